What follows belongs to an exercise in optimizing a design on an open flow for small area, a short achievable clock period and few clock cycles per item; a production flow would make more cautious choices.
Where RTL was checked, it was by simulation tests only, not by an equivalence proof against the original.
The runs stand in the order in which they began. Some may have run side by side, so a run need not build on the results above it, and the first need not be the original design.
Not every run is shown, and edits may drop behaviour that the tests do not exercise.
For runs 2 to 4, only the layout was checked, not whether the RTL still works.

==> flow/design.v <==
package block_pkg;
    localparam int blk_dim  = 8;
    localparam int blk_size = blk_dim * blk_dim;
    typedef logic [5:0] coef_idx_t;
    localparam coef_idx_t first_ac_idx = coef_idx_t'(1);
    localparam coef_idx_t last_ac_idx  = coef_idx_t'(blk_size - 1);
endpackage
package coef_pkg;
    localparam int run_width = 4;
    typedef logic [run_width-1:0] run_t;
    localparam run_t max_run = run_t'(15);
endpackage
`timescale 1ns/100ps
import block_pkg::*;
module coef_buffer
#(
    parameter int coef_width = 12
) (
    input  logic                    clk,
    input  logic                    rst,
    input  logic                    start,
    input  logic [blk_size-1:0][coef_width-1:0] block_in,
    input  logic                    busy,
    input  block_pkg::coef_idx_t               scan_idx,
    output logic [blk_size-1:0]     sig_map,
    output logic [coef_width-1:0]   coef_out,
    output logic                    dc_valid,
    output logic [coef_width-1:0]   dc_data,
    output logic                    captured,
    output logic                    accepted
);
    logic [blk_size-1:0][coef_width-1:0] block_q;
    logic                   accept;
    logic                   cap_q;
    assign accept = start & ~busy;
    assign accepted = accept;
    always_ff @(posedge clk) begin
        if (accept) begin
            block_q <= block_in;
            dc_data <= block_in[0];
        end
    end
    always_ff @(posedge clk or posedge rst) begin
        if (rst) begin
            cap_q <= 1'b0;
        end else begin
            cap_q <= accept;
        end
    end
    assign dc_valid = cap_q;
    assign captured = cap_q;
    always_comb begin
        for (int i = 0; i < blk_size; i++) begin
            sig_map[i] = (block_q[i] != '0);
        end
    end
    assign coef_out = block_q[scan_idx];
endmodule
`timescale 1ns/100ps
import block_pkg::*;
module eob_locator
(
    input  logic                clk,
    input  logic                rst,
    input  logic                captured,
    input  logic [blk_size-1:0] sig_map,
    output block_pkg::coef_idx_t           last_nz,
    output logic                eob_ready
);
    block_pkg::coef_idx_t  nz_idx;
    logic       found;
    always_comb begin
        found  = 1'b0;
        nz_idx = '0;
        for (int i = 1; i < blk_size; i++) begin
            if (sig_map[i]) begin
                nz_idx = block_pkg::coef_idx_t'(i);
                found  = 1'b1;
            end
        end
    end
    always_ff @(posedge clk or posedge rst) begin
        if (rst) begin
            last_nz   <= '0;
            eob_ready <= 1'b0;
        end else begin
            eob_ready <= captured;
            if (captured) begin
                last_nz <= nz_idx;
            end
        end
    end
endmodule
`timescale 1ns/100ps
import block_pkg::*;
import coef_pkg::*;
module run_scanner
#(
    parameter int coef_width = 12
) (
    input  logic                            clk,
    input  logic                            rst,
    input  logic                            accepted,
    input  logic                            eob_ready,
    input  logic                            stall,
    input  block_pkg::coef_idx_t                       last_nz,
    input  logic [coef_width-1:0]           coef_in,
    output block_pkg::coef_idx_t                       scan_idx,
    output logic                            ac_valid,
    output logic [coef_width+run_width-1:0] ac_data,
    output logic                            last,
    output logic                            busy
);
    block_pkg::coef_idx_t  idx_q;
    coef_pkg::run_t       run_q;
    logic       scan_q;
    logic       active;
    logic       step;
    logic       past_end;
    logic       coef_nz;
    logic       run_full;
    logic       finish;
    logic       emit;
    assign active   = scan_q | eob_ready;
    assign step     = active & ~stall;
    assign scan_idx = idx_q;
    assign past_end = (idx_q > last_nz);
    assign coef_nz  = (coef_in != '0);
    assign run_full = (run_q == max_run);
    assign finish = past_end | (coef_nz & (idx_q == last_ac_idx));
    assign emit   = finish | coef_nz | run_full;
    always_ff @(posedge clk or posedge rst) begin
        if (rst) begin
            scan_q <= 1'b0;
            idx_q  <= first_ac_idx;
            run_q  <= '0;
        end else if (step) begin
            if (finish) begin
                scan_q <= 1'b0;
                idx_q  <= first_ac_idx;
                run_q  <= '0;
            end else begin
                scan_q <= 1'b1;
                idx_q  <= block_pkg::coef_idx_t'(idx_q + 1'b1);
                if (coef_nz || run_full) begin
                    run_q <= '0;
                end else begin
                    run_q <= coef_pkg::run_t'(run_q + 1'b1);
                end
            end
        end else if (eob_ready) begin
            scan_q <= 1'b1;
        end
    end
    always_ff @(posedge clk or posedge rst) begin
        if (rst) begin
            ac_valid <= 1'b0;
            last     <= 1'b0;
        end else begin
            ac_valid <= step & emit;
            last     <= step & finish;
        end
    end
    always_ff @(posedge clk) begin
        if (step) begin
            if (past_end) begin
                ac_data <= '0;
            end else if (coef_nz) begin
                ac_data <= {run_q, coef_in};
            end else begin
                ac_data <= {max_run, {coef_width{1'b0}}};
            end
        end
    end
    always_ff @(posedge clk or posedge rst) begin
        if (rst) begin
            busy <= 1'b0;
        end else if (accepted) begin
            busy <= 1'b1;
        end else if (last) begin
            busy <= 1'b0;
        end
    end
endmodule
`timescale 1ns/100ps
import block_pkg::*;
import coef_pkg::*;
module rle_top
#(
    parameter int coef_width = 12
) (
    input  logic                                clk,
    input  logic                                rst,
    input  logic                                start,
    input  logic                                stall,
    input  logic [blk_size*coef_width-1:0]      block_in,
    output logic                                dc_valid,
    output logic [coef_width-1:0]               dc_data,
    output logic                                ac_valid,
    output logic [coef_width+run_width-1:0]     ac_data,
    output logic                                last,
    output logic                                busy
);
    logic [blk_size-1:0]    sig_map;
    logic                   captured;
    logic                   accepted;
    block_pkg::coef_idx_t              last_nz;
    logic                   eob_ready;
    block_pkg::coef_idx_t              scan_idx;
    logic [coef_width-1:0]  coef_val;
    coef_buffer #(
        .coef_width (coef_width)
    ) u_coef_buffer (
        .clk        (clk),
        .rst        (rst),
        .start      (start),
        .block_in   (block_in),
        .busy       (busy),
        .scan_idx   (scan_idx),
        .sig_map    (sig_map),
        .coef_out   (coef_val),
        .dc_valid   (dc_valid),
        .dc_data    (dc_data),
        .captured   (captured),
        .accepted   (accepted)
    );
    eob_locator u_eob_locator (
        .clk        (clk),
        .rst        (rst),
        .captured   (captured),
        .sig_map    (sig_map),
        .last_nz    (last_nz),
        .eob_ready  (eob_ready)
    );
    run_scanner #(
        .coef_width (coef_width)
    ) u_run_scanner (
        .clk        (clk),
        .rst        (rst),
        .accepted   (accepted),
        .eob_ready  (eob_ready),
        .stall      (stall),
        .last_nz    (last_nz),
        .coef_in    (coef_val),
        .scan_idx   (scan_idx),
        .ac_valid   (ac_valid),
        .ac_data    (ac_data),
        .last       (last),
        .busy       (busy)
    );
endmodule
==> flow/run.sh <==
#!/bin/bash
# synth_recipe.tcl (not shown) runs the flow's synth.tcl, then flattens the netlist and writes it again
# the make line also repeats each setting of config.mk as NAME=value (left out here)
make -C /OpenROAD-flow-scripts/flow DESIGN_CONFIG=/design/flow/config.mk WORK_HOME=/design/flow/orfs CLKGATE_MAP_FILE= SYNTH_SCRIPT=/design/flow/synth_recipe.tcl finish
==> flow/config.mk <==
export PLATFORM = sky130hd
export DESIGN_NAME = rle_top
export DESIGN_NICKNAME = rle_top
export VERILOG_FILES = /design/flow/design.v
export SDC_FILE = /design/flow/constraint.sdc
export NUM_CORES = 4
export LEC_CHECK = 0
export CAP_MARGIN = 20
export CORE_MARGIN = 2
export CORE_UTILIZATION = 40
export SLEW_MARGIN = 20
==> flow/constraint.sdc <==
create_clock -name core_clock -period 5.0 [get_ports {clk}]
set_input_delay 1.0000 -clock core_clock [delete_from_list [all_inputs] [get_ports {clk}]]
set_output_delay 1.0000 -clock core_clock [all_outputs]
set_load 0.01 [all_outputs]
==> summary.txt, run 1 <==
status finished clean; Num CTS Buffers 86; syn nets 2603; share of post-route cells with drive strength above 1 13.4%; number of global-route vias before repair 24000; final setup margin 497 ps; Syn Std Cell Area 33300 µm²; GRT Util Overall 32.2%; Final HPWL DP 112000 µm; antenna violations before repair 19; Netlist cell types 60; Syn Inst Count 1823; clk sinks 806; Worst Clk Skew 24.8 ps; die area 85600 µm²; cell accounting for the most synthesized area edfxtp_1; post-cts resize count 0; final wirelength 139000 µm; Synth area leaders edfxtp_1, mux4_2, nor4_1, mux2i_1, dfrtp_1; crit start category register; total gr overflow 0; CTS tree built; predominant post-synthesis flop cell edfxtp_1; slowest stage delay, CP 910 ps; largest net degree at the start of global routing 140; DRT antenna net count 0; maximum fanout along the worst path 38; Layout fillers 6378; fin. max-slew vios 0; Via Count 23200; mux share of post-synthesis cell area 14.5%; number of enable flip-flop cells after synthesis 784; max frequency 222 MHz; Hold Fails Final Rpt 0; Port Buffers 803; Starting Density 40.5%; worst slew pin tran 1070 ps; CP max-delay cell dfstp_4; slew margin rel. 28.0%; syn_area_per_cell 18.3 µm²; first-pass GRT wire length 188000 µm; R2R setup slack 500 ps; Clk Tree Root Cell clkbuf_16; footprint of the multi-input gates 8650 µm²; Die Y 292 µm; Worst Hold Class register to register; Boundary Pins 804; Area Growth Syn to Fin 37.0%; Iter 0 DRT Violations 3099; top-count cell post-synth edfxtp_1; Longest Clk Path Bufs 3; CP Buf/Inv Count 2; CTS Hold Bufs 0; largest family of logic cells by synthesized area multiplexers; Worst EP arrival 5010 ps; worst skew pair latency 670 ps; Synth Register Bits 806; critical path's top delay family compound AO/OA/AOI/OAI gates; Final Wtd Congestion 1.00; complex-gate fraction of the synthesized area 3.49%; Adder-Cell Fraction of Synth Area 0.301%; post-synthesis simple-gate area fraction 7.62%; CORE AREA 82200 µm²; row count 105; unrepaired setup endpoints after global routing false; Tcrit/Tclk final 90.1%; Residual DRC 0; critical path endpoint category register; xor/xnor share of the synthesized area 0%; Clock transition at path regs 70 ps; H-tree Lvls 3; Post-synth top cells edfxtp_1, nor4_1, mux4_2; count of final setup violators 0; Yosys warnings 3; number of post-CTS setup repair buffers 0; share of the synthesized area in the top cell type 70.7%; Vias/cell 6.09; maxcap violations 0; Critical Path, Cell by Cell buf_12 > buf_4 > mux4_2 > nand2_1 > a32o_1 > a221oi_1 > nor3_1 > o2111a_1 > o21bai_2 > o221ai_1; post-synthesis sequential area ratio 72.4%; Detailed Routing Iterations Pass 1 6; Worst Path Required 5500 ps; FF+latch area 24100 µm²; async set or reset register ratio after synthesis 2.73%; min Tclk post-route 4500 ps; Avg WL per Cell 36.4 µm; Crit Path Class register to register; Place WS 550 ps; Die X 292 µm; final net count 3456
-- stage by stage --
step / instances / utilization [%] / hold WS [ps] / instance area, µm² / setup TNS [ps]
2_1_floorplan: 1823 / - / 487 / 33300 / -6080400
3_3_place_gp: 3658 / 51.9 / 510 / 42700 / 0
3_5_place_dp: 3658 / 51.9 / 514 / 42700 / 0
4_1_cts: 3816 / 55.4 / 529 / 45600 / 0
5_1_grt: 3817 / 55.4 / 561 / 45600 / 0
6_report: 3819 / 55.5 / 531 / 45600 / 0
-- worst paths after layout --
kind,startpoint,endpoint,depth (start not counted)
max in group asynchronous,rst,u_run_scanner.idx_q[1],2
min,u_run_scanner.scan_q,u_run_scanner.scan_q,2
max reg2reg,u_run_scanner.idx_q[0],u_run_scanner.idx_q[3],10
min reg2reg,u_run_scanner.scan_q,u_run_scanner.scan_q,2
min in group asynchronous,rst,u_run_scanner.busy,2
max,u_run_scanner.idx_q[0],u_run_scanner.idx_q[3],10
-- placed cells by master, fill, tap and decap left out, types with 11 or more instances in the layout --
master and count:
clkdlybuf4s50_1 803, edfxtp_1 784, nor4_1 194, mux4_2 177, clkbuf_16 88, mux2i_1 84, nor2_1 70, nand3_1 70
nand2_1 52, a21oi_1 39, buf_4 34, a22oi_1 29, o21ai_0 25, inv_1 21, dfrtp_1 18, nor2b_1 14
nand4_1 14, clkinv_1 14, clkbuf_1 14, and3_1 13, nor3_1 13, clkinv_2 13, o22ai_1 12, o21a_1 11
buf_12 11
-- registers in the layout, summed over array words and instances, names as in the netlist --
signal / flops
u_run_scanner.idx_q: 6
u_coef_buffer.dc_data: 11
u_run_scanner.scan_q: 1
u_eob_locator.eob_ready: 1
u_coef_buffer.block_q: 757
u_run_scanner.busy: 1
u_run_scanner.ac_data: 16
u_run_scanner.ac_valid: 1
u_run_scanner.last: 1
u_coef_buffer.cap_q: 1
u_run_scanner.run_q: 4
u_eob_locator.last_nz: 6
-- tightest hold or removal path, stage by stage (launching register included) --
cell,delay [ps]
dfrtp_1,340
nor2_1,50
a21oi_1,100
-- cell families (layout without fill, tap and decap cells) --
family,Yosys count,in the layout
other cells,0,3
mux,262,262
compound gates,173,173
simple gates,468,468
flops,806,806
fa+ha+maj,8,8
buf+inv,106,1029
-- layout make-up --
type / instances / area share (%)
Clock buffer: 106 / 5.06
Antenna cell: 3 / 0.0165
Tap cell: 1070 / 2.94
Sequential cell: 806 / 52.9
Clock inverter: 52 / 1.32
Multi-Input combinational cell: 911 / 19.0
Inverter: 23 / 0.189
Timing Repair Buffer: 848 / 18.7
-- layer usage --
layer | track usage (%) | wire (µm) | vias to the layer above
met5 | 0 | 157 | -
met4 | 12.4 | 6450 | 24
met3 | 7.89 | 13000 | 321
met2 | 56.4 | 70900 | 1673
met1 | 38.3 | 48700 | 11800
li1 | - | - | 9438
Testbench counts, summed over its fixed seeds: cycles 49,612, items 1,280.
Power of run 1 is not shown: the default activity estimate is doubtful for this run.
==> inputs of run 2 (changes only) <==
==> flow/design.v (replaced) <==
package block_pkg;
    localparam int blk_dim  = 8;
    localparam int blk_size = blk_dim * blk_dim;
    typedef logic [5:0] coef_idx_t;
    localparam coef_idx_t first_ac_idx = coef_idx_t'(1);
    localparam coef_idx_t last_ac_idx  = coef_idx_t'(blk_size - 1);
endpackage
package coef_pkg;
    localparam int run_width = 4;
    typedef logic [run_width-1:0] run_t;
    localparam run_t max_run = run_t'(15);
endpackage
`timescale 1ns/100ps
import block_pkg::*;
module coef_buffer
#(
    parameter int coef_width = 12
) (
    input  logic                                clk,
    input  logic                                load,
    input  logic [blk_size-1:0][coef_width-1:0] block_in,
    input  logic [blk_size-1:1]                 sel,
    output logic [blk_size-1:1]                 sig_in,
    output logic [coef_width-1:0]               coef_out,
    output logic [coef_width-1:0]               dc_data
);
    logic [blk_size-1:1][coef_width-1:0] block_q;
    always_ff @(posedge clk) begin
        if (load) begin
            block_q <= block_in[blk_size-1:1];
            dc_data <= block_in[0];
        end
    end
    always_comb begin
        for (int i = 1; i < blk_size; i++) begin
            sig_in[i] = (block_in[i] != '0);
        end
    end
    always_comb begin
        coef_out = '0;
        for (int i = 1; i < blk_size; i++) begin
            coef_out = coef_out | (block_q[i] & {coef_width{sel[i]}});
        end
    end
endmodule
`timescale 1ns/100ps
import block_pkg::*;
module eob_locator
(
    input  logic [blk_size-1:1] map,
    output logic [blk_size-1:1] first,
    output block_pkg::coef_idx_t first_idx,
    output logic                any,
    output logic                multi
);
    logic [blk_size-1:1] below;
    always_comb begin
        below[1] = 1'b0;
        for (int i = 2; i < blk_size; i++) begin
            below[i] = below[i-1] | map[i-1];
        end
    end
    assign first = map & ~below;
    assign any   = |map;
    assign multi = |(map & below);
    always_comb begin
        first_idx = '0;
        for (int i = 1; i < blk_size; i++) begin
            first_idx = first_idx | ({6{first[i]}} & 6'(i));
        end
    end
endmodule
`timescale 1ns/100ps
import block_pkg::*;
import coef_pkg::*;
module run_scanner
#(
    parameter int coef_width = 12
) (
    input  logic                            clk,
    input  logic                            rst,
    input  logic                            start,
    input  logic                            stall,
    input  logic [blk_size-1:1]             sig_in,
    input  logic [coef_width-1:0]           coef_in,
    output logic [blk_size-1:1]             sel,
    output logic                            load,
    output logic                            dc_valid,
    output logic                            ac_valid,
    output logic [coef_width+run_width-1:0] ac_data,
    output logic                            last,
    output logic                            busy
);
    logic [blk_size-1:1] map_q;      
    block_pkg::coef_idx_t pos_q;     
    logic       open_q;              
    logic       oval_q;              
    logic       busy_q;
    logic [blk_size-1:1] first;
    block_pkg::coef_idx_t first_idx;
    logic       any, multi;
    logic       in_any;
    logic [blk_size-1:1] win;
    logic       zrl;
    logic       can_load, push_any, push_nz, fin, accept;
    logic       open_n, oval_n, fz_n;
    coef_pkg::run_t run;
    eob_locator u_first (
        .map       (map_q),
        .first     (first),
        .first_idx (first_idx),
        .any       (any),
        .multi     (multi)
    );
    assign sel    = first;
    assign load   = ~busy_q;
    assign busy   = busy_q;
    assign accept = start & ~busy_q;
    assign in_any = |sig_in;
    always_comb begin
        for (int i = 1; i < blk_size; i++) begin
            win[i] = (7'(i) >= {1'b0, pos_q}) && (7'(i) <= {1'b0, pos_q} + 7'd15);
        end
    end
    assign zrl = ~|(map_q & win);
    assign can_load = ~oval_q | ac_valid;
    assign push_any = can_load & open_q;
    assign push_nz  = push_any & any & ~zrl;
    assign fin      = push_any & (~any | (first[blk_size-1] & ~zrl));
    assign run      = coef_pkg::run_t'(first_idx[3:0] - pos_q[3:0]);
    assign open_n = accept | (open_q & ~fin);
    assign oval_n = (oval_q & ~ac_valid) | push_any;
    assign fz_n   = ~busy_q ? ~in_any : (push_nz ? ~multi : ~any);
    always_ff @(posedge clk) begin
        if (~busy_q) begin
            map_q <= sig_in;
            pos_q <= first_ac_idx;
        end else begin
            if (push_nz) begin
                map_q <= map_q & ~first;
            end
            if (push_any) begin
                pos_q <= zrl ? block_pkg::coef_idx_t'(pos_q + 6'd16)
                             : block_pkg::coef_idx_t'(first_idx + 1'b1);
            end
        end
    end
    always_ff @(posedge clk) begin
        if (push_any) begin
            if (~any) begin
                ac_data <= '0;
                last    <= 1'b1;
            end else if (zrl) begin
                ac_data <= {max_run, {coef_width{1'b0}}};
                last    <= 1'b0;
            end else begin
                ac_data <= {run, coef_in};
                last    <= first[blk_size-1];
            end
        end
    end
    always_ff @(posedge clk or posedge rst) begin
        if (rst) begin
            open_q   <= 1'b0;
            oval_q   <= 1'b0;
            ac_valid <= 1'b0;
            busy_q   <= 1'b0;
            dc_valid <= 1'b0;
        end else begin
            open_q   <= open_n;
            oval_q   <= oval_n;
            ac_valid <= oval_n & ~stall;
            busy_q   <= open_n & ~(fz_n & (~oval_n | ~stall));
            dc_valid <= accept;
        end
    end
endmodule
`timescale 1ns/100ps
import block_pkg::*;
import coef_pkg::*;
module rle_top
#(
    parameter int coef_width = 12
) (
    input  logic                                clk,
    input  logic                                rst,
    input  logic                                start,
    input  logic                                stall,
    input  logic [blk_size*coef_width-1:0]      block_in,
    output logic                                dc_valid,
    output logic [coef_width-1:0]               dc_data,
    output logic                                ac_valid,
    output logic [coef_width+run_width-1:0]     ac_data,
    output logic                                last,
    output logic                                busy
);
    logic [blk_size-1:1]    sig_in;
    logic [blk_size-1:1]    sel;
    logic                   load;
    logic [coef_width-1:0]  coef_val;
    coef_buffer #(
        .coef_width (coef_width)
    ) u_coef_buffer (
        .clk        (clk),
        .load       (load),
        .block_in   (block_in),
        .sel        (sel),
        .sig_in     (sig_in),
        .coef_out   (coef_val),
        .dc_data    (dc_data)
    );
    run_scanner #(
        .coef_width (coef_width)
    ) u_run_scanner (
        .clk        (clk),
        .rst        (rst),
        .start      (start),
        .stall      (stall),
        .sig_in     (sig_in),
        .coef_in    (coef_val),
        .sel        (sel),
        .load       (load),
        .dc_valid   (dc_valid),
        .ac_valid   (ac_valid),
        .ac_data    (ac_data),
        .last       (last),
        .busy       (busy)
    );
endmodule
==> summary.txt, run 2 <==
Worst EP arrival 5230 ps (+220 ps); syn_area_per_cell 13.3 µm² (-27%); Yosys warnings 3 (unchanged); Util after Layout 55.3% (-0.14 points); CTS tree built; Detailed Routing Iterations Pass 1 8 (+2); Boundary Pins 804 (unchanged); slew margin rel. 10.4% (-18 points); Post-synth top cells edfxtp_1, nor4_1, nand2_1; global route hottest layer met2; Worst Path Required 5410 ps (-90 ps); met3 Use GR 8.41% (+0.52 points); number of post-CTS setup repair buffers 0 (unchanged); GRT Util Overall 38.3% (+6.1 points); Num CTS Buffers 93 (+8.1%); Critical Path, Cell by Cell nor4_2 > and4_1 > and2_1 > buf_4 > a221oi_1 > nand4_1 > a2111oi_1 > buf_4 > nand4_1 > nor3_1 > a21oi_1; async set or reset register ratio after synthesis 0.582% (-2.1 points); worst skew pair latency 700 ps (+30 ps); largest family of logic cells by synthesized area simple AND/OR/NAND/NOR gates; total gr overflow 0 (unchanged); Avg WL per Cell 37.4 µm (+2.8%); Clk Tree Root Cell clkbuf_16; Worst Hold Class input port to asynchronous set/reset pin; Port Buffers 803 (unchanged); post-synthesis sequential area ratio 67.8% (-4.6 points); cell accounting for the most synthesized area edfxtp_1; critical path endpoint category register; CTS Hold Bufs 0 (unchanged); post-route setup TNS 0 ps (unchanged); H-tree Lvls 3 (unchanged); max FFs per register 756 (-0.13%); largest registers u_coef_buffer.block_q x756, u_run_scanner.map_q x63, u_run_scanner.ac_data x16; Syn Std Cell Area 37900 µm² (+14%); Reg2Reg Depth 11 (+1); die area 97300 µm² (+14%); Longest Clk Path Bufs 3 (unchanged); Top reg by flops u_coef_buffer.block_q; syn nets 3637 (+40%); final wirelength 193000 µm (+39%); status finished clean; crit start category register; Synth area leaders edfxtp_1, nor4_1, a22oi_1, nand2_1, a221oi_1; top-count cell post-synth edfxtp_1; min Tclk post-route 4820 ps (+312 ps); fin. max-slew vios 0 (unchanged); M1 GR Usage 53.0% (+15 points); DRT antenna net count 0 (unchanged); Vias/cell 6.53 (+7.3%); share of the synthesized area in the top cell type 67.1% (-3.6 points); Hold Fails Final Rpt 0 (unchanged); met2 usage 59.1% (+2.7 points); worst slew pin tran 1310 ps (+241 ps); Clock transition at path regs 60 ps (about the same); most frequent cells in the layout edfxtp_1, clkdlybuf4s50_1, nor4_1; max frequency 208 MHz (-6.5%); mux share of post-synthesis cell area 0% (-15 points); predominant post-synthesis flop cell edfxtp_1; commonest non-fill, non-tap cell in the layout edfxtp_1; row count 112 (+6.7%); antenna violations before repair 33 (+14); Iter 0 DRT Violations 6062 (+96%); unrepaired setup endpoints after global routing false; slowest stage delay, CP 930 ps (+20 ps); Die Y 312 µm (+6.7%); post-synthesis simple-gate area fraction 14.7% (+7.1 points); maxcap violations 0 (unchanged); complex-gate fraction of the synthesized area 14.2% (+11 points); Final HPWL DP 155000 µm (+38%); first-pass GRT wire length 258000 µm (+37%); CORE AREA 93600 µm² (+14%); largest net degree at the start of global routing 139 (-0.71%); Syn Inst Count 2849 (+56%); Residual DRC 0 (unchanged); final net count 4591 (+33%); Layout fillers 7987 (+25%); Die X 312 µm (+6.7%); number of global-route vias before repair 31700 (+32%); Via Count 33600 (+45%); count of final setup violators 0 (unchanged); Final Wtd Congestion 1.02 (+2.1%); maximum fanout along the worst path 13 (-66%); Crit Path Class register to register; Starting Density 40.5% (+0.046 points); critical path's top delay family simple AND/OR/NAND/NOR gates; CP max-delay cell a2111oi_1; CP Buf/Inv Count 2 (unchanged); xor/xnor share of the synthesized area 0.274% (+0.27 points); Synth Register Bits 859 (+6.6%); number of enable flip-flop cells after synthesis 848 (+8.2%); Tcrit/Tclk final 96.3% (+6.2 points); share of post-route cells with drive strength above 1 11.1% (-2.3 points); post-cts resize count 0 (unchanged); clk sinks 859 (+6.6%); critical path depth 11 (+1); Worst Clk Skew 47.0 ps (+22.2 ps); Netlist cell types 102 (+70%); Adder-Cell Fraction of Synth Area 0.627% (+0.33 points); Area Growth Syn to Fin 36.5%
[run 2: changes by cell type in the layout (fill, tap and decap cells not counted), moves of 79 or more]
cell,change
a21oi_1,+91
nor2_1,+79
mux2i_1,-84
buf_4,+184
a22oi_1,+98
nand2_1,+161
mux4_2,-177
[run 2: metrics by stage]
stage / instances / hold slack, ps / worst slack (ps) / instance area (µm²)
3_3_place_gp: 4957 / 558 / 197 / 48700
5_1_grt: 5145 / 568 / 149 / 51800
3_5_place_dp: 4961 / 595 / 192 / 48700
2_1_floorplan: 2849 / 491 / 303 / 37900
6_report: 5148 / 588 / 185 / 51800
4_1_cts: 5132 / 543 / 351 / 51700
[run 2: final cells by class]
| class | instances | area (µm²) | area share (%) |
|---|---|---|---|
| Sequential cell | 859 | 25700 | 49.7 |
| Multi-Input combinational cell | 1776 | 11400 | 22.1 |
| Timing Repair Buffer | 1032 | 9850 | 19.0 |
| Clock buffer | 119 | 2470 | 4.77 |
| Tap cell | 1254 | 1570 | 3.03 |
| Clock inverter | 52 | 546 | 1.05 |
| Inverter | 41 | 161 | 0.312 |
| Antenna cell | 15 | 37.5 | 0.0725 |
[run 2: metal layers]
metal / up-vias / wire, µm
met2: 2678 / 87100
met3: 418 / 22400
li1: 13700 / -
met4: 24 / 8680
met5: - / 149
met1: 16800 / 74400
[run 2: final timing paths]
| kind | from | to | slack [ps] |
|---|---|---|---|
| max | u_run_scanner.map_q[17] | u_run_scanner.ac_data[9] | 180 |
| max in group asynchronous | rst | u_run_scanner.busy_q | 4130 |
| min | rst | u_run_scanner.open_q | 590 |
| min in group core_clock | u_run_scanner.open_q | u_run_scanner.open_q | 620 |
| max reg2reg | u_run_scanner.map_q[17] | u_run_scanner.ac_data[9] | 180 |
| min reg2reg | u_run_scanner.open_q | u_run_scanner.open_q | 620 |
[run 2: kinds of logic (layout without fill, tap and decap cells)]
logic type,count (synthesis),count (layout)
adder cells (fa/ha/maj),19,19
flip-flops,859,859
other,0,15
XOR/XNOR,11,11
AO/OA/AOI/OAI,735,735
buffers and inverters,214,1244
AND/OR/NAND/NOR,1011,1011
[run 2: worst register-to-register path, stage by stage (launching register included)]
cell	delay [ps]
edfxtp_1	540
nor4_2	210
and4_1	350
and2_1	350
buf_4	240
a221oi_1	660
nand4_1	350
a2111oi_1	930
buf_4	280
nand4_1	210
nor3_1	320
a21oi_1	110
Power of run 2 is not shown: the default activity estimate is doubtful for this run.
==> inputs of run 3 (changes only) <==
--- a/flow/design.v
+++ b/flow/design.v
@@ -51,3 +51,2 @@
     output logic [blk_size-1:1] first,
-    output block_pkg::coef_idx_t first_idx,
     output logic                any,
@@ -55,18 +54,25 @@
 );
-    logic [blk_size-1:1] below;
-    always_comb begin
-        below[1] = 1'b0;
-        for (int i = 2; i < blk_size; i++) begin
-            below[i] = below[i-1] | map[i-1];
-        end
-    end
-    assign first = map & ~below;
-    assign any   = |map;
-    assign multi = |(map & below);
-    always_comb begin
-        first_idx = '0;
-        for (int i = 1; i < blk_size; i++) begin
-            first_idx = first_idx | ({6{first[i]}} & 6'(i));
-        end
-    end
+    logic [blk_size-1:0] m;
+    logic [blk_size-1:0] below;
+    logic [7:0]          g_any;
+    logic [7:0]          g_below;
+    assign m = {map, 1'b0};
+    always_comb begin
+        for (int g = 0; g < 8; g++) begin
+            g_any[g] = |m[g*8 +: 8];
+        end
+        g_below[0] = 1'b0;
+        for (int g = 1; g < 8; g++) begin
+            g_below[g] = g_below[g-1] | g_any[g-1];
+        end
+        for (int g = 0; g < 8; g++) begin
+            below[g*8] = g_below[g];
+            for (int j = 1; j < 8; j++) begin
+                below[g*8+j] = below[g*8+j-1] | m[g*8+j-1];
+            end
+        end
+    end
+    assign first = map & ~below[blk_size-1:1];
+    assign any   = |g_any;
+    assign multi = |(map & below[blk_size-1:1]);
 endmodule
@@ -94,3 +100,3 @@
     logic [blk_size-1:1] map_q;      
-    block_pkg::coef_idx_t pos_q;     
+    block_pkg::coef_idx_t s_q;       
     logic       open_q;              
@@ -99,16 +105,16 @@
     logic [blk_size-1:1] first;
-    block_pkg::coef_idx_t first_idx;
-    logic       any, multi;
-    logic       in_any;
-    logic [blk_size-1:1] win;
-    logic       zrl;
-    logic       can_load, push_any, push_nz, fin, accept;
+    logic [blk_size-1:1] near;       
+    logic [blk_size-1:1] zpos;       
+    logic       any, multi, in_any;
+    logic       zrl, eob;
+    logic       can_load, push, fin, accept;
     logic       open_n, oval_n, fz_n;
+    block_pkg::coef_idx_t f_idx;
+    block_pkg::coef_idx_t s_n;
     coef_pkg::run_t run;
     eob_locator u_first (
-        .map       (map_q),
-        .first     (first),
-        .first_idx (first_idx),
-        .any       (any),
-        .multi     (multi)
+        .map   (map_q),
+        .first (first),
+        .any   (any),
+        .multi (multi)
     );
@@ -121,14 +127,25 @@
         for (int i = 1; i < blk_size; i++) begin
-            win[i] = (7'(i) >= {1'b0, pos_q}) && (7'(i) <= {1'b0, pos_q} + 7'd15);
-        end
-    end
-    assign zrl = ~|(map_q & win);
+            if (i <= 16) begin
+                near[i] = 1'b1;
+                zpos[i] = (i == 16) && (s_q == '0);
+            end else begin
+                near[i] = (s_q >= 6'(i - 16));
+                zpos[i] = (s_q == 6'(i - 16));
+            end
+        end
+        f_idx = '0;
+        for (int i = 1; i < blk_size; i++) begin
+            f_idx = f_idx | ({6{first[i]}} & 6'(i));
+        end
+    end
+    assign zrl = ~|(map_q & near);
+    assign eob = ~any;
+    assign run = coef_pkg::run_t'(f_idx[3:0] + ~s_q[3:0]);
+    assign s_n = zrl ? block_pkg::coef_idx_t'(s_q + 6'd16) : f_idx;
     assign can_load = ~oval_q | ac_valid;
-    assign push_any = can_load & open_q;
-    assign push_nz  = push_any & any & ~zrl;
-    assign fin      = push_any & (~any | (first[blk_size-1] & ~zrl));
-    assign run      = coef_pkg::run_t'(first_idx[3:0] - pos_q[3:0]);
+    assign push     = can_load & open_q;
+    assign fin      = push & (eob | (first[blk_size-1] & ~zrl));
     assign open_n = accept | (open_q & ~fin);
-    assign oval_n = (oval_q & ~ac_valid) | push_any;
-    assign fz_n   = ~busy_q ? ~in_any : (push_nz ? ~multi : ~any);
+    assign oval_n = (oval_q & ~ac_valid) | push;
+    assign fz_n   = ~busy_q ? ~in_any : (push ? (~zrl & ~multi) : eob);
     always_ff @(posedge clk) begin
@@ -136,11 +153,6 @@
             map_q <= sig_in;
-            pos_q <= first_ac_idx;
-        end else begin
-            if (push_nz) begin
-                map_q <= map_q & ~first;
-            end
-            if (push_any) begin
-                pos_q <= zrl ? block_pkg::coef_idx_t'(pos_q + 6'd16)
-                             : block_pkg::coef_idx_t'(first_idx + 1'b1);
-            end
+            s_q   <= '0;
+        end else if (push) begin
+            map_q <= map_q & ~(first & near);
+            s_q   <= s_n;
         end
@@ -148,13 +160,6 @@
     always_ff @(posedge clk) begin
-        if (push_any) begin
-            if (~any) begin
-                ac_data <= '0;
-                last    <= 1'b1;
-            end else if (zrl) begin
-                ac_data <= {max_run, {coef_width{1'b0}}};
-                last    <= 1'b0;
-            end else begin
-                ac_data <= {run, coef_in};
-                last    <= first[blk_size-1];
-            end
+        if (push) begin
+            ac_data <= {(eob ? 4'd0 : (zrl ? max_run : run)),
+                        (coef_in & {coef_width{~zrl}})};
+            last    <= eob | (first[blk_size-1] & ~zrl);
         end
==> flow/flow/run.sh (new file) <==
#!/bin/bash
# Standard layout, with the smallest buffer on every input and output port
# instead of the delay buffer buffer_ports picks on its own.
set -euo pipefail
export BUFFER_PORTS_ARGS="-buffer_cell sky130_fd_sc_hd__buf_1"
bash standard.sh > standard_flow.log 2>&1
==> flow/standard.sh (new file) <==
#!/bin/bash
# synth_recipe.tcl (not shown) runs the flow's synth.tcl, then flattens the netlist and writes it again
# the make line also repeats each setting of config.mk as NAME=value (left out here)
make -C /OpenROAD-flow-scripts/flow DESIGN_CONFIG=/design/flow/config.mk WORK_HOME=/design/flow/orfs CLKGATE_MAP_FILE= SYNTH_SCRIPT=/design/flow/synth_recipe.tcl "${@:-finish}"
--- a/flow/config.mk
+++ b/flow/config.mk
@@ -7,2 +7,3 @@
 export LEC_CHECK = 0
+export ABC_CLOCK_PERIOD_IN_PS = 1800
 export CAP_MARGIN = 20
@@ -10,2 +11,3 @@
 export CORE_UTILIZATION = 40
+export SETUP_SLACK_MARGIN = 3.0
 export SLEW_MARGIN = 20
removed: flow/run.sh
==> summary.txt, run 3 <==
status finished clean; Synth Register Bits 859 (unchanged); first-pass GRT wire length 252000 µm (-2.5%); Yosys warnings 3 (unchanged); critical path endpoint category register; Detailed Routing Iterations Pass 1 6 (-2); syn_area_per_cell 13.9 µm² (+4.5%); Port Buffers 803 (unchanged); Die Y 306 µm (-1.8%); post-route setup TNS 0 ps (unchanged); largest net degree at the start of global routing 149 (+7.2%); worst skew pair latency 710 ps (about the same); Final Wtd Congestion 1.05 (+2.7%); max FFs per register 756 (unchanged); Min Hold Slack 209 ps (-379 ps); min Tclk post-route 4070 ps (-746 ps); Post-synth top cells edfxtp_1, nor4_1, a22oi_1; crit start category register; Boundary Pins 804 (unchanged); final net count 4470 (-2.6%); top-count cell post-synth edfxtp_1; Syn Inst Count 2628 (-7.8%); Reg2Reg Depth 14 (+3); share of post-route cells with drive strength above 1 19.9% (+8.8 points); DRT antenna net count 0 (unchanged); max frequency 246 MHz (+18%); Vias/cell 6.56 (+0.50%); largest registers u_coef_buffer.block_q x756, u_run_scanner.map_q x63, u_run_scanner.ac_data x16; share of the synthesized area in the top cell type 69.6% (+2.5 points); CTS Hold Bufs 0 (unchanged); Residual DRC 0 (unchanged); Num CTS Buffers 92 (-1.1%); Syn Std Cell Area 36600 µm² (-3.6%); Top reg by flops u_coef_buffer.block_q; final wirelength 190000 µm (-1.3%); Via Count 32500 (-3.4%); predominant post-synthesis flop cell edfxtp_1; Worst Clk Skew 54.2 ps (+7.17 ps); Avg WL per Cell 38.4 µm (+2.7%); Crit Path Class register to register; Util after Layout 53.4% (-1.9 points); number of enable flip-flop cells after synthesis 848 (unchanged); CORE AREA 90300 µm² (-3.6%); Worst EP arrival 4460 ps (-770 ps); GRT Util Overall 39.3% (+1.0 points); Area Growth Syn to Fin 31.9%; fin. max-slew vios 0 (unchanged); syn nets 3409 (-6.3%); Tcrit/Tclk final 81.4% (-15 points); Layout fillers 7883 (-1.3%); slew margin rel. 15.3% (+4.8 points); maximum fanout along the worst path 5 (-8); cell accounting for the most synthesized area edfxtp_1; number of global-route vias before repair 30300 (-4.4%); row count 110 (-1.8%); async set or reset register ratio after synthesis 0.582% (unchanged); maxcap violations 0 (unchanged); total gr overflow 0 (unchanged); most frequent cells in the layout edfxtp_1, buf_1, buf_4; final setup margin 930 ps (+746 ps); Worst Hold Class input port to asynchronous set/reset pin; antenna violations before repair 21 (-36%); count of final setup violators 0 (unchanged); Clk Tree Root Cell clkbuf_16; Hold Fails Final Rpt 0 (unchanged); clk sinks 859 (unchanged); Longest Clk Path Bufs 3 (unchanged); Worst Path Required 5390 ps (-20 ps); Place WS 380 ps (+188 ps); die area 93900 µm² (-3.5%); CTS tree built; worst slew pin tran 1260 ps (-48.4 ps); unrepaired setup endpoints after global routing true; Final HPWL DP 149000 µm (-4.2%); Starting Density 40.5% (about the same); post-synthesis sequential area ratio 70.3% (+2.5 points); Die X 306 µm (-1.8%); Clock transition at path regs 70 ps (about the same); H-tree Lvls 3 (unchanged); Netlist cell types 92 (-9.8%); Synth area leaders edfxtp_1, nor4_1, a22oi_1, nand2_1, nand3_1; commonest non-fill, non-tap cell in the layout edfxtp_1; Iter 0 DRT Violations 5579 (-8.0%)
==> run 3: cell count changes after synthesis, moves of 14 or more <==
cell	before	now
a221oi_1	76	52
a32oi_1	3	19
nor2_1	149	118
nand3_1	115	99
nand2_1	214	161
a21oi_1	130	86
a22o_1	59	45
a22oi_1	127	175
nand3b_1	16	0
buf_2	42	27
==> run 3: critical path: stages (launching register included) <==
cell and delay (ps):
edfxtp_1 520, nor4_4 80, buf_6 150, and2_4 160, and4_4 220, and3_4 190, or4_4 530, or4_4 510
or4_4 480, ha_4 190, a21o_1 180, a21oi_2 140, xor2_1 190, o211a_1 180, nor3_1 50
==> run 3: cells by family (layout without fill, tap and decap cells) <==
logic type / after synthesis / count (layout) / synth area share (%)
and+or+nand+nor: 907 / 907 / 13.8
buffers and inverters: 200 / 1335 / 2.30
other: 0 / 11 / 0
DFF: 859 / 859 / 70.3
xor gates and xnor gates: 2 / 2 / 0.0479
muxes: 1 / 1 / 0.0308
adders and majority gates: 11 / 11 / 0.383
AOI/OAI and AO/OA: 648 / 648 / 13.2
==> run 3: layer usage <==
layer	up-vias	part of all wire, %	wire length [µm]	track usage (%)
met5	-	0.050	96	0
met2	2598	43	82600	57.7
li1	13100	-	-	-
met1	16300	39	74100	55.1
met4	16	5.3	10000	18.2
met3	443	12	23500	9.79
==> run 3: final timing paths <==
kind / startpoint / end / slack, ps
min reg2reg: u_run_scanner.open_q / u_run_scanner.oval_q / 540
min in group core_clock: block_in[5] / u_coef_buffer.dc_data[5] / 470
max: u_run_scanner.map_q[31] / u_run_scanner.ac_data[15] / 930
max in group asynchronous: rst / u_run_scanner.busy_q / 4590
max reg2reg: u_run_scanner.map_q[31] / u_run_scanner.ac_data[15] / 930
min: rst / u_run_scanner.busy_q / 210
==> run 3: per-stage QoR <==
| step | instance area [µm²] | std cells |
|---|---|---|
| CTS | 47200 | 4894 |
| detailed placement | 42000 | 4600 |
| floorplan | 36900 | 2628 |
| global placement | 42000 | 4599 |
| global route | 48200 | 4946 |
| finish | 48200 | 4950 |
==> run 3: what timing repair did <==
item | CTS | global route
endpoints found under the setup margin | 818 | 299
gates resized for setup | 245 | 144
gates cloned | 4 | 2
setup buffers | 122 | 42
pin swaps | 67 | 67
==> run 3: layout make-up <==
| cell class | instances | area, µm² | share of cell area (%) |
|---|---|---|---|
| Timing Repair Buffer | 1126 | 6080 | 12.6 |
| Clock buffer | 113 | 2420 | 5.02 |
| Multi-Input combinational cell | 1569 | 11600 | 24.0 |
| Tap cell | 1176 | 1470 | 3.05 |
| Clock inverter | 55 | 733 | 1.52 |
| Antenna cell | 11 | 27.5 | 0.0571 |
| Timing Repair inverter | 1 | 16.3 | 0.0337 |
| Inverter | 40 | 179 | 0.371 |
| Sequential cell | 859 | 25700 | 53.4 |
Power of run 3 is not shown: the default activity estimate is doubtful for this run.
==> inputs of run 4 (changes only) <==
--- a/flow/design.v
+++ b/flow/design.v
@@ -50,10 +50,8 @@
     input  logic [blk_size-1:1] map,
-    output logic [blk_size-1:1] first,
-    output logic                any,
-    output logic                multi
+    output logic [blk_size-1:1] first
 );
     logic [blk_size-1:0] m;
-    logic [blk_size-1:0] below;
+    logic [blk_size-1:0] f;
     logic [7:0]          g_any;
-    logic [7:0]          g_below;
+    logic [7:0]          g_clear;
     assign m = {map, 1'b0};
@@ -63,16 +61,18 @@
         end
-        g_below[0] = 1'b0;
-        for (int g = 1; g < 8; g++) begin
-            g_below[g] = g_below[g-1] | g_any[g-1];
-        end
         for (int g = 0; g < 8; g++) begin
-            below[g*8] = g_below[g];
-            for (int j = 1; j < 8; j++) begin
-                below[g*8+j] = below[g*8+j-1] | m[g*8+j-1];
-            end
-        end
-    end
-    assign first = map & ~below[blk_size-1:1];
-    assign any   = |g_any;
-    assign multi = |(map & below[blk_size-1:1]);
+            g_clear[g] = 1'b1;
+            for (int h = 0; h < g; h++) begin
+                g_clear[g] = g_clear[g] & ~g_any[h];
+            end
+        end
+        for (int g = 0; g < 8; g++) begin
+            for (int j = 0; j < 8; j++) begin
+                f[g*8+j] = m[g*8+j] & g_clear[g];
+                for (int k = 0; k < j; k++) begin
+                    f[g*8+j] = f[g*8+j] & ~m[g*8+k];
+                end
+            end
+        end
+    end
+    assign first = f[blk_size-1:1];
 endmodule
@@ -99,4 +99,9 @@
 );
-    logic [blk_size-1:1] map_q;      
+    logic [blk_size-1:1] first_q;    
+    logic                fv_q;       
+    logic [blk_size-1:1] rest_q;     
     block_pkg::coef_idx_t s_q;       
+    logic                hold_q;     
+    logic [coef_width-1:0] hval_q;
+    block_pkg::coef_idx_t  hidx_q;
     logic       open_q;              
@@ -104,23 +109,27 @@
     logic       busy_q;
-    logic [blk_size-1:1] first;
+    logic [blk_size-1:1] in_first;
+    logic [blk_size-1:1] rest_first;
     logic [blk_size-1:1] near;       
-    logic [blk_size-1:1] zpos;       
-    logic       any, multi, in_any;
-    logic       zrl, eob;
-    logic       can_load, push, fin, accept;
+    logic       in_any, rest_any;
+    block_pkg::coef_idx_t f_idx;
+    block_pkg::coef_idx_t cur_idx;
+    logic [coef_width-1:0] cur_val;
+    logic       zrl_f, zrl_h, zrl, cur_ok, eob, cur_last;
+    logic       can_load, push, adv, fin, accept;
     logic       open_n, oval_n, fz_n;
-    block_pkg::coef_idx_t f_idx;
-    block_pkg::coef_idx_t s_n;
     coef_pkg::run_t run;
-    eob_locator u_first (
-        .map   (map_q),
-        .first (first),
-        .any   (any),
-        .multi (multi)
-    );
-    assign sel    = first;
-    assign load   = ~busy_q;
-    assign busy   = busy_q;
-    assign accept = start & ~busy_q;
-    assign in_any = |sig_in;
+    eob_locator u_in_first (
+        .map   (sig_in),
+        .first (in_first)
+    );
+    eob_locator u_rest_first (
+        .map   (rest_q),
+        .first (rest_first)
+    );
+    assign sel      = first_q;
+    assign load     = ~busy_q;
+    assign busy     = busy_q;
+    assign accept   = start & ~busy_q;
+    assign in_any   = |sig_in;
+    assign rest_any = |rest_q;
     always_comb begin
@@ -129,6 +138,4 @@
                 near[i] = 1'b1;
-                zpos[i] = (i == 16) && (s_q == '0);
             end else begin
                 near[i] = (s_q >= 6'(i - 16));
-                zpos[i] = (s_q == 6'(i - 16));
             end
@@ -137,22 +144,51 @@
         for (int i = 1; i < blk_size; i++) begin
-            f_idx = f_idx | ({6{first[i]}} & 6'(i));
-        end
-    end
-    assign zrl = ~|(map_q & near);
-    assign eob = ~any;
-    assign run = coef_pkg::run_t'(f_idx[3:0] + ~s_q[3:0]);
-    assign s_n = zrl ? block_pkg::coef_idx_t'(s_q + 6'd16) : f_idx;
+            f_idx = f_idx | ({6{first_q[i]}} & 6'(i));
+        end
+    end
+    assign cur_ok   = hold_q | fv_q;
+    assign eob      = ~cur_ok;
+    assign cur_idx  = hold_q ? hidx_q : f_idx;
+    assign cur_val  = hold_q ? hval_q : coef_in;
+    assign zrl_f    = ~|(first_q & near);
+    assign zrl_h    = ({1'b0, hidx_q} > ({1'b0, s_q} + 7'd16));
+    assign zrl      = cur_ok & (hold_q ? zrl_h : zrl_f);
+    assign run      = coef_pkg::run_t'(cur_idx[3:0] + ~s_q[3:0]);
+    assign cur_last = hold_q ? (hidx_q == last_ac_idx) : first_q[blk_size-1];
     assign can_load = ~oval_q | ac_valid;
     assign push     = can_load & open_q;
-    assign fin      = push & (eob | (first[blk_size-1] & ~zrl));
+    assign adv      = push & ~hold_q & fv_q;
+    assign fin      = push & (eob | (cur_last & ~zrl));
     assign open_n = accept | (open_q & ~fin);
     assign oval_n = (oval_q & ~ac_valid) | push;
-    assign fz_n   = ~busy_q ? ~in_any : (push ? (~zrl & ~multi) : eob);
-    always_ff @(posedge clk) begin
+    always_comb begin
         if (~busy_q) begin
-            map_q <= sig_in;
-            s_q   <= '0;
-        end else if (push) begin
-            map_q <= map_q & ~(first & near);
-            s_q   <= s_n;
+            fz_n = ~in_any;
+        end else if (push & cur_ok & ~zrl) begin
+            fz_n = hold_q ? ~fv_q : ~rest_any;
+        end else if (push & cur_ok) begin
+            fz_n = 1'b0;
+        end else begin
+            fz_n = eob;
+        end
+    end
+    always_ff @(posedge clk) begin
+        if (~busy_q) begin
+            first_q <= in_first;
+            rest_q  <= sig_in & ~in_first;
+        end else if (adv) begin
+            first_q <= rest_first;
+            rest_q  <= rest_q & ~rest_first;
+        end
+    end
+    always_ff @(posedge clk) begin
+        if (~busy_q) begin
+            s_q <= '0;
+        end else if (push & cur_ok) begin
+            s_q <= zrl ? block_pkg::coef_idx_t'(s_q + 6'd16) : cur_idx;
+        end
+    end
+    always_ff @(posedge clk) begin
+        if (push & ~hold_q) begin
+            hval_q <= coef_in;
+            hidx_q <= f_idx;
         end
@@ -161,5 +197,5 @@
         if (push) begin
-            ac_data <= {(eob ? 4'd0 : (zrl ? max_run : run)),
-                        (coef_in & {coef_width{~zrl}})};
-            last    <= eob | (first[blk_size-1] & ~zrl);
+            ac_data <= {(zrl ? max_run : (eob ? 4'd0 : run)),
+                        (cur_val & {coef_width{~zrl}})};
+            last    <= eob | (cur_last & ~zrl);
         end
@@ -168,2 +204,4 @@
         if (rst) begin
+            fv_q     <= 1'b0;
+            hold_q   <= 1'b0;
             open_q   <= 1'b0;
@@ -174,2 +212,12 @@
         end else begin
+            if (~busy_q) begin
+                fv_q <= in_any;
+            end else if (adv) begin
+                fv_q <= rest_any;
+            end
+            if (~busy_q) begin
+                hold_q <= 1'b0;
+            end else if (push & cur_ok) begin
+                hold_q <= zrl;
+            end
             open_q   <= open_n;
==> summary.txt, run 4 <==
mux share of post-synthesis cell area 0.505% (+0.47 points); Final HPWL DP 173000 µm (+17%); Yosys warnings 3 (unchanged); Critical Path, Cell by Cell or3_4 > or2_4 > or3_4 > nor4_2 > nand4_1 > mux2_4 > ha_4 > a21oi_2 > xnor2_1 > xnor2_1 > a21oi_2; clk sinks 941 (+9.5%); Post-synth top cells edfxtp_1, nor4_1, a221oi_1; antenna violations before repair 36 (+71%); syn_area_per_cell 15.1 µm² (+8.7%); slew margin rel. 13.6% (-1.7 points); Final Wtd Congestion 1.07 (+2.2%); predominant post-synthesis flop cell edfxtp_1; Worst Clk Skew 44.6 ps (-9.58 ps); Residual DRC 0 (unchanged); Crit Path Class register to register; worst skew pair latency 730 ps (+20 ps); Adder-Cell Fraction of Synth Area 0.505% (+0.12 points); final wirelength 229000 µm (+20%); CP max-delay cell or3_4; max FFs per register 756 (unchanged); final net count 4552 (+1.8%); cell accounting for the most synthesized area edfxtp_1; Tcrit/Tclk final 65.5% (-16 points); Num CTS Buffers 101 (+9.8%); first-pass GRT wire length 291000 µm (+15%); DRT antenna net count 0 (unchanged); top-count cell post-synth edfxtp_1; Netlist cell types 73 (-21%); Starting Density 40.2% (-0.34 points); Avg WL per Cell 44.6 µm (+16%); share of the synthesized area in the top cell type 72.0% (+2.4 points); status finished clean; Iter 0 DRT Violations 7386 (+32%); slowest stage delay, CP 450 ps (-80 ps); CORE AREA 96300 µm² (+6.6%); Min Hold Slack 200 ps (-8.90 ps); Area Growth Syn to Fin 39.7%; number of global-route vias before repair 33100 (+9.3%); Synth area leaders edfxtp_1, a221oi_1, a22o_1, nor4_1, nand4_1; count of final setup violators 0 (unchanged); Place WS 613 ps (+233 ps); Die Y 315 µm (+2.8%); unrepaired setup endpoints after global routing true; Clk Tree Root Cell clkbuf_16; commonest non-fill, non-tap cell in the layout edfxtp_1; syn nets 3343 (-1.9%); post-synthesis simple-gate area fraction 11.8% (-2.0 points); crit start category register; final setup margin 1730 ps (+797 ps); fin. max-slew vios 0 (unchanged); complex-gate fraction of the synthesized area 12.9% (-0.31 points); Synth Register Bits 941 (+9.5%); async set or reset register ratio after synthesis 0.744% (+0.16 points); GRT Util Overall 44.5% (+5.1 points); Worst Hold Class input port to asynchronous set/reset pin; maxcap violations 0 (unchanged); Longest Clk Path Bufs 3 (unchanged); Syn Inst Count 2556 (-2.7%); post-route setup TNS 0 ps (unchanged); maximum fanout along the worst path 2 (-3); xor/xnor share of the synthesized area 0.0679% (+0.020 points); Worst EP arrival 3700 ps (-760 ps); number of enable flip-flop cells after synthesis 928 (+9.4%); Detailed Routing Iterations Pass 1 8 (+2); largest registers u_coef_buffer.block_q x756, u_run_scanner.first_q x63, u_run_scanner.rest_q x62; post-synthesis sequential area ratio 72.8% (+2.5 points); Hold Fails Final Rpt 0 (unchanged); Worst Path Required 5430 ps (+40 ps); largest family of logic cells by synthesized area compound AO/OA/AOI/OAI gates; total gr overflow 0 (unchanged); Via Count 36100 (+11%); Clock transition at path regs 60 ps (about the same); CTS tree built; critical path endpoint category register; most frequent cells in the layout edfxtp_1, buf_1, buf_4; largest net degree at the start of global routing 120 (-19%); Port Buffers 803 (unchanged); Vias/cell 7.02 (+7.1%); Die X 315 µm (+2.8%); share of post-route cells with drive strength above 1 29.4% (+9.6 points); H-tree Lvls 3 (unchanged); Top reg by flops u_coef_buffer.block_q; min Tclk post-route 3270 ps (-797 ps); max frequency 306 MHz (+24%); Syn Std Cell Area 38700 µm² (+5.7%); die area 99200 µm² (+5.7%); row count 114 (+3.6%); Boundary Pins 804 (unchanged); worst slew pin tran 1280 ps (+22.7 ps)
[run 4: changes by cell type after synthesis, sizes merged, moves of 18 or more]
cell,delta
o32ai,+23
a22oi,-172
a221oi,+131
nand2,-41
o21ai,-26
and3,+28
edfxtp,+80
nand4,+20
a21oi,-60
a222oi,-18
a22o,+136
nor4,-24
buf,-29
a32oi,-19
[run 4: cells by family after synthesis]
family,count (synthesis)
xor+xnor,3
flops,941
compound gates,608
buf+inv,149
fa+ha+maj,15
mux,19
simple gates,821
[run 4: path summary, 6_finish.rpt]
path                                            from                        end  slack [ps]  depth (start not counted)
max reg2reg                u_run_scanner.first_q[45]  u_run_scanner.ac_data[15]        1730                         11
max                        u_run_scanner.first_q[45]  u_run_scanner.ac_data[15]        1730                         11
max in group asynchronous                        rst       u_run_scanner.busy_q        4530                          2
min                                              rst       u_run_scanner.oval_q         200                          2
min reg2reg                 u_run_scanner.hval_q[10]  u_run_scanner.ac_data[10]         570                          2
min in group core_clock                  block_in[2]   u_coef_buffer.dc_data[2]         450                          1
[run 4: timing repair]
item,in CTS,in global routing
setup buffers,154,59
hold buffers,0,0
setup endpoints to repair,993,707
gates cloned,4,8
gates resized for setup,554,241
pin swaps,112,88
[run 4: layout make-up]
cell class | instances | area, µm²
fill | 7908 | 42300
sequential | 941 | 28200
multi-input combinational | 1472 | 13600
timing repair buffer | 1226 | 7190
clock buffer | 120 | 2640
tap | 1276 | 1600
clock inverter | 59 | 646
inverter | 23 | 124
antenna | 22 | 55.1
[run 4: routing by layer]
metal	vias up	routed length [µm]	global-route usage, %
li1	13400	-	-
met1	17800	73200	53.3
met2	3874	95700	64.3
met3	981	36600	16.9
met4	30	23300	35.1
met5	-	202	0
[run 4: through the flow]
step,cell area [µm²],utilization [%],cells
floorplan,39100,-,2556
global placement,44900,46.7,4711
detailed placement,44900,46.7,4712
CTS,52300,54.4,5049
global route,54000,56.1,5124
finish,54000,56.1,5139
[run 4: worst max-delay path, delay by kind of cell (launching register included)]
family | cells | cell delay [ps]
and+or+nand+nor | 5 | 1420
adders and majority gates | 1 | 250
AOI/OAI and AO/OA | 2 | 210
muxes | 1 | 380
xor gates and xnor gates | 2 | 310
DFF | 1 | 390
Power of run 4 is not shown: the default activity estimate is doubtful for this run.
==> inputs of run 5 (changes only) <==
--- a/flow/design.v
+++ b/flow/design.v
@@ -112,3 +112,3 @@
     logic [blk_size-1:1] near;       
-    logic       in_any, rest_any;
+    logic       in_any, in_any16, rest_any;
     block_pkg::coef_idx_t f_idx;
@@ -120,6 +120,18 @@
     coef_pkg::run_t run;
-    eob_locator u_in_first (
-        .map   (sig_in),
-        .first (in_first)
-    );
+    coef_pkg::run_t run_f;
+    coef_pkg::run_t rk;
+    logic [15:0] f_mod;
+    logic [3:0]  f_quad;
+    logic [coef_width+run_width-1:0] sym_q;   
+    logic        zrl_q;
+    logic        last_q;
+    always_comb begin
+        in_first = '0;
+        for (int i = 1; i <= 16; i++) begin
+            in_first[i] = sig_in[i];
+            for (int k = 1; k < i; k++) begin
+                in_first[i] = in_first[i] & ~sig_in[k];
+            end
+        end
+    end
     eob_locator u_rest_first (
@@ -133,2 +145,3 @@
     assign in_any   = |sig_in;
+    assign in_any16 = |sig_in[16:1];
     assign rest_any = |rest_q;
@@ -142,8 +155,31 @@
         end
-        f_idx = '0;
-        for (int i = 1; i < blk_size; i++) begin
-            f_idx = f_idx | ({6{first_q[i]}} & 6'(i));
+        for (int k = 0; k < 16; k++) begin
+            f_mod[k] = 1'b0;
+            for (int q = 0; q < 4; q++) begin
+                if (q*16 + k >= 1) f_mod[k] = f_mod[k] | first_q[q*16 + k];
+            end
+        end
+        for (int q = 0; q < 4; q++) begin
+            f_quad[q] = 1'b0;
+            for (int k = 0; k < 16; k++) begin
+                if (q*16 + k >= 1) f_quad[q] = f_quad[q] | first_q[q*16 + k];
+            end
+        end
+        for (int b = 0; b < 4; b++) begin
+            f_idx[b] = 1'b0;
+            for (int k = 0; k < 16; k++) begin
+                if (k[b]) f_idx[b] = f_idx[b] | f_mod[k];
+            end
+        end
+        f_idx[4] = f_quad[1] | f_quad[3];
+        f_idx[5] = f_quad[2] | f_quad[3];
+        for (int b = 0; b < 4; b++) begin
+            run_f[b] = 1'b0;
+            for (int k = 0; k < 16; k++) begin
+                rk = 4'(k) + ~s_q[3:0];
+                run_f[b] = run_f[b] | (f_mod[k] & rk[b]);
+            end
         end
     end
-    assign cur_ok   = hold_q | fv_q;
+    assign cur_ok   = hold_q | fv_q | rest_any;
     assign eob      = ~cur_ok;
@@ -153,4 +189,4 @@
     assign zrl_h    = ({1'b0, hidx_q} > ({1'b0, s_q} + 7'd16));
-    assign zrl      = cur_ok & (hold_q ? zrl_h : zrl_f);
-    assign run      = coef_pkg::run_t'(cur_idx[3:0] + ~s_q[3:0]);
+    assign zrl      = cur_ok & (hold_q ? zrl_h : (~fv_q | zrl_f));
+    assign run      = hold_q ? coef_pkg::run_t'(hidx_q[3:0] + ~s_q[3:0]) : run_f;
     assign cur_last = hold_q ? (hidx_q == last_ac_idx) : first_q[blk_size-1];
@@ -158,3 +194,3 @@
     assign push     = can_load & open_q;
-    assign adv      = push & ~hold_q & fv_q;
+    assign adv      = push & ~hold_q & (fv_q | rest_any);
     assign fin      = push & (eob | (cur_last & ~zrl));
@@ -166,3 +202,3 @@
         end else if (push & cur_ok & ~zrl) begin
-            fz_n = hold_q ? ~fv_q : ~rest_any;
+            fz_n = hold_q ? (~fv_q & ~rest_any) : ~rest_any;
         end else if (push & cur_ok) begin
@@ -197,7 +233,10 @@
         if (push) begin
-            ac_data <= {(zrl ? max_run : (eob ? 4'd0 : run)),
-                        (cur_val & {coef_width{~zrl}})};
-            last    <= eob | (cur_last & ~zrl);
+            sym_q  <= {(eob ? 4'd0 : run), cur_val};
+            zrl_q  <= zrl;
+            last_q <= eob | cur_last;
         end
     end
+    assign ac_data = {sym_q[coef_width +: run_width] | {run_width{zrl_q}},
+                      sym_q[coef_width-1:0] & {coef_width{~zrl_q}}};
+    assign last    = last_q & ~zrl_q;
     always_ff @(posedge clk or posedge rst) begin
@@ -213,3 +252,3 @@
             if (~busy_q) begin
-                fv_q <= in_any;
+                fv_q <= in_any16;
             end else if (adv) begin
@@ -220,3 +259,3 @@
             end else if (push & cur_ok) begin
-                hold_q <= zrl;
+                hold_q <= hold_q ? zrl : (fv_q & zrl);
             end
==> summary.txt, run 5 <==
Clk Tree Root Cell clkbuf_16; Synth area leaders edfxtp_1, a22o_1, a221oi_1, nor4_1, dfxtp_1; Residual DRC 0 (unchanged); Fail Reasons capacitance limit, slew limit; slew margin rel. -4.07% (-18 points); largest registers u_coef_buffer.block_q x756, u_run_scanner.first_q x63, u_run_scanner.rest_q x62; CTS Hold Bufs 0 (unchanged); syn_area_per_cell 14.8 µm² (-2.5%); Boundary Pins 804 (unchanged); Die X 314 µm (-0.31%); worst slew pin tran 1550 ps (+263 ps); Crit. Startpoint block_in[468]; row count 113 (-0.88%); CORE AREA 95200 µm² (-1.2%); launch point of the worst reg-to-reg path u_run_scanner.busy_q; Longest Clk Path Bufs 3 (unchanged); number of enable flip-flop cells after synthesis 882 (-5.0%); Layout fillers 7460 (-5.7%); share of the synthesized area in the top cell type 68.9% (-3.1 points); final wirelength 243000 µm (+6.0%); DRT antenna net count 0 (unchanged); status finished with violations; unrepaired setup endpoints after global routing true; GRT Util Overall 47.4% (+2.9 points); Via Count 37600 (+4.0%); syn nets 3402 (+1.8%); commonest non-fill, non-tap cell in the layout edfxtp_1; Tcrit/Tclk final 67.8% (+2.3 points); max frequency 295 MHz (-3.4%); async set or reset register ratio after synthesis 0.743% (-0.00079 points); antenna violations before repair 45 (+25%); first-pass GRT wire length 307000 µm (+5.5%); post-synthesis sequential area ratio 72.1% (-0.69 points); Starting Density 40.4% (+0.22 points); Hold Fails Final Rpt 0 (unchanged); maximum fanout along the worst path 2 (unchanged); CTS tree built; max FFs per register 756 (unchanged); top-count cell post-synth edfxtp_1; most frequent cells in the layout edfxtp_1, buf_1, buf_4; min Tclk post-route 3390 ps (+116 ps); die area 98600 µm² (-0.62%); cell accounting for the most synthesized area edfxtp_1; Final Wtd Congestion 1.08 (+0.89%); H-tree Lvls 3 (unchanged); Worst Clk Skew 42.1 ps (-2.53 ps); count of final setup violators 0 (unchanged); worst skew pair latency 730 ps (about the same); Post-synth top cells edfxtp_1, nor4_1, a22o_1; Area Growth Syn to Fin 46.2%; Clock transition at path regs 60 ps (about the same); Worst Hold Class input port to asynchronous set/reset pin; Synth Register Bits 942 (+0.11%); Iter 0 DRT Violations 7802 (+5.6%); Yosys warnings 3 (unchanged); clk sinks 942 (+0.11%); Worst EP arrival 3960 ps (+260 ps); Crit Path Class input port to register; maxcap violations 1 (+1); Top reg by flops u_coef_buffer.block_q; critical path endpoint category register; Vias/cell 7.15 (+1.8%); crit start category input port; Syn Inst Count 2604 (+1.9%); Detailed Routing Iterations Pass 1 12 (+4); number of global-route vias before repair 33600 (+1.5%); final net count 4661 (+2.4%); fin. max-slew vios 2 (+2); post-route setup TNS 0 ps (unchanged); total gr overflow 0 (unchanged); Final HPWL DP 176000 µm (+1.6%); Syn Std Cell Area 38400 µm² (-0.63%); Num CTS Buffers 102 (+0.99%); share of post-route cells with drive strength above 1 32.7% (+3.3 points); Worst Path Required 5570 ps (+140 ps); Port Buffers 803 (unchanged); Die Y 314 µm (-0.31%); largest net degree at the start of global routing 64 (-47%); Avg WL per Cell 46.2 µm (+3.7%); Netlist cell types 76 (+4.1%); predominant post-synthesis flop cell edfxtp_1
-- run 5: cell count changes in the layout (fill, tap and decap cells not counted), sizes merged, moves of 15 or more --
cell    change
a21oi      +47
buf        +84
clkbuf     -18
dfxtp      +47
edfxtp     -46
nand2      +18
nand3      -15
nor2       -30
o22ai      +23
o31ai      -19
o32ai      -18
-- run 5: layout make-up --
cell class	instances	area [µm²]	share of cell area [%]
flip-flops and latches	942	27900	49.6
inverters	33	164	0.292
diodes	35	87.6	0.156
clock buffers	123	2710	4.82
repair buffers	1290	8780	15.6
clock inverters	70	880	1.57
well taps	1265	1580	2.82
multi-input cells	1490	14100	25.0
repair inverters	4	45.0	0.0802
-- run 5: worst paths after layout --
check | end | slack, ps | cells past startpoint
min in group core_clock | u_coef_buffer.dc_data[11] | 450 | 1
min reg2reg | u_run_scanner.first_q[42] | 500 | 2
max in group asynchronous | u_run_scanner.busy_q | 4370 | 2
max reg2reg | u_run_scanner.busy_q | 1840 | 8
max | u_run_scanner.busy_q | 1610 | 10
min | u_run_scanner.dc_valid | 280 | 2
-- run 5: metrics by stage --
stage | utilization, % | cell area (µm²) | hold WS [ps] | setup slack (ps) | std cells
floorplan | - | 39000 | 489 | 1960 | 2604
global placement | 46.5 | 44200 | 530 | 679 | 4672
detailed placement | 46.5 | 44200 | 533 | 666 | 4672
CTS | 57.0 | 54200 | 268 | 1950 | 5133
global route | 59.0 | 56100 | 289 | 1750 | 5235
finish | 59.0 | 56200 | 281 | 1610 | 5252
-- run 5: worst max-delay path, stage by stage --
cell and delay (ps):
buf_1 180, nor4_1 480, buf_4 200, and3_1 170
nand4_1 340, nor4_2 400, nand4_1 180, or4_4 480
or3_4 350, nor4b_2 160
-- run 5: cells by family after synthesis --
kind of cell	Yosys count	share of synthesized area [%]
flops	942	72.1
mux	24	0.667
xor+xnor	6	0.137
buf+inv	179	1.82
fa+ha+maj	26	0.866
compound gates	615	12.6
simple gates	812	11.8
-- run 5: metal layers --
metal	global-route usage, %	up-vias	part of all wire [%]
li1	-	13600	-
met1	58.0	18400	33
met2	63.5	4456	39
met3	29.1	1019	20
met4	26.0	58	7.6
met5	4.84	-	0.56
-- run 5: what timing repair did --
action,4_1_cts,5_1_grt
cloned,41,2
endpoints found under the setup margin,1045,650
pin swaps,156,139
setup buffers,227,81
resized for setup,716,266
Testbench counts for the RTL of run 5, summed over its fixed seeds: cycles 18,882, items 1,280.
Power of run 5 is not shown: the default activity estimate is doubtful for this run.
==> inputs of run 6 (changes only) <==
--- a/flow/design.v
+++ b/flow/design.v
@@ -50,3 +50,6 @@
     input  logic [blk_size-1:1] map,
-    output logic [blk_size-1:1] first
+    input  logic [7:0]          g_any,       
+    output logic [blk_size-1:1] first,       
+    output logic [blk_size-1:1] rest,        
+    output logic [7:0]          g_any_rest   
 );
@@ -54,4 +57,5 @@
     logic [blk_size-1:0] f;
-    logic [7:0]          g_any;
-    logic [7:0]          g_clear;
+    logic [blk_size-1:0] r;
+    logic [7:0]          g_sel;
+    logic [7:0]          g_multi;
     assign m = {map, 1'b0};
@@ -59,8 +63,5 @@
         for (int g = 0; g < 8; g++) begin
-            g_any[g] = |m[g*8 +: 8];
-        end
-        for (int g = 0; g < 8; g++) begin
-            g_clear[g] = 1'b1;
+            g_sel[g] = g_any[g];
             for (int h = 0; h < g; h++) begin
-                g_clear[g] = g_clear[g] & ~g_any[h];
+                g_sel[g] = g_sel[g] & ~g_any[h];
             end
@@ -68,4 +69,5 @@
         for (int g = 0; g < 8; g++) begin
+            g_multi[g] = 1'b0;
             for (int j = 0; j < 8; j++) begin
-                f[g*8+j] = m[g*8+j] & g_clear[g];
+                f[g*8+j] = m[g*8+j];
                 for (int k = 0; k < j; k++) begin
@@ -73,2 +75,5 @@
                 end
+                r[g*8+j] = m[g*8+j] & ~(f[g*8+j] & g_sel[g]);
+                g_multi[g] = g_multi[g] | (m[g*8+j] & ~f[g*8+j]);
+                f[g*8+j] = f[g*8+j] & g_sel[g];
             end
@@ -76,3 +81,5 @@
     end
-    assign first = f[blk_size-1:1];
+    assign first      = f[blk_size-1:1];
+    assign rest       = r[blk_size-1:1];
+    assign g_any_rest = (g_any & ~g_sel) | (g_multi & g_sel);
 endmodule
@@ -108,5 +115,13 @@
     logic       oval_q;              
-    logic       busy_q;
+    logic       busy_q;              
+    logic       zload_q;             
+    logic       busy_w;
     logic [blk_size-1:1] in_first;
     logic [blk_size-1:1] rest_first;
+    logic [blk_size-1:1] rest_next;
+    logic [7:0]          rga_q;      
+    logic [7:0]          rga_next;
+    logic [7:0]          in_ga;
+    logic [7:0]          s_hi_gt, s_hi_eq, s_lo_ge;
+    logic                hlast_q;    
     logic [blk_size-1:1] near;       
@@ -137,13 +152,30 @@
     eob_locator u_rest_first (
-        .map   (rest_q),
-        .first (rest_first)
+        .map        (rest_q),
+        .g_any      (rga_q),
+        .first      (rest_first),
+        .rest       (rest_next),
+        .g_any_rest (rga_next)
     );
+    always_comb begin
+        for (int g = 0; g < 8; g++) begin
+            in_ga[g] = 1'b0;
+            for (int j = 0; j < 8; j++) begin
+                if (g*8 + j >= 1) in_ga[g] = in_ga[g] | (sig_in[g*8+j] & ~in_first[g*8+j]);
+            end
+        end
+    end
     assign sel      = first_q;
-    assign load     = ~busy_q;
-    assign busy     = busy_q;
-    assign accept   = start & ~busy_q;
+    assign busy_w   = busy_q & ~zload_q;
+    assign load     = ~busy_w;
+    assign busy     = busy_w;
+    assign accept   = start & ~busy_w;
     assign in_any   = |sig_in;
     assign in_any16 = |sig_in[16:1];
-    assign rest_any = |rest_q;
+    assign rest_any = |rga_q;
     always_comb begin
+        for (int h = 0; h < 8; h++) begin
+            s_hi_gt[h] = (s_q[5:3] > 3'(h));
+            s_hi_eq[h] = (s_q[5:3] == 3'(h));
+            s_lo_ge[h] = (s_q[2:0] >= 3'(h));
+        end
         for (int i = 1; i < blk_size; i++) begin
@@ -152,3 +184,3 @@
             end else begin
-                near[i] = (s_q >= 6'(i - 16));
+                near[i] = s_hi_gt[(i-16)/8] | (s_hi_eq[(i-16)/8] & s_lo_ge[(i-16)%8]);
             end
@@ -191,3 +223,3 @@
     assign run      = hold_q ? coef_pkg::run_t'(hidx_q[3:0] + ~s_q[3:0]) : run_f;
-    assign cur_last = hold_q ? (hidx_q == last_ac_idx) : first_q[blk_size-1];
+    assign cur_last = hold_q ? hlast_q : first_q[blk_size-1];
     assign can_load = ~oval_q | ac_valid;
@@ -199,4 +231,4 @@
     always_comb begin
-        if (~busy_q) begin
-            fz_n = ~in_any;
+        if (~busy_w) begin
+            fz_n = 1'b0;
         end else if (push & cur_ok & ~zrl) begin
@@ -210,8 +242,10 @@
     always_ff @(posedge clk) begin
-        if (~busy_q) begin
+        if (~busy_w) begin
             first_q <= in_first;
             rest_q  <= sig_in & ~in_first;
+            rga_q   <= in_ga;
         end else if (adv) begin
             first_q <= rest_first;
-            rest_q  <= rest_q & ~rest_first;
+            rest_q  <= rest_next;
+            rga_q   <= rga_next;
         end
@@ -219,3 +253,3 @@
     always_ff @(posedge clk) begin
-        if (~busy_q) begin
+        if (~busy_w) begin
             s_q <= '0;
@@ -227,4 +261,5 @@
         if (push & ~hold_q) begin
-            hval_q <= coef_in;
-            hidx_q <= f_idx;
+            hval_q  <= coef_in;
+            hidx_q  <= f_idx;
+            hlast_q <= first_q[blk_size-1];
         end
@@ -249,5 +284,6 @@
             busy_q   <= 1'b0;
+            zload_q  <= 1'b0;
             dc_valid <= 1'b0;
         end else begin
-            if (~busy_q) begin
+            if (~busy_w) begin
                 fv_q <= in_any16;
@@ -256,3 +292,3 @@
             end
-            if (~busy_q) begin
+            if (~busy_w) begin
                 hold_q <= 1'b0;
@@ -265,2 +301,3 @@
             busy_q   <= open_n & ~(fz_n & (~oval_n | ~stall));
+            zload_q  <= accept & ~in_any & (~oval_n | ~stall);
             dc_valid <= accept;
--- a/flow/config.mk
+++ b/flow/config.mk
@@ -7,7 +7,8 @@
 export LEC_CHECK = 0
-export ABC_CLOCK_PERIOD_IN_PS = 1800
 export CAP_MARGIN = 20
 export CORE_MARGIN = 2
-export CORE_UTILIZATION = 40
-export SETUP_SLACK_MARGIN = 3.0
+export CORE_UTILIZATION = 70
+export CTS_CLUSTER_DIAMETER = 60
+export CTS_CLUSTER_SIZE = 30
+export SETUP_SLACK_MARGIN = 2.2
 export SLEW_MARGIN = 20
==> summary.txt, run 6 <==
Netlist cell types 76 (unchanged); Adder-Cell Fraction of Synth Area 1.05% (+0.19 points); total gr overflow 157; H-tree Lvls 2 (-1); row count 86 (-24%); share of the synthesized area in the top cell type 68.3% (-0.57 points); Num CTS Buffers 49 (-52%); top-count cell post-synth edfxtp_1; Final HPWL DP 151000 µm (-14%); async set or reset register ratio after synthesis 0.839% (+0.096 points); Yosys warnings 3 (unchanged); largest net degree at the start of global routing 218; predominant post-synthesis flop cell edfxtp_1; Starting Density 71.0% (+31 points); post-synthesis simple-gate area fraction 12.1% (+0.33 points); xor/xnor share of the synthesized area 0.112% (-0.025 points); Clk Tree Root Cell clkbuf_16; GRT Util Overall 80.3%; Exit stage global routing; Longest Clk Path Bufs 3 (unchanged); number of enable flip-flop cells after synthesis 892 (+1.1%); CTS Hold Bufs 0 (unchanged); Syn Std Cell Area 39200 µm² (+2.0%); syn_area_per_cell 14.3 µm² (-2.8%); post-synthesis sequential area ratio 71.6% (-0.57 points); Final Wtd Congestion 1.16 (+7.2%); Syn Inst Count 2733 (+5.0%); largest family of logic cells by synthesized area compound AO/OA/AOI/OAI gates; Die X 241 µm (-23%); Die Y 241 µm (-23%); Post-synth top cells edfxtp_1, nor4_1, a221oi_1, a22o_1, nand2_1; Port Buffers 803 (unchanged); Synth area leaders edfxtp_1, a221oi_1, a22o_1, nor4_1, dfxtp_1; cell accounting for the most synthesized area edfxtp_1; syn nets 3527 (+3.7%); mux share of post-synthesis cell area 0.638% (-0.029 points); complex-gate fraction of the synthesized area 12.8% (+0.21 points); status did not finish; Boundary Pins 804 (unchanged); Synth Register Bits 953 (+1.2%); clk sinks 953 (+1.2%); First Err [ERROR GRT-0232] Routing congestion too high. Check the congestion heatmap in the GUI.
-- run 6: cell types whose count changed after synthesis, sizes merged, moves of 16 or more --
cell,previous run,this run
clkbuf,127,143
nand3,78,107
nand2,142,173
o31ai,5,27
o21ai,42,93
o22ai,38,14
nor2,76,114
a21oi,73,93
and3,59,27
-- run 6: how the worst max path moves through the flow --
stage                               endpoint  depth (start not counted)                    from
floorplan           u_coef_buffer.block_q[0]                          4    u_run_scanner.busy_q
detailed placement                  register                          9            block_in[50]
global placement                    register                          9            block_in[50]
CTS                                 register                          8  u_run_scanner.rga_q[0]
-- run 6: timing repair --
item,CTS
pin swaps,18
gates resized for setup,110
gates cloned,2
setup endpoints to repair,192
setup buffers,39
-- run 6: kinds of logic after synthesis --
group,count (synthesis)
flip-flops,953
multiplexers,23
AND/OR/NAND/NOR,880
AO/OA/AOI/OAI,660
adder cells (fa/ha/maj),35
XOR/XNOR,5
buffers and inverters,177
-- run 6: stage by stage --
stage | cells | setup slack, ps | utilization [%] | hold WS (ps) | instance area [µm²]
3_5_place_dp | 4242 | 1120 | 79.0 | 531 | 43600
4_1_cts | 4372 | 2130 | 83.8 | 298 | 46200
2_1_floorplan | 2733 | 1980 | - | 406 | 39400
3_3_place_gp | 4242 | 1220 | 79.0 | 503 | 43600
-- run 6: layer usage --
layer | overflow | global-route usage [%]
met2 | 89 | 95.2
met1 | 1 | 79.2
met3 | 0 | 66.9
met4 | 67 | 83.3
met5 | 0 | 33.4
Testbench counts for the RTL of run 6, summed over its fixed seeds: cycles 18,882, items 1,280.
==> inputs of run 7 (changes only) <==
--- a/flow/design.v
+++ b/flow/design.v
@@ -123,2 +123,3 @@
     logic [7:0]          rga_next;
+    logic                rany_q;     
     logic [7:0]          in_ga;
@@ -173,3 +174,3 @@
     assign in_any16 = |sig_in[16:1];
-    assign rest_any = |rga_q;
+    assign rest_any = rany_q;
     always_comb begin
@@ -246,2 +247,3 @@
             rga_q   <= in_ga;
+            rany_q  <= |in_ga;
         end else if (adv) begin
@@ -250,2 +252,3 @@
             rga_q   <= rga_next;
+            rany_q  <= |rga_next;
         end
--- a/flow/config.mk
+++ b/flow/config.mk
@@ -9,3 +9,3 @@
 export CORE_MARGIN = 2
-export CORE_UTILIZATION = 70
+export CORE_UTILIZATION = 55
 export CTS_CLUSTER_DIAMETER = 60
==> summary.txt, run 7 <==
share of the synthesized area in the top cell type 68.5% (+0.19 points); Hold Fails Final Rpt 0; antenna violations before repair 39; Vias/cell 7.75; syn nets 3516 (-0.31%); worst slew pin tran 1290 ps; max frequency 318 MHz; Die Y 271 µm (+13%); Crit Path Class input port to register; first-pass GRT wire length 283000 µm; Tcrit/Tclk final 62.9%; CORE AREA 70300 µm²; CTS tree built; Post-synth top cells edfxtp_1, nor4_1, a221oi_1; CP Buf/Inv Count 1; syn_area_per_cell 14.4 µm² (+0.28%); Finished Layout Cells 4715; CP max-delay cell nor4_1; unrepaired setup endpoints after global routing true; largest registers u_coef_buffer.block_q x756, u_run_scanner.first_q x63, u_run_scanner.rest_q x63; post-synthesis sequential area ratio 71.7% (+0.19 points); commonest non-fill, non-tap cell in the layout edfxtp_1; status finished clean; H-tree Lvls 2 (unchanged); Worst Hold Class input port to asynchronous set/reset pin; final net count 4490; Yosys warnings 3 (unchanged); Residual DRC 0; Via Count 36500; Worst Clk Skew 57.5 ps; Util after Layout 70.1%; CTS Hold Bufs 0 (unchanged); final wirelength 218000 µm; number of enable flip-flop cells after synthesis 893 (+0.11%); Layout fillers 4933; slew margin rel. 13.0%; DRT antenna net count 0; Final Wtd Congestion 1.10 (-5.1%); clk sinks 954 (+0.10%); die area 73300 µm²; share of post-route cells with drive strength above 1 17.1%; slowest stage delay, CP 900 ps; Syn Inst Count 2721 (-0.44%); count of final setup violators 0; total gr overflow 0; Critical Path, Cell by Cell buf_1 > nor4_1 > nand3_1 > nor4_1 > nand2_1 > nor4_1 > nand2_1 > nor4b_4 > a31oi_1; Synth area leaders edfxtp_1, a221oi_1, a22o_1, nor4_1, dfxtp_1; Syn Std Cell Area 39100 µm² (-0.16%); worst skew pair latency 730 ps; GRT Util Overall 58.0%; Top reg by flops u_coef_buffer.block_q; largest net degree at the start of global routing 95; Clk Tree Root Cell clkbuf_16; maxcap violations 0; number of global-route vias before repair 33200; min Tclk post-route 3140 ps; fin. max-slew vios 0; Netlist cell types 75 (-1.3%); footprint of the multi-input gates 12300 µm²; critical path's top delay family simple AND/OR/NAND/NOR gates; Boundary Pins 804 (unchanged); max FFs per register 756; Port Buffers 803 (unchanged); DP Cell Count 4486 (+5.8%); FF+latch area 28100 µm²; Worst EP arrival 3580 ps; top-count cell post-synth edfxtp_1; Synth Register Bits 954 (+0.10%); Num CTS Buffers 60 (+22%); Clock transition at path regs 90 ps; async set or reset register ratio after synthesis 0.839% (-0.00088 points); Worst Path Required 5430 ps; Starting Density 55.7% (-15 points); post-route setup TNS 0 ps; most frequent cells in the layout edfxtp_1, buf_1, buf_4; row count 97 (+13%); Die X 271 µm (+13%); Final HPWL DP 169000 µm (+12%); critical path endpoint category register; Iter 0 DRT Violations 8194; Longest Clk Path Bufs 3 (unchanged); predominant post-synthesis flop cell edfxtp_1; Avg WL per Cell 46.3 µm; maximum fanout along the worst path 2; crit start category input port; cell mode on critical path nor4_1; Detailed Routing Iterations Pass 1 9; cell accounting for the most synthesized area edfxtp_1; Area Growth Syn to Fin 25.8%
==> run 7: logic make-up (layout without fill, tap and decap cells) <==
| logic type | Yosys count | in the layout | share of synthesized area (%) |
|---|---|---|---|
| compound gates | 650 | 650 | 12.6 |
| xor+xnor | 7 | 7 | 0.157 |
| fa+ha+maj | 35 | 35 | 1.06 |
| buf+inv | 160 | 1186 | 1.57 |
| flops | 954 | 954 | 71.7 |
| mux | 24 | 24 | 0.659 |
| other cells | 0 | 28 | 0 |
| simple gates | 891 | 891 | 12.2 |
==> run 7: metal layers <==
metal | wire, µm | track usage, % | vias to the layer above | part of all wire (%)
li1 | - | - | 13300 | -
met1 | 63900 | 68.1 | 17400 | 29
met2 | 86800 | 80.2 | 4565 | 40
met3 | 40700 | 25.4 | 1227 | 19
met4 | 26500 | 52.5 | 30 | 12
met5 | 229 | 0 | - | 0.10
==> run 7: what timing repair did <==
item,in CTS,in global routing
setup buffers,43,44
resized for setup,199,131
pin swaps,24,37
endpoints found under the setup margin,321,225
==> run 7: final cells by class <==
cell class	instances	area share, %
Sequential cell	954	57.2
Timing Repair Buffer	1046	10.4
Clock buffer	61	3.10
Clock inverter	53	1.59
Inverter	26	0.267
Multi-Input combinational cell	1607	24.9
Tap cell	940	2.39
Antenna cell	28	0.142
==> run 7: path summary, 6_finish.rpt <==
kind / start / end / slack [ps] / cells after the start
min in group core_clock: block_in[3] / u_coef_buffer.dc_data[3] / 460 / 1
max reg2reg: u_run_scanner.first_q[35] / u_run_scanner.sym_q[9] / 1890 / 6
min reg2reg: u_run_scanner.hval_q[8] / u_run_scanner.sym_q[8] / 560 / 1
max in group asynchronous: rst / u_run_scanner.hold_q / 4210 / 2
min: rst / u_run_scanner.fv_q / 350 / 2
max: block_in[554] / u_run_scanner.rany_q / 1860 / 9
==> run 7: worst reg2reg max path, cell delays in order (launching register included) <==
cell	delay [ps]
dfxtp_1	460
buf_6	270
a22o_1	240
a221oi_1	250
nand4_1	530
or4_4	810
mux2_4	320
==> run 7: stage by stage <==
step / instance area, µm² / hold WS, ps / setup slack (ps)
2_1_floorplan: 39300 / 406 / 1850
3_3_place_gp: 44300 / 506 / 901
3_5_place_dp: 44300 / 513 / 759
4_1_cts: 48100 / 334 / 2090
5_1_grt: 49200 / 361 / 1980
6_report: 49200 / 354 / 1860
Testbench counts for the RTL of run 7, summed over its fixed seeds: cycles 18,882, items 1,280.
Power of run 7 is not shown: the default activity estimate is doubtful for this run.
==> inputs of run 8 (changes only) <==
--- a/flow/config.mk
+++ b/flow/config.mk
@@ -7,5 +7,5 @@
 export LEC_CHECK = 0
-export CAP_MARGIN = 20
+export CAP_MARGIN = 30
 export CORE_MARGIN = 2
-export CORE_UTILIZATION = 55
+export CORE_UTILIZATION = 50
 export CTS_CLUSTER_DIAMETER = 60
@@ -13,2 +13,2 @@
 export SETUP_SLACK_MARGIN = 2.2
-export SLEW_MARGIN = 20
+export SLEW_MARGIN = 30
==> summary.txt, run 8 <==
status finished clean; Min Hold Slack 374 ps (+20.7 ps); first-pass GRT wire length 294000 µm (+4.0%); unrepaired setup endpoints after global routing true; DRT antenna net count 0 (unchanged); Post-synth top cells edfxtp_1, nor4_1, a221oi_1; number of global-route vias before repair 33300 (+0.13%); post-place instance area 44700 µm² (+0.88%); Boundary Pins 804 (unchanged); fin area 49500 µm² (+0.64%); Longest Clk Path Bufs 3 (unchanged); antenna violations before repair 40 (+2.6%); Worst Hold Class input port to asynchronous set/reset pin; Tcrit/Tclk final 64.4% (+1.5 points); largest registers u_coef_buffer.block_q x756, u_run_scanner.first_q x63, u_run_scanner.rest_q x63; GRT Util Overall 55.3% (-2.7 points); critical path endpoint category register; FF+latch area 28100 µm² (about the same); Clk Tree Root Cell clkbuf_16; total gr overflow 0 (unchanged); H-tree Lvls 3 (+1); footprint of the multi-input gates 12200 µm² (-0.95%); Netlist cell types 75 (unchanged); Residual DRC 0 (unchanged); syn_area_per_cell 14.4 µm² (unchanged); clk sinks 954 (unchanged); most frequent cells in the layout edfxtp_1, buf_1, buf_4; Syn Std Cell Area 39100 µm² (unchanged); maximum fanout along the worst path 2 (unchanged); fin. max-slew vios 0 (unchanged); commonest non-fill, non-tap cell in the layout edfxtp_1; number of enable flip-flop cells after synthesis 893 (unchanged); CTS Hold Bufs 0 (unchanged); Top reg by flops u_coef_buffer.block_q; Synth Register Bits 954 (unchanged); CTS tree built; slowest stage delay, CP 670 ps (-230 ps); Syn Inst Count 2721 (unchanged); share of post-route cells with drive strength above 1 17.5% (+0.39 points); Synth area leaders edfxtp_1, a221oi_1, a22o_1, nor4_1, dfxtp_1; syn nets 3516 (unchanged); CORE AREA 77500 µm² (+10%); Crit Path Class input port to register; final net count 4509 (+0.42%); CP max-delay cell nor4_4; Detailed Routing Iterations Pass 1 9 (unchanged); CP Buf/Inv Count 1 (unchanged); Worst Path Required 5350 ps (-80 ps); async set or reset register ratio after synthesis 0.839% (unchanged); Area Growth Syn to Fin 26.6%; worst skew pair latency 670 ps (-60 ps); Final Wtd Congestion 1.10 (+0.25%); Num CTS Buffers 71 (+18%); Iter 0 DRT Violations 7871 (-3.9%); slew margin rel. 27.0% (+14 points); post-route setup TNS 0 ps (unchanged); top-count cell post-synth edfxtp_1; Via Count 36600 (+0.14%); Hold Fails Final Rpt 0 (unchanged); Clock transition at path regs 80 ps (about the same); Worst EP arrival 3570 ps (about the same); Critical Path, Cell by Cell buf_1 > nor4_4 > nand3_2 > nor4_4 > nand2_1 > nor4_1 > nand2_1 > nor4b_4 > a31oi_1; max FFs per register 756 (unchanged); min Tclk post-route 3220 ps (+74.8 ps); share of the synthesized area in the top cell type 68.5% (unchanged); Worst Clk Skew 43.5 ps (-13.9 ps); cell accounting for the most synthesized area edfxtp_1; Layout fillers 6002 (+22%); Starting Density 50.5% (-5.2 points); predominant post-synthesis flop cell edfxtp_1; count of final setup violators 0 (unchanged); largest net degree at the start of global routing 181 (+91%); Die Y 284 µm (+4.8%); Yosys warnings 3 (unchanged); maxcap violations 0 (unchanged); max frequency 311 MHz (-2.3%); critical path's top delay family simple AND/OR/NAND/NOR gates; Die X 284 µm (+4.8%); row count 102 (+5.2%); crit start category input port; Port Buffers 803 (unchanged); final setup margin 1780 ps (-74.8 ps); die area 80500 µm² (+9.8%); Place WS 769 ps (+10.3 ps); Avg WL per Cell 47.2 µm (+2.0%); post-synthesis sequential area ratio 71.7% (unchanged); Final HPWL DP 177000 µm (+4.9%); worst slew pin tran 1090 ps (-201 ps); final wirelength 229000 µm (+4.9%); Vias/cell 7.55 (-2.6%)
-- run 8: per-stage QoR --
step	util (%)	std cells
global placement	57.5	4594
global route	63.9	4825
floorplan	-	2721
detailed placement	57.7	4600
finish	64.0	4849
CTS	62.9	4784
-- run 8: area by class of cell --
type / count / share of cell area, %
diodes: 36 / 0.182
repair buffers: 1052 / 10.5
flip-flops and latches: 954 / 56.8
clock inverters: 57 / 1.44
inverters: 26 / 0.245
well taps: 1040 / 2.63
clock buffers: 75 / 3.68
multi-input cells: 1609 / 24.5
-- run 8: logic make-up after synthesis --
kind of cell | share of synthesized area, %
buffers and inverters | 1.57
multiplexers | 0.659
flip-flops | 71.7
AO/OA/AOI/OAI | 12.6
adder cells (fa/ha/maj) | 1.06
AND/OR/NAND/NOR | 12.2
XOR/XNOR | 0.157
-- run 8: final timing paths --
| path | startpoint | cells after the start | slack [ps] | to |
|---|---|---|---|---|
| setup / recovery | block_in[630] | 9 | 1780 | u_run_scanner.rany_q |
| hold / removal | rst | 2 | 370 | u_run_scanner.oval_q |
| setup reg to reg | u_run_scanner.first_q[8] | 5 | 1970 | u_run_scanner.sym_q[9] |
| hold reg to reg | u_run_scanner.open_q | 1 | 540 | u_run_scanner.oval_q |
| max in group asynchronous | rst | 2 | 4190 | u_run_scanner.zload_q |
| min in group core_clock | block_in[3] | 1 | 490 | u_coef_buffer.dc_data[3] |
-- run 8: routing by layer --
| metal | part of all wire, % | global-route usage [%] |
|---|---|---|
| met1 | 30 | 65.0 |
| met2 | 41 | 77.7 |
| met3 | 18 | 24.4 |
| met4 | 11 | 46.5 |
| met5 | 0.070 | 0 |
-- run 8: what timing repair did --
action / CTS / global route
pin swaps: 20 / 24
setup endpoints to repair: 809 / 132
gates resized for setup: 179 / 100
setup buffers: 47 / 26
gates cloned: 5 / 0
Power of run 8 is not shown: the default activity estimate is doubtful for this run.
==> inputs of run 9 (changes only) <==
--- a/flow/design.v
+++ b/flow/design.v
@@ -111,3 +111,2 @@
     logic                hold_q;     
-    logic [coef_width-1:0] hval_q;
     block_pkg::coef_idx_t  hidx_q;
@@ -123,3 +122,3 @@
     logic [7:0]          rga_next;
-    logic                rany_q;     
+    logic                vz_q;       
     logic [7:0]          in_ga;
@@ -131,3 +130,2 @@
     block_pkg::coef_idx_t cur_idx;
-    logic [coef_width-1:0] cur_val;
     logic       zrl_f, zrl_h, zrl, cur_ok, eob, cur_last;
@@ -174,3 +172,3 @@
     assign in_any16 = |sig_in[16:1];
-    assign rest_any = rany_q;
+    assign rest_any = |rga_q;
     always_comb begin
@@ -216,6 +214,5 @@
     end
-    assign cur_ok   = hold_q | fv_q | rest_any;
+    assign cur_ok   = hold_q | fv_q | vz_q;
     assign eob      = ~cur_ok;
     assign cur_idx  = hold_q ? hidx_q : f_idx;
-    assign cur_val  = hold_q ? hval_q : coef_in;
     assign zrl_f    = ~|(first_q & near);
@@ -227,3 +224,3 @@
     assign push     = can_load & open_q;
-    assign adv      = push & ~hold_q & (fv_q | rest_any);
+    assign adv      = push & ~hold_q & (fv_q | vz_q);
     assign fin      = push & (eob | (cur_last & ~zrl));
@@ -247,3 +244,2 @@
             rga_q   <= in_ga;
-            rany_q  <= |in_ga;
         end else if (adv) begin
@@ -252,3 +248,2 @@
             rga_q   <= rga_next;
-            rany_q  <= |rga_next;
         end
@@ -264,3 +259,2 @@
         if (push & ~hold_q) begin
-            hval_q  <= coef_in;
             hidx_q  <= f_idx;
@@ -271,3 +265,6 @@
         if (push) begin
-            sym_q  <= {(eob ? 4'd0 : run), cur_val};
+            sym_q[coef_width +: run_width] <= eob ? 4'd0 : run;
+            if (~hold_q) begin
+                sym_q[coef_width-1:0] <= coef_in;
+            end
             zrl_q  <= zrl;
@@ -282,2 +279,3 @@
             fv_q     <= 1'b0;
+            vz_q     <= 1'b0;
             hold_q   <= 1'b0;
@@ -291,2 +289,7 @@
             if (~busy_w) begin
+                vz_q <= in_any & ~in_any16;
+            end else if (adv) begin
+                vz_q <= 1'b0;
+            end
+            if (~busy_w) begin
                 fv_q <= in_any16;
--- a/flow/config.mk
+++ b/flow/config.mk
@@ -9,3 +9,3 @@
 export CORE_MARGIN = 2
-export CORE_UTILIZATION = 50
+export CORE_UTILIZATION = 55
 export CTS_CLUSTER_DIAMETER = 60
==> summary.txt, run 9 <==
status finished clean; Top reg by flops u_coef_buffer.block_q; Synth area leaders edfxtp_1, a221oi_1, a22o_1, nor4_1, dfxtp_1; number of global-route vias before repair 33300 (+0.14%); syn nets 3485 (-0.88%); Via Count 36300 (-0.92%); Starting Density 55.3% (+4.8 points); commonest non-fill, non-tap cell in the layout edfxtp_1; GRT Util Overall 58.4% (+3.1 points); Avg WL per Cell 46.2 µm (-2.2%); Worst Clk Skew 47.7 ps (+4.18 ps); unrepaired setup endpoints after global routing true; M1 GR Usage 67.3% (+2.3 points); number of enable flip-flop cells after synthesis 880 (-1.5%); Syn Std Cell Area 38600 µm² (-1.3%); Syn Inst Count 2690 (-1.1%); total gr overflow 0 (unchanged); CORE AREA 69800 µm² (-9.9%); final net count 4443 (-1.5%); Detailed Routing Iterations Pass 1 14 (+5); Synth Register Bits 942 (-1.3%); global route hottest layer met2; CTS tree built; share of post-route cells with drive strength above 1 15.3% (-2.1 points); maxcap violations 0 (unchanged); clk sinks 942 (-1.3%); first-pass GRT wire length 277000 µm (-6.1%); largest net degree at the start of global routing 171 (-5.5%); H-tree Lvls 3 (unchanged); Die Y 269 µm (-5.2%); count of final setup violators 0 (unchanged); post-synthesis sequential area ratio 71.8% (about the same); DRT antenna net count 0 (unchanged); cell accounting for the most synthesized area edfxtp_1; top-count cell post-synth edfxtp_1; worst slew pin tran 1280 ps (+184 ps); slew margin rel. 14.8% (-12 points); predominant post-synthesis flop cell edfxtp_1; worst skew pair latency 680 ps (about the same); Util after Layout 68.6% (+4.7 points); Crit Path Class input port to register; Final HPWL DP 162000 µm (-8.2%); Die X 269 µm (-5.2%); Area Growth Syn to Fin 24.0%; Hold Fails Final Rpt 0 (unchanged); Netlist cell types 78 (+4.0%); die area 72300 µm² (-10%); Vias/cell 7.78 (+3.1%); most frequent cells in the layout edfxtp_1, buf_1, buf_4; Residual DRC 0 (unchanged); Tcrit/Tclk final 60.9% (-3.4 points); Longest Clk Path Bufs 3 (unchanged); critical path endpoint category register; met2 usage 80.7% (+2.9 points); maximum fanout along the worst path 2 (unchanged); met3 Use GR 25.2% (+0.72 points); max FFs per register 756 (unchanged); Num CTS Buffers 69 (-2.8%); Clk Tree Root Cell clkbuf_16; Iter 0 DRT Violations 7909 (+0.48%); share of the synthesized area in the top cell type 68.4% (-0.083 points); final wirelength 215000 µm (-6.0%); largest registers u_coef_buffer.block_q x756, u_run_scanner.first_q x63, u_run_scanner.rest_q x63; CTS Hold Bufs 0 (unchanged); fin. max-slew vios 0 (unchanged); row count 97 (-4.9%); min Tclk post-route 3050 ps (-172 ps); Port Buffers 803 (unchanged); Worst Hold Class input port to asynchronous set/reset pin; Clock transition at path regs 90 ps (about the same); Layout fillers 4966 (-17%); Final Wtd Congestion 1.12 (+1.4%); antenna violations before repair 30 (-25%); Worst EP arrival 3650 ps (+80 ps); Yosys warnings 3 (unchanged); Boundary Pins 804 (unchanged); max frequency 328 MHz (+5.7%); crit start category input port; Post-synth top cells edfxtp_1, nor4_1, a221oi_1, a22o_1, nand2_1; Worst Path Required 5600 ps (+250 ps); syn_area_per_cell 14.4 µm² (-0.20%); async set or reset register ratio after synthesis 0.955% (+0.12 points); post-route setup TNS 0 ps (unchanged)
==> run 9: changes by cell type after synthesis, sizes merged, moves of 9 or more <==
cell	before	now
and3	8	23
edfxtp	893	880
mux2	14	1
nand2	172	182
nand3	136	107
o22ai	15	26
o31ai	20	29
==> run 9: cell families after synthesis <==
logic type	synth area share, %
xor+xnor	0.113
mux	0.159
fa+ha+maj	1.08
flops	71.8
compound gates	13.2
simple gates	12.2
buf+inv	1.56
==> run 9: final timing paths <==
path	endpoint	depth (start not counted)	slack (ps)	from
setup / recovery	u_run_scanner.zload_q	7	1950	block_in[269]
hold / removal	u_run_scanner.oval_q	2	330	rst
setup reg to reg	u_run_scanner.sym_q[5]	4	2050	u_run_scanner.first_q[43]
hold reg to reg	u_run_scanner.first_q[52]	2	560	u_run_scanner.first_q[52]
max in group asynchronous	u_run_scanner.busy_q	2	4290	rst
min in group core_clock	u_coef_buffer.dc_data[2]	1	480	block_in[2]
==> run 9: metrics by stage <==
stage	hold slack (ps)	std cells	cell area [µm²]	setup slack, ps
after floorplan	406	2690	38700	1980
after detailed placement	541	4462	43800	861
after global routing	349	4649	47900	2100
after global placement	531	4460	43700	848
after CTS	335	4622	47300	2160
final	335	4661	47900	1950
==> run 9: critical path, cell delays in order <==
cell	delay [ps]
buf_1	120
nor4_1	1050
and3_1	360
nand3_1	130
or4_1	490
nor3_4	260
and4_1	220
==> run 9: what timing repair did <==
| action | CTS | global route |
|---|---|---|
| cloned | 2 | 0 |
| pin swaps | 22 | 32 |
| setup buffers | 33 | 19 |
| endpoints found under the hold margin | 0 | 0 |
| gates resized for setup | 137 | 75 |
| endpoints found under the setup margin | 89 | 131 |
==> run 9: area by class of cell <==
| cell class | count | area [µm²] | share of cell area (%) |
|---|---|---|---|
| tap | 940 | 1180 | 2.46 |
| sequential | 942 | 27800 | 58.0 |
| multi-input combinational | 1594 | 11500 | 24.0 |
| timing repair buffer | 1022 | 4840 | 10.1 |
| antenna | 19 | 47.5 | 0.0993 |
| inverter | 19 | 90.1 | 0.188 |
| clock buffer | 76 | 1820 | 3.79 |
| clock inverter | 49 | 652 | 1.36 |
==> run 9: routing by layer <==
metal  part of all wire [%]  vias to the layer above
met5                   0.22                        -
met4                     13                       32
met3                     18                     1233
met2                     40                     4600
met1                     29                    17200
li1                       -                    13100
Testbench counts for the RTL of run 9, summed over its fixed seeds: cycles 18,882, items 1,280.
Power of run 9 is not shown: the default activity estimate is doubtful for this run.
==> inputs of run 10 (changes only) <==
--- a/flow/config.mk
+++ b/flow/config.mk
@@ -9,3 +9,3 @@
 export CORE_MARGIN = 2
-export CORE_UTILIZATION = 55
+export CORE_UTILIZATION = 50
 export CTS_CLUSTER_DIAMETER = 60
==> summary.txt, run 10 <==
Die X 282 µm (+4.8%); CP max-delay cell a221oi_1; share of post-route cells with drive strength above 1 17.4% (+2.1 points); largest registers u_coef_buffer.block_q x756, u_run_scanner.first_q x63, u_run_scanner.rest_q x63; row count 101 (+4.1%); maximum fanout along the worst path 6 (+4); Final Wtd Congestion 1.08 (-3.6%); Boundary Pins 804 (unchanged); top-count cell post-synth edfxtp_1; syn_area_per_cell 14.4 µm² (unchanged); Top reg by flops u_coef_buffer.block_q; CTS tree built; clk sinks 942 (unchanged); post-synthesis sequential area ratio 71.8% (unchanged); number of global-route vias before repair 32500 (-2.4%); min Tclk post-route 2960 ps (-85.8 ps); Starting Density 50.7% (-4.7 points); most frequent cells in the layout edfxtp_1, buf_1, buf_4; Hold Fails Final Rpt 0 (unchanged); number of enable flip-flop cells after synthesis 880 (unchanged); H-tree Lvls 3 (unchanged); unrepaired setup endpoints after global routing true; final net count 4444 (+0.023%); CP Buf/Inv Count 2 (+1); Via Count 35000 (-3.4%); DRT antenna net count 0 (unchanged); launch point of the worst reg-to-reg path u_run_scanner.first_q[9]; Port Buffers 803 (unchanged); footprint of the multi-input gates 12200 µm² (+6.3%); worst slew pin tran 1180 ps (-99.7 ps); slowest stage delay, CP 920 ps (-130 ps); Syn Std Cell Area 38600 µm² (unchanged); Num CTS Buffers 70 (+1.4%); antenna violations before repair 25 (-17%); Die Y 282 µm (+4.8%); Vias/cell 7.36 (-5.3%); total gr overflow 0 (unchanged); Worst Clk Skew 47.2 ps (-0.564 ps); Clk Tree Root Cell clkbuf_16; post-route setup TNS 0 ps (unchanged); share of the synthesized area in the top cell type 68.4% (unchanged); fin. max-slew vios 0 (unchanged); Critical R2R Capture u_run_scanner.sym_q[10]; first-pass GRT wire length 276000 µm (-0.17%); worst skew pair latency 670 ps (about the same); Worst Path Required 5360 ps (-240 ps); Util after Layout 63.9% (-4.7 points); Detailed Routing Iterations Pass 1 9 (-5); CTS Hold Bufs 0 (unchanged); R2R setup slack 2040 ps (about the same); commonest non-fill, non-tap cell in the layout edfxtp_1; Residual DRC 0 (unchanged); Netlist cell types 78 (unchanged); largest net degree at the start of global routing 146 (-15%); CORE AREA 76200 µm² (+9.2%); Worst EP arrival 3320 ps (-330 ps); GRT Util Overall 53.0% (-5.4 points); Area Growth Syn to Fin 26.1%; max frequency 338 MHz (+2.9%); status finished clean; FF+latch area 27700 µm² (about the same); Reg2Reg Depth 6 (+2); maxcap violations 0 (unchanged); Final HPWL DP 165000 µm (+1.4%); Worst Hold Class input port to asynchronous set/reset pin; Yosys warnings 3 (unchanged); critical path depth 6 (-1); critical path endpoint category register; Clock transition at path regs 80 ps (about the same); Post-synth top cells edfxtp_1, nor4_1, a221oi_1, a22o_1, nand2_1; syn nets 3485 (unchanged); Tcrit/Tclk final 59.2% (-1.7 points); predominant post-synthesis flop cell edfxtp_1; final wirelength 215000 µm (-0.12%); Longest Clk Path Bufs 3 (unchanged); Iter 0 DRT Violations 7247 (-8.4%); cell accounting for the most synthesized area edfxtp_1; max FFs per register 756 (unchanged); Crit Path Class register to register; Syn Inst Count 2690 (unchanged); die area 79500 µm² (+9.9%); Synth area leaders edfxtp_1, a221oi_1, a22o_1, nor4_1, dfxtp_1; async set or reset register ratio after synthesis 0.955% (unchanged); count of final setup violators 0 (unchanged); critical path's top delay family compound AO/OA/AOI/OAI gates; Synth Register Bits 942 (unchanged); Critical Path, Cell by Cell buf_12 > buf_4 > a22o_1 > a221oi_1 > nand4_1 > or4_1; Layout fillers 5955 (+20%); crit start category register; slew margin rel. 21.5% (+6.8 points); Avg WL per Cell 45.2 µm (-2.1%)
## run 10: worst reg2reg max path: cells and delay by family, from the launching register on
family | cells | cell delay [ps]
compound gates | 2 | 1190
buf+inv | 2 | 360
flops | 1 | 420
simple gates | 2 | 730
## run 10: worst max path at each step
| stage | from | to | slack [ps] |
|---|---|---|---|
| 2_1_floorplan | u_run_scanner.busy_q | u_coef_buffer.block_q[0] | 1980 |
| 3_3_place_gp | block_in[638] | u_run_scanner.zload_q | 380 |
| 3_5_place_dp | block_in[644] | u_run_scanner.zload_q | 850 |
| 4_1_cts | block_in[520] | u_run_scanner.zload_q | 2180 |
| 5_1_grt | u_run_scanner.first_q[13] | u_run_scanner.busy_q | 2060 |
| 6_report | u_run_scanner.first_q[9] | u_run_scanner.sym_q[10] | 2040 |
## run 10: kinds of logic (layout without fill, tap and decap cells)
family	Yosys count	count (layout)	share of synthesized area [%]
and+or+nand+nor	880	880	12.2
DFF	942	942	71.8
xor gates and xnor gates	5	5	0.113
AOI/OAI and AO/OA	667	668	13.2
adders and majority gates	35	35	1.08
muxes	6	6	0.159
other	0	20	0
buffers and inverters	155	1168	1.56
## run 10: what timing repair did
| item | 4_1_cts | 5_1_grt |
|---|---|---|
| pin swaps | 50 | 37 |
| gates cloned | 1 | 0 |
| hold endpoints to repair | 0 | 0 |
| gates resized for setup | 221 | 116 |
| endpoints found under the setup margin | 50 | 91 |
| setup buffers | 21 | 30 |
## run 10: metrics by stage
stage / hold slack (ps) / instances / area, µm² / setup slack (ps)
floorplan: 406 / 2690 / 38700 / 1980
global placement: 511 / 4551 / 43900 / 379
detailed placement: 516 / 4553 / 44000 / 849
CTS: 325 / 4702 / 47800 / 2180
global route: 368 / 4742 / 48700 / 2060
finish: 335 / 4754 / 48700 / 2040
## run 10: layer usage
| metal | vias to the layer above | track usage, % | routed length (µm) |
|---|---|---|---|
| li1 | 13200 | - | - |
| met1 | 16800 | 61.6 | 65800 |
| met2 | 4056 | 77.0 | 90100 |
| met3 | 935 | 19.2 | 34200 |
| met4 | 12 | 47.6 | 24600 |
| met5 | - | 0.977 | 204 |
## run 10: layout make-up
cell class	count	area share, %
repair buffers	1022	10.0
diodes	20	0.103
well taps	1030	2.65
flip-flops and latches	942	57.0
inverters	19	0.167
clock inverters	51	1.17
multi-input cells	1594	25.1
clock buffers	76	3.77
Power of run 10 is not shown: the default activity estimate is doubtful for this run.
==> inputs of run 11 (changes only) <==
--- a/flow/design.v
+++ b/flow/design.v
@@ -23,3 +23,3 @@
     output logic [blk_size-1:1]                 sig_in,
-    output logic [coef_width-1:0]               coef_out,
+    output logic [1:0][coef_width-1:0]          coef_out,    
     output logic [coef_width-1:0]               dc_data
@@ -41,3 +41,3 @@
         for (int i = 1; i < blk_size; i++) begin
-            coef_out = coef_out | (block_q[i] & {coef_width{sel[i]}});
+            coef_out[i / 32] = coef_out[i / 32] | (block_q[i] & {coef_width{sel[i]}});
         end
@@ -97,3 +97,3 @@
     input  logic [blk_size-1:1]             sig_in,
-    input  logic [coef_width-1:0]           coef_in,
+    input  logic [1:0][coef_width-1:0]      coef_in,     
     output logic [blk_size-1:1]             sel,
@@ -138,3 +138,4 @@
     logic [3:0]  f_quad;
-    logic [coef_width+run_width-1:0] sym_q;   
+    logic [run_width-1:0]  sym_q;         
+    logic [1:0][coef_width-1:0] val_q;    
     logic        zrl_q;
@@ -265,5 +266,5 @@
         if (push) begin
-            sym_q[coef_width +: run_width] <= eob ? 4'd0 : run;
+            sym_q <= eob ? 4'd0 : run;
             if (~hold_q) begin
-                sym_q[coef_width-1:0] <= coef_in;
+                val_q <= coef_in;
             end
@@ -273,4 +274,4 @@
     end
-    assign ac_data = {sym_q[coef_width +: run_width] | {run_width{zrl_q}},
-                      sym_q[coef_width-1:0] & {coef_width{~zrl_q}}};
+    assign ac_data = {sym_q | {run_width{zrl_q}},
+                      (val_q[0] | val_q[1]) & {coef_width{~zrl_q}}};
     assign last    = last_q & ~zrl_q;
@@ -334,3 +335,3 @@
     logic                   load;
-    logic [coef_width-1:0]  coef_val;
+    logic [1:0][coef_width-1:0] coef_val;
     coef_buffer #(
==> summary.txt, run 11 <==
share of the synthesized area in the top cell type 68.6% (+0.18 points); Layout fillers 6133 (+3.0%); Starting Density 50.5% (-0.20 points); Clock transition at path regs 80 ps (about the same); slew margin rel. 21.9% (+0.33 points); max frequency 340 MHz (+0.53%); Tcrit/Tclk final 58.9% (-0.31 points); Port Buffers 803 (unchanged); status finished clean; max FFs per register 756 (unchanged); Syn Inst Count 2765 (+2.8%); Util after Layout 62.4% (-1.5 points); fin. max-slew vios 0 (unchanged); async set or reset register ratio after synthesis 0.943% (-0.012 points); Syn Std Cell Area 39000 µm² (+1.1%); Min Hold Slack 366 ps (+31.0 ps); Top reg by flops u_coef_buffer.block_q; complex-gate fraction of the synthesized area 11.9% (-1.3 points); Worst EP arrival 3470 ps (+150 ps); Final Wtd Congestion 1.06 (-2.1%); predominant post-synthesis flop cell edfxtp_1; Boundary Pins 804 (unchanged); launch point of the worst reg-to-reg path u_run_scanner.s_q[1]; Via Count 33400 (-4.7%); first-pass GRT wire length 243000 µm (-12%); post-synthesis simple-gate area fraction 13.2% (+1.0 points); cell accounting for the most synthesized area edfxtp_1; largest registers u_coef_buffer.block_q x756, u_run_scanner.first_q x63, u_run_scanner.rest_q x63; maxcap violations 0 (unchanged); Place WS 793 ps (-56.5 ps); Crit Path Class input port to register; count of final setup violators 0 (unchanged); Synth area leaders edfxtp_1, a22oi_1, nor4_1, dfxtp_1, nand3_1; clk sinks 954 (+1.3%); Crit. Startpoint block_in[397]; R2R setup slack 2210 ps (+170 ps); Longest Clk Path Bufs 3 (unchanged); DRT antenna net count 0 (unchanged); top-count cell post-synth edfxtp_1; min Tclk post-route 2940 ps (-15.6 ps); Hold Fails Final Rpt 0 (unchanged); die area 80300 µm² (+1.1%); post-route setup TNS 0 ps (unchanged); number of enable flip-flop cells after synthesis 892 (+1.4%); Post-synth top cells edfxtp_1, a22oi_1, nor4_1; Vias/cell 6.95 (-5.7%); worst slew pin tran 1160 ps (-15.7 ps); critical path endpoint category register; CORE AREA 77300 µm² (+1.5%); Detailed Routing Iterations Pass 1 9 (unchanged); final setup margin 2060 ps (+15.6 ps); Worst Hold Class input port to asynchronous set/reset pin; Reg2Reg Depth 12 (+6); syn_area_per_cell 14.1 µm² (-1.7%); antenna violations before repair 26 (+4.0%); total gr overflow 0 (unchanged); Iter 0 DRT Violations 6341 (-13%); final net count 4478 (+0.77%); Clk Tree Root Cell clkbuf_16; Area Growth Syn to Fin 23.6%; CTS tree built; number of global-route vias before repair 31400 (-3.4%); Adder-Cell Fraction of Synth Area 1.09% (+0.014 points); Die X 283 µm (+0.54%); Avg WL per Cell 37.7 µm (-17%); Worst Clk Skew 38.1 ps (-9.02 ps); maximum fanout along the worst path 2 (-4); Critical R2R Capture u_run_scanner.busy_q; xor/xnor share of the synthesized area 0.157% (+0.044 points); most frequent cells in the layout edfxtp_1, buf_1, a22oi_1; largest net degree at the start of global routing 240 (+64%); row count 102 (+0.99%); Residual DRC 0 (unchanged); unrepaired setup endpoints after global routing true; commonest non-fill, non-tap cell in the layout edfxtp_1; post-synthesis sequential area ratio 71.9% (+0.15 points); Num CTS Buffers 73 (+4.3%); largest family of logic cells by synthesized area simple AND/OR/NAND/NOR gates; Worst Path Required 5520 ps (+160 ps); crit start category input port; GRT Util Overall 43.6% (-9.4 points); final wirelength 181000 µm (-16%); H-tree Lvls 3 (unchanged); critical path endpoint u_run_scanner.vz_q; syn nets 3560 (+2.2%); mux share of post-synthesis cell area 0.321% (+0.16 points); Netlist cell types 80 (+2.6%); Final HPWL DP 136000 µm (-18%); Synth Register Bits 954 (+1.3%); Die Y 283 µm (+0.54%); Yosys warnings 3 (unchanged); share of post-route cells with drive strength above 1 13.4% (-4.0 points); worst skew pair latency 660 ps (about the same)
==> run 11: changes by cell type in the layout (fill, tap and decap cells not counted), moves of 15 or more <==
cell and delta:
nand2_1 -15, a22o_1 -132, nand3_1 +74, a22oi_1 +267
nor4_2 -22, a221oi_1 -122, nor4_4 -30, nor4_1 +61
buf_2 -22, buf_1 +23, buf_4 -44, nor2_1 +27
==> run 11: final cells by class <==
cell class	instances	area, µm²	share of cell area [%]
multi-input combinational	1663	11600	24.1
sequential	954	28100	58.2
antenna	19	47.5	0.0986
timing repair buffer	970	4410	9.14
inverter	20	109	0.226
clock buffer	85	2000	4.14
tap	1040	1300	2.70
clock inverter	50	644	1.34
timing repair inverter	1	11.3	0.0233
==> run 11: worst min-delay path by stage <==
stage / from / end / slack [ps] / cells past startpoint
2_1_floorplan: u_run_scanner.first_q[63] / u_run_scanner.hlast_q / 410 / 0
3_3_place_gp: u_run_scanner.first_q[23] / u_run_scanner.first_q[23] / 440 / 2
3_5_place_dp: u_run_scanner.first_q[56] / u_run_scanner.first_q[56] / 450 / 2
4_1_cts: rst / u_run_scanner.oval_q / 340 / 2
5_1_grt: rst / u_run_scanner.oval_q / 370 / 2
6_report: rst / u_run_scanner.oval_q / 370 / 2
==> run 11: worst max-delay path, stage by stage <==
cell     delay (ps)
buf_1           130
nor4_2          590
nand3_2         340
nor4_4          240
nand2_2         130
or4_4           570
nor3_4          200
nor4_2           70
a31o_1          190
==> run 11: repair_timing <==
| action | CTS | global route |
|---|---|---|
| gates cloned | 1 | 1 |
| gates resized for setup | 155 | 82 |
| endpoints found under the setup margin | 54 | 28 |
| setup buffers | 40 | 10 |
| pin swaps | 34 | 28 |
| hold buffers | 0 | 0 |
==> run 11: kinds of logic (layout without fill, tap and decap cells) <==
| logic type | count (synthesis) | count (layout) |
|---|---|---|
| AND/OR/NAND/NOR | 957 | 958 |
| adder cells (fa/ha/maj) | 36 | 36 |
| other | 0 | 19 |
| multiplexers | 12 | 12 |
| buffers and inverters | 149 | 1126 |
| AO/OA/AOI/OAI | 650 | 650 |
| XOR/XNOR | 7 | 7 |
| flip-flops | 954 | 954 |
==> run 11: routing by layer <==
metal	track usage, %	part of all wire, %	wire (µm)
met5	0	0.025	46
met4	16.1	4.4	8020
met3	14.0	15	27900
met2	65.1	44	80300
met1	60.0	36	64800
==> run 11: per-stage QoR <==
step | cells | instance area [µm²]
after CTS | 4772 | 47800
after global placement | 4595 | 43900
after global routing | 4801 | 48200
after detailed placement | 4596 | 43900
final | 4802 | 48200
after floorplan | 2765 | 39100
Testbench counts for the RTL of run 11, summed over its fixed seeds: cycles 18,882, items 1,280.
Power of run 11 is not shown: the default activity estimate is doubtful for this run.

## re-timing with driven ports
Ports are ideal in the flow. The routed layouts listed here were re-timed in OpenROAD.
Step 1: set_driving_cell puts a clkbuf_16 on clk and a buf_2 on each other input, an assumption about the parent block.
Step 2, shift: input delay + t, output delay - t, t = (earliest + latest rising clock arrival at the registers) / 2. This alone moves slack from input paths to output paths.
a / b / c = ideal ports / drivers / drivers and shift; a / b = the first two.
| run | shift t [ns] | setup slack, ns | hold WS [ns] | worst setup path after step 2 | clock arrival spread, ns |
|---|---|---|---|---|---|
| run 1 | 0.720 | 0.497 / 0.497 / 0.497 | 0.531 / 0.531 / 0.531 | register to register | 0.028 / 0.028 |
| run 2 | 0.758 | 0.185 / 0.185 / -0.143 | 0.588 / 0.539 / 0.617 | input to register | 0.048 / 0.047 |
| run 3 | 0.752 | 0.930 / 0.930 / 0.679 | 0.209 / 0.161 / 0.535 | input to register | 0.054 / 0.054 |
| run 4 | 0.782 | 1.727 / 1.727 / 1.143 | 0.200 / 0.152 / 0.575 | input to register | 0.051 / 0.051 |
| run 5 | 0.781 | 1.611 / 1.666 / 0.885 | 0.281 / 0.225 / 0.498 | input to register | 0.046 / 0.046 |
| run 7 | 0.774 | 1.856 / 1.888 / 1.134 | 0.354 / 0.301 / 0.560 | input to register | 0.063 / 0.064 |
| run 8 | 0.724 | 1.782 / 1.829 / 1.106 | 0.374 / 0.323 / 0.535 | input to register | 0.049 / 0.049 |
| run 9 | 0.734 | 1.954 / 1.996 / 1.261 | 0.335 / 0.288 / 0.555 | input to register | 0.073 / 0.073 |
| run 10 | 0.713 | 2.040 / 2.040 / 1.380 | 0.335 / 0.299 / 0.553 | input to register | 0.052 / 0.052 |
| run 11 | 0.710 | 2.055 / 2.101 / 1.391 | 0.366 / 0.319 / 0.456 | input to register | 0.040 / 0.040 |
With both steps, setup timing fails in run 2, where it was met with ideal ports. The setup slack of run 5, which loses most, moves by +0.055 ns with the drivers and by -0.726 ns with both steps.
